Background: an optimization exercise with open tools, aiming at small area, a short achievable clock period and few clock cycles per item. Do not read the settings as production practice. Only simulation tests tie the RTL to the original design; equivalence was not proved. The runs stand in the order in which they began. Some may have run side by side, so a run need not build on the results above it, and the first need not be the original design. Some runs may be left out. An edit can pass the tests and still lose a function that they never use. Power and IR drop assume default switching activity.

==> run.sh <==
#!/bin/bash
# synth_recipe.tcl (not shown) runs the flow's synth.tcl, then flattens the netlist and writes it again
# the make line also repeats each setting of config.mk as NAME=value (left out here)
make -C /OpenROAD-flow-scripts/flow DESIGN_CONFIG=/design/flow/config.mk WORK_HOME=/design/flow/orfs CLKGATE_MAP_FILE= SYNTH_SCRIPT=/design/flow/synth_recipe.tcl finish
==> config.mk <==
export PLATFORM = sky130hd
export DESIGN_NAME = first_fit_buffer_pool_aging
export DESIGN_NICKNAME = first_fit_buffer_pool_aging
export VERILOG_FILES = /design/flow/design.v
export SDC_FILE = /design/flow/constraint.sdc
export NUM_CORES = 4
export LEC_CHECK = 0
export CAP_MARGIN = 20
export CORE_MARGIN = 2
export CORE_UTILIZATION = 45
export SETUP_SLACK_MARGIN = 1.5
export SLEW_MARGIN = 20
==> constraint.sdc <==
create_clock -name core_clock -period 7.0 [get_ports {aclk}]
set_input_delay 1.4000 -clock core_clock [delete_from_list [all_inputs] [get_ports {aclk}]]
set_output_delay 1.4000 -clock core_clock [all_outputs]
set_load 0.01 [all_outputs]
==> design.v <==
`default_nettype none
package ffbp_pkg;
    localparam int POOL_DEPTH = 16;
    localparam int IDX_W      = (POOL_DEPTH > 1) ? $clog2(POOL_DEPTH) : 1;
    localparam int CNT_W      = $clog2(POOL_DEPTH + 1);
    localparam int DIM_W   = 13;
    localparam int ID_W    = 8;
    localparam int STAMP_W = 32;
    localparam int AGE_W   = 16;
    localparam int KIND_W  = 3;
    localparam logic [AGE_W-1:0] MAX_AGE_RESET = 16'd600;
    localparam logic CMD_ALLOC = 1'b0;
    localparam logic CMD_FREE  = 1'b1;
    localparam logic [KIND_W-1:0] KIND_HIT     = 3'd0;
    localparam logic [KIND_W-1:0] KIND_MISS    = 3'd1;
    localparam logic [KIND_W-1:0] KIND_EVICT   = 3'd2;
    localparam logic [KIND_W-1:0] KIND_STORED  = 3'd3;
    localparam logic [KIND_W-1:0] KIND_DROPPED = 3'd4;
    localparam logic [KIND_W-1:0] KIND_IGNORED = 3'd5;
    typedef struct packed {
        logic [DIM_W-1:0]   width;
        logic [DIM_W-1:0]   height;
        logic [ID_W-1:0]    handle;
        logic [STAMP_W-1:0] stamp;
    } slot_t;
    typedef struct packed {
        logic             push;
        logic             remove;
        logic             clamp;
        logic [IDX_W-1:0] idx;
    } tbl_ctrl_t;
endpackage
`default_nettype wire
`default_nettype none
module ffbp_slot_table (
    input  wire logic        aclk,
    input  wire logic        aresetn,
    input  wire logic        alloc_go,    
    input  wire logic        store_go,    
    input  wire logic [12:0] req_w,       
    input  wire logic [12:0] req_h,       
    input  wire logic [7:0]  wr_id,       
    input  wire logic [31:0] sn,          
    input  wire logic        load,        
    input  wire logic [12:0] ld_w,        
    input  wire logic [12:0] ld_h,        
    input  wire logic [31:0] ld_now,      
    input  wire logic [31:0] ld_thr,      
    input  wire logic        ld_thr_pos,  
    output logic             full,
    output logic             any_sel,
    output logic             sel_fit,
    output logic [12:0]      sel_w,
    output logic [12:0]      sel_h,
    output logic [7:0]       sel_id
);
    localparam int N = 16;
    logic [N-1:0]         valid_q;
    logic [N-1:0][12:0]   w_q;
    logic [N-1:0][12:0]   h_q;
    logic [N-1:0][7:0]    id_q;
    logic [N-1:0][31:0]   st_q;
    logic [N-1:0][N-1:0]  older_q;
    logic [N-1:0]         fit_q, stale_q, ahead_q;
    logic [N-1:0] flag, nof, sel, clamp, ins, st_we, dim_we;
    logic [N-1:0] fit_d, stale_d, ahead_d;
    logic [N-1:0][N-1:0] older;    
    logic         fit_s, stale_s, ahead_s;
    function automatic logic [1:0] cmp32(input logic [31:0] a, input logic [31:0] b);
        logic [31:0] g, l;
        g = a & ~b;
        l = ~a & b;
        for (int s = 1; s < 32; s = s * 2) begin
            for (int i = 0; i + s < 32; i = i + 2 * s) begin
                g[i] = g[i+s] | (~l[i+s] & g[i]);
                l[i] = l[i+s] | (~g[i+s] & l[i]);
            end
        end
        cmp32 = {g[0], l[0]};
    endfunction
    function automatic logic fits(input logic [12:0] w, input logic [12:0] h,
                                  input logic [12:0] rw, input logic [12:0] rh);
        logic [1:0] cw, ch;
        cw = cmp32({19'd0, w}, {19'd0, rw});
        ch = cmp32({19'd0, h}, {19'd0, rh});
        fits = ~cw[0] & ~ch[0];
    endfunction
    function automatic logic [1:0] stamp_cls(input logic [31:0] st, input logic [31:0] thr,
                                             input logic [31:0] now, input logic thr_pos);
        logic [1:0] ct, cn;
        ct = cmp32(st, thr);
        cn = cmp32(st, now);
        stamp_cls = {thr_pos & ct[0], cn[1]};    
    endfunction
    assign full = &valid_q;
    always_comb begin
        logic all_below;
        all_below = 1'b1;
        for (int i = 0; i < N; i++) begin
            ins[i]    = ~valid_q[i] & all_below;
            all_below = all_below & valid_q[i];
        end
    end
    assign fit_s = fits(req_w, req_h, ld_w, ld_h);
    assign {stale_s, ahead_s} = stamp_cls(sn, ld_thr, ld_now, ld_thr_pos);
    for (genvar i = 0; i < N; i++) begin : g_cmp
        logic fit_c, stale_c, ahead_c;
        assign fit_c = fits(w_q[i], h_q[i], ld_w, ld_h);
        assign {stale_c, ahead_c} = stamp_cls(st_q[i], ld_thr, ld_now, ld_thr_pos);
        assign fit_d[i]   = dim_we[i] ? fit_s   : fit_c;
        assign stale_d[i] = st_we[i]  ? stale_s : stale_c;
        assign ahead_d[i] = st_we[i]  ? ahead_s : ahead_c;
        assign flag[i]  = valid_q[i] && (fit_q[i] || stale_q[i]);
        for (genvar j = 0; j < N; j++) begin : g_old
            if (j < i) begin : g_lt
                assign older[j][i] = older_q[j][i];
            end else if (j > i) begin : g_gt
                assign older[j][i] = ~older_q[i][j];
            end else begin : g_eq
                assign older[j][i] = 1'b0;
            end
        end
    end
    always_comb begin
        for (int i = 0; i < N; i++) begin
            logic any_older;
            any_older = 1'b0;
            for (int j = 0; j < N; j++) begin
                any_older = any_older | (flag[j] & older[j][i]);
            end
            nof[i]    = ~any_older;
            sel[i]    = flag[i] & nof[i];
            clamp[i]  = alloc_go & valid_q[i] & ~flag[i] & nof[i] & ahead_q[i];
            dim_we[i] = store_go & ins[i];
            st_we[i]  = dim_we[i] | clamp[i];
        end
    end
    always_comb begin
        any_sel = 1'b0;
        sel_fit = 1'b0;
        sel_w   = '0;
        sel_h   = '0;
        sel_id  = '0;
        for (int i = 0; i < N; i++) begin
            any_sel = any_sel | sel[i];
            sel_fit = sel_fit | (sel[i] & fit_q[i]);
            sel_w   = sel_w  | ({13{sel[i]}} & w_q[i]);
            sel_h   = sel_h  | ({13{sel[i]}} & h_q[i]);
            sel_id  = sel_id | ({8{sel[i]}} & id_q[i]);
        end
    end
    always_ff @(posedge aclk) begin
        if (!aresetn) begin
            valid_q <= '0;
        end else begin
            if (alloc_go) valid_q <= valid_q & ~sel;
            if (store_go) valid_q <= valid_q | ins;
        end
    end
    always_ff @(posedge aclk) begin
        if (load) begin
            fit_q   <= fit_d;
            stale_q <= stale_d;
            ahead_q <= ahead_d;
        end
    end
    for (genvar i = 0; i < N; i++) begin : g_slot
        always_ff @(posedge aclk) begin
            if (dim_we[i]) begin
                w_q[i]  <= req_w;
                h_q[i]  <= req_h;
                id_q[i] <= wr_id;
            end
            if (st_we[i]) begin
                st_q[i] <= sn;
            end
        end
        for (genvar j = i + 1; j < N; j++) begin : g_age
            always_ff @(posedge aclk) begin
                if (dim_we[j]) begin
                    older_q[i][j] <= 1'b1;
                end else if (dim_we[i]) begin
                    older_q[i][j] <= 1'b0;
                end
            end
        end
    end
endmodule
`default_nettype wire
`default_nettype none
module first_fit_buffer_pool_aging (
    input  wire logic                        aclk,
    input  wire logic                        aresetn,
    input  wire logic                        s_axis_tvalid,
    output logic                             s_axis_tready,
    input  wire logic [103:0]                s_axis_tdata,
    input  wire logic [1:0]                  s_axis_tuser,
    output logic                             m_axis_tvalid,
    input  wire logic                        m_axis_tready,
    output logic [39:0]                      m_axis_tdata,
    output logic [2:0]                       m_axis_tuser,
    output logic                             m_axis_tlast,
    input  wire logic                        cfg_wr_en,
    input  wire logic [ffbp_pkg::AGE_W-1:0]  cfg_wr_data
);
    localparam logic [2:0] KIND_HIT     = 3'd0;
    localparam logic [2:0] KIND_MISS    = 3'd1;
    localparam logic [2:0] KIND_EVICT   = 3'd2;
    localparam logic [2:0] KIND_STORED  = 3'd3;
    localparam logic [2:0] KIND_DROPPED = 3'd4;
    localparam logic [2:0] KIND_IGNORED = 3'd5;
    logic [15:0] max_age_q;
    logic        r0_valid, r1_valid;
    logic        r0_cmd, r0_pres, r1_cmd, r1_pres;
    logic [12:0] r0_w, r0_h, r1_w, r1_h;
    logic [7:0]  r0_id, r1_id;
    logic [31:0] r0_sn, r1_sn;      
    logic [31:0] r0_thr;            
    logic        r0_thr_pos;        
    logic        h_valid;
    logic        h_cmd, h_pres;
    logic [12:0] h_w, h_h;
    logic [7:0]  h_id;
    logic [31:0] h_sn;
    logic        out_valid;
    logic [2:0]  out_kind;
    logic [7:0]  out_id;
    logic [12:0] out_w, out_h;
    logic        out_last;
    logic        os_valid;
    logic [2:0]  os_kind, res_kind;
    logic [7:0]  os_id, res_id;
    logic [12:0] os_w, os_h, res_w, res_h;
    logic        os_last, res_last;
    logic        o_ready;
    logic [31:0] in_sn;
    logic        accept, active, done, head_free, r0_free;
    logic        q_cmd, q_pres;
    logic [12:0] q_w, q_h;
    logic [7:0]  q_id;
    logic [31:0] q_sn;
    logic [32:0] q_thr;
    logic full, any_sel, sel_fit;
    logic [12:0] sel_w, sel_h;
    logic [7:0]  sel_id;
    function automatic logic [32:0] sub_age(input logic [31:0] a, input logic [15:0] b);
        logic [15:0] g, p, c;
        logic [15:0] z;
        logic [15:0] hi_dec;
        logic        bout;
        g = ~a[15:0] & b;
        p = ~(a[15:0] ^ b);
        for (int s = 1; s < 16; s = s * 2) begin
            for (int i = 15; i >= s; i--) begin
                g[i] = g[i] | (p[i] & g[i-s]);
                p[i] = p[i] & p[i-s];
            end
        end
        c[0] = 1'b0;
        for (int i = 1; i < 16; i++) c[i] = g[i-1];
        bout = g[15];
        z = ~a[31:16];
        for (int s = 1; s < 16; s = s * 2) begin
            for (int i = 15; i >= s; i--) begin
                z[i] = z[i] & z[i-s];
            end
        end
        hi_dec[0] = ~a[16];
        for (int i = 1; i < 16; i++) hi_dec[i] = a[16+i] ^ z[i-1];
        sub_age[15:0]  = a[15:0] ^ b ^ c;
        sub_age[31:16] = bout ? hi_dec : a[31:16];
        sub_age[32]    = bout & z[15];
    endfunction
    assign s_axis_tready = ~r1_valid;
    assign accept = s_axis_tvalid & ~r1_valid;
    assign in_sn  = s_axis_tuser[0] ? s_axis_tdata[65:34] : s_axis_tdata[97:66];
    assign o_ready   = ~out_valid | m_axis_tready;
    assign active    = h_valid & ~os_valid;
    assign done      = h_cmd | ~any_sel | sel_fit;
    assign head_free = ~h_valid | (active & done);
    assign r0_free   = ~r0_valid | head_free;
    assign q_cmd  = r1_valid ? r1_cmd  : s_axis_tuser[0];
    assign q_pres = r1_valid ? r1_pres : s_axis_tuser[1];
    assign q_w    = r1_valid ? r1_w    : s_axis_tdata[12:0];
    assign q_h    = r1_valid ? r1_h    : s_axis_tdata[25:13];
    assign q_id   = r1_valid ? r1_id   : s_axis_tdata[33:26];
    assign q_sn   = r1_valid ? r1_sn   : in_sn;
    assign q_thr  = sub_age(r1_valid ? r1_sn : s_axis_tdata[97:66], max_age_q);
    always_ff @(posedge aclk) begin
        if (!aresetn) begin
            h_valid   <= 1'b0;
            r0_valid  <= 1'b0;
            r1_valid  <= 1'b0;
            out_valid <= 1'b0;
            os_valid  <= 1'b0;
            max_age_q <= ffbp_pkg::MAX_AGE_RESET;
        end else begin
            if (head_free) begin
                h_valid <= r0_valid;
            end
            if (r0_free) begin
                r0_valid <= r1_valid | accept;
                r1_valid <= 1'b0;
            end else if (accept) begin
                r1_valid <= 1'b1;
            end
            if (o_ready) begin
                out_valid <= os_valid | active;
                os_valid  <= 1'b0;
            end else if (active) begin
                os_valid  <= 1'b1;
            end
            if (cfg_wr_en) begin
                max_age_q <= cfg_wr_data;
            end
        end
    end
    always_ff @(posedge aclk) begin
        if (accept) begin
            r1_cmd  <= s_axis_tuser[0];
            r1_pres <= s_axis_tuser[1];
            r1_w    <= s_axis_tdata[12:0];
            r1_h    <= s_axis_tdata[25:13];
            r1_id   <= s_axis_tdata[33:26];
            r1_sn   <= in_sn;
        end
        if (r0_free) begin
            r0_cmd     <= q_cmd;
            r0_pres    <= q_pres;
            r0_w       <= q_w;
            r0_h       <= q_h;
            r0_id      <= q_id;
            r0_sn      <= q_sn;
            r0_thr     <= q_thr[31:0];
            r0_thr_pos <= ~q_thr[32];
        end
        if (head_free) begin
            h_cmd  <= r0_cmd;
            h_pres <= r0_pres;
            h_w    <= r0_w;
            h_h    <= r0_h;
            h_id   <= r0_id;
            h_sn   <= r0_sn;
        end
    end
    always_comb begin
        if (h_cmd) begin
            res_last = 1'b1;
            if (!h_pres) begin
                res_kind = KIND_IGNORED;
                res_id   = '0;
                res_w    = '0;
                res_h    = '0;
            end else begin
                res_kind = full ? KIND_DROPPED : KIND_STORED;
                res_id   = h_id;
                res_w    = h_w;
                res_h    = h_h;
            end
        end else if (any_sel) begin
            res_kind = sel_fit ? KIND_HIT : KIND_EVICT;
            res_last = sel_fit;
            res_id   = sel_id;
            res_w    = sel_w;
            res_h    = sel_h;
        end else begin
            res_kind = KIND_MISS;
            res_last = 1'b1;
            res_id   = '0;
            res_w    = h_w;
            res_h    = h_h;
        end
    end
    always_ff @(posedge aclk) begin
        if (!os_valid) begin
            os_kind <= res_kind;
            os_id   <= res_id;
            os_w    <= res_w;
            os_h    <= res_h;
            os_last <= res_last;
        end
        if (o_ready) begin
            out_kind <= os_valid ? os_kind : res_kind;
            out_id   <= os_valid ? os_id   : res_id;
            out_w    <= os_valid ? os_w    : res_w;
            out_h    <= os_valid ? os_h    : res_h;
            out_last <= os_valid ? os_last : res_last;
        end
    end
    ffbp_slot_table u_table (
        .aclk     (aclk),
        .aresetn  (aresetn),
        .alloc_go (active & ~h_cmd),
        .store_go (active & h_cmd & h_pres & ~full),
        .req_w    (h_w),
        .req_h    (h_h),
        .wr_id    (h_id),
        .sn       (h_sn),
        .load     (head_free),
        .ld_w     (r0_w),
        .ld_h     (r0_h),
        .ld_now   (r0_sn),
        .ld_thr   (r0_thr),
        .ld_thr_pos (r0_thr_pos),
        .full     (full),
        .any_sel  (any_sel),
        .sel_fit  (sel_fit),
        .sel_w    (sel_w),
        .sel_h    (sel_h),
        .sel_id   (sel_id)
    );
    assign m_axis_tvalid = out_valid;
    assign m_axis_tdata  = {6'b0, out_h, out_w, out_id};
    assign m_axis_tuser  = out_kind;
    assign m_axis_tlast  = out_last;
endmodule
`default_nettype wire
==> results of run 1 <==
==> how the worst min path moves through the flow <==
stage	startpoint	end	slack, ns	cells after the start
2_1_floorplan	r0_cmd	h_cmd	0.40	0
3_3_place_gp	r0_id[4]	h_id[4]	0.40	0
3_5_place_dp	r0_id[4]	h_id[4]	0.41	0
4_1_cts	r0_id[2]	h_id[2]	0.43	0
5_1_grt	r0_id[5]	h_id[5]	0.44	0
6_report	r0_id[2]	h_id[2]	0.42	0
==> final cells by class <==
| cell class | instances | area, um^2 |
|---|---|---|
| antenna | 4 | 10.0 |
| clock buffer | 222 | 4700 |
| inverter | 431 | 1620 |
| clock inverter | 110 | 1310 |
| tap | 2370 | 2970 |
| sequential | 1574 | 45300 |
| fill | 15800 | 88000 |
| multi-input combinational | 4951 | 33000 |
| timing repair buffer | 371 | 3220 |
==> registers in the layout (all words and copies together) (netlist names), 32 cells and up <==
signal	cells
u_table.st_q	512
u_table.h_q	208
u_table.w_q	208
u_table.id_q	128
u_table.older_q	120
h_sn	32
r0_sn	32
r0_thr	32
r1_sn	32
==> cell families after synthesis <==
group | Yosys count
muxes | 156
buffers and inverters | 862
DFF | 1574
and+or+nand+nor | 1648
other | 1
adders and majority gates | 798
xor gates and xnor gates | 30
AOI/OAI and AO/OA | 2313
==> worst max-delay path: cells and delay by family, from the launching register on <==
family	cells	cell delay, ns
compound gates	3	0.96
fa+ha+maj	7	2.82
buf+inv	1	0.61
flops	1	0.49
simple gates	1	0.24
==> cells in the final DEF, fill, tap and decap left out, types with 49 or more instances in the layout <==
cell | synthesis | routed
a211oi_1 | 56 | 56
a21oi_1 | 519 | 519
a221oi_1 | 179 | 179
a22o_1 | 140 | 140
a22oi_1 | 112 | 112
a31oi_1 | 51 | 51
buf_4 | 6 | 206
clkbuf_16 | 0 | 176
clkdlybuf4s50_1 | 0 | 158
dfxtp_1 | 195 | 193
edfxtp_1 | 1379 | 1379
inv_1 | 407 | 390
maj3_1 | 770 | 770
mux2_2 | 100 | 100
mux2i_1 | 56 | 56
nand2_1 | 660 | 652
nand2b_1 | 147 | 146
nand3_1 | 60 | 59
nand4_1 | 56 | 56
nor2_1 | 426 | 410
nor2b_1 | 148 | 147
nor3_1 | 53 | 52
o211ai_1 | 75 | 75
o21ai_0 | 590 | 585
o221ai_1 | 49 | 49
o22ai_1 | 149 | 149
==> routing by layer <==
layer | GRT usage [%] | vias up | part of all wire (%)
li1 | - | 28400 | -
met1 | 45.2 | 32200 | 41
met2 | 46.7 | 4215 | 42
met3 | 7.64 | 712 | 12
met4 | 14.5 | 10 | 4.9
met5 | 0 | - | 0.018
==> power by group through the flow <==
stage                     Combinational [mW]  Clock, mW  Sequential, mW
final                                   2.66       9.62            10.7
after CTS                               2.58       9.71            10.7
after floorplan                         1.51          0            10.8
after global placement                  2.54          0            10.9
after global routing                    2.79       10.1            10.7
after detailed placement                2.57          0            10.9
==> through the flow <==
stage / total power, mW / setup WS [ns] / utilization (%) / hold WS [ns]
3_5_place_dp: 13.5 / 1.31 / 47.8 / 0.410
3_3_place_gp: 13.4 / 1.28 / 47.8 / 0.401
4_1_cts: 23.0 / 1.58 / 51.1 / 0.425
5_1_grt: 23.6 / 1.55 / 51.2 / 0.436
6_report: 23.0 / 1.59 / 51.2 / 0.424
2_1_floorplan: 12.3 / 1.55 / - / 0.400
==> timing repair <==
item                                    CTS  global route
endpoints found under the setup margin    0           121
endpoints found under the hold margin     0             0
gates resized for setup                   0             2
==> reports/metrics.yaml, run 1 <==
synthXorXnorAreaFrac_pct: 0.323
die_h_um: 429
crit_required_ns: 7.57
grt_pass1_vias: 61400
die_w_um: 429
fin_cells: 10000
hpwlAfterDp_um: 207000
r2r-end: "u_table.fit_q[10]"
start_util_pct: 45.1
p_sw_mw: 6.15
drc: 0
synth_compound_area_share_pct: 18.7
fin_area_um2: 92200
drtAntennaViolNets: 0
slew_viol_final: 0
path_clk_slew_ns: 0.06
synth_area_leaders: "edfxtp_1 (51%), maj3_1 (9.5%), dfxtp_1 (4.8%), o21ai_0 (3.6%), a21oi_1 (3.2%)"
status: "no timing/DRC/antenna violations"
worstHoldPathType: "flip-flop to flip-flop"
vdd_ir_drop_max_v: 0.000190
path_common_cell: "maj3_1"
drt_first_pass_iters: 9
criticalPathCategory: "flip-flop to flip-flop"
syn_inst: 7382
synth_top_area_share_pct: 50.9
synth_top_area_cell: "edfxtp_1"
clk_path_buf_depth: 3
synth-seq-area-share_pct: 55.7
cts_tree: "built"
cts_made_buffers: 176
cp-end-kind: "flip-flop"
reg2reg_slack_ns: 1.59
avgSynthCellArea_um2: 11.0
arrival_ns: 5.98
drt_iter0_drc: 9962
gr-total-overflow: 0
max_clock_freq_mhz: 185
p_sw_share_pct: 26.8
p_comb_share_pct: 11.6
relSlewSlack_pct: 19.4
cp-endpoint: "u_table.fit_q[10]"
antenna_found_initial: 14
cp_slowest_cell: "clkinv_1"
ctsHtreeMaxLevel: 4
grt_setup_unrepaired: "false"
r2r_start: "r0_w[2]"
yosysMostFrequentCell: "edfxtp_1"
power_density_nw_per_um2: 249
tightest_slew_ns: 1.21
synth-warning-count: 2
synth-edff-count: 1379
clock_latency_ns: 0.88
grt_use_total_pct: 32.0
period_minus_slack_ns: 5.41
setup_violations: 0
final-hold-violation-count: 0
postCtsSetupRepairBufs: 0
fp.dieArea_um2: 184000
fin_tns_setup_ns: 0
placedInstanceArea_um2: 86100
finalWeightedCongestion: 0.994
netlist_area_um2: 81300
muxShareOfSynthArea_pct: 2.07
critical_path_peak_fanout: 26
p_int_mw: 16.8
num_rows: 156
period_share_pct: 77.2
synth_fa_ha_area_share_pct: 9.90
cts_root_buffer: "clkbuf_16"
areaGrowthSynthToFinish_pct: 13.3
start_kind: "flip-flop"
placed_cells: 9696
synth_cell_types: 82
ctsHoldBuffers: 0
fin_worst_skew_ns: 0.0846
critPathLaunch: "r0_w[2]"
grt_max_degree: 72
core_um2: 180000
avgViaCountPerCell: 6.54
rr_worst_depth: 12
max_stage_delay_ns: 0.61
seq_power_share_pct: 46.6
clkSinkCount: 1574
async_reset_ff_share_pct: 0
drive_gt1_share_pct: 8.96
io_pins: 173
synth_commonest_cells: "edfxtp_1 (1,379), maj3_1 (770), nand2_1 (660)"
synthFlopType: "edfxtp_1"
ys_ff_latch: 1574
via_count: 65600
p_leak_nw: 31.8
cap_violations: 0
path_cells: "clkinv_1, nand2_1, a31oi_1, maj3_1, maj3_1, maj3_1, maj3_1, maj3_1, maj3_1, maj3_1, o311ai_0, o21ai_0"
nets: 7650
synth_comb_area_leader: "compound AO/OA/AOI/OAI gates"
wl_um: 304000
routedWlPerCell_um: 30.3
portBuffers: 160
yosys.area_share.simple_pct: 9.24
grt_first_pass_wirelength_um: 433000
p_clk_share_pct: 41.8
Testbench counts, summed over its fixed seeds: cycles 5,764, items 4,800.
==> run 2, diff against run 1 <==
--- a/design.v
+++ b/design.v
@@ -67,30 +67,4 @@
     logic [N-1:0][N-1:0] older;    
     logic         fit_s, stale_s, ahead_s;
-    function automatic logic [1:0] cmp32(input logic [31:0] a, input logic [31:0] b);
-        logic [31:0] g, l;
-        g = a & ~b;
-        l = ~a & b;
-        for (int s = 1; s < 32; s = s * 2) begin
-            for (int i = 0; i + s < 32; i = i + 2 * s) begin
-                g[i] = g[i+s] | (~l[i+s] & g[i]);
-                l[i] = l[i+s] | (~g[i+s] & l[i]);
-            end
-        end
-        cmp32 = {g[0], l[0]};
-    endfunction
-    function automatic logic fits(input logic [12:0] w, input logic [12:0] h,
-                                  input logic [12:0] rw, input logic [12:0] rh);
-        logic [1:0] cw, ch;
-        cw = cmp32({19'd0, w}, {19'd0, rw});
-        ch = cmp32({19'd0, h}, {19'd0, rh});
-        fits = ~cw[0] & ~ch[0];
-    endfunction
-    function automatic logic [1:0] stamp_cls(input logic [31:0] st, input logic [31:0] thr,
-                                             input logic [31:0] now, input logic thr_pos);
-        logic [1:0] ct, cn;
-        ct = cmp32(st, thr);
-        cn = cmp32(st, now);
-        stamp_cls = {thr_pos & ct[0], cn[1]};    
-    endfunction
     assign full = &valid_q;
     always_comb begin
@@ -102,10 +76,16 @@
         end
     end
-    assign fit_s = fits(req_w, req_h, ld_w, ld_h);
-    assign {stale_s, ahead_s} = stamp_cls(sn, ld_thr, ld_now, ld_thr_pos);
+    ffbp_slot_cmp u_cmp_s (
+        .w (req_w), .h (req_h), .st (sn),
+        .ld_w (ld_w), .ld_h (ld_h), .ld_now (ld_now), .ld_thr (ld_thr), .ld_thr_pos (ld_thr_pos),
+        .fit (fit_s), .stale (stale_s), .ahead (ahead_s)
+    );
     for (genvar i = 0; i < N; i++) begin : g_cmp
         logic fit_c, stale_c, ahead_c;
-        assign fit_c = fits(w_q[i], h_q[i], ld_w, ld_h);
-        assign {stale_c, ahead_c} = stamp_cls(st_q[i], ld_thr, ld_now, ld_thr_pos);
+        ffbp_slot_cmp u_cmp (
+            .w (w_q[i]), .h (h_q[i]), .st (st_q[i]),
+            .ld_w (ld_w), .ld_h (ld_h), .ld_now (ld_now), .ld_thr (ld_thr), .ld_thr_pos (ld_thr_pos),
+            .fit (fit_c), .stale (stale_c), .ahead (ahead_c)
+        );
         assign fit_d[i]   = dim_we[i] ? fit_s   : fit_c;
         assign stale_d[i] = st_we[i]  ? stale_s : stale_c;
@@ -187,4 +167,46 @@
     end
 endmodule
+module ffbp_slot_cmp (
+    input  wire logic [12:0] w,
+    input  wire logic [12:0] h,
+    input  wire logic [31:0] st,
+    input  wire logic [12:0] ld_w,
+    input  wire logic [12:0] ld_h,
+    input  wire logic [31:0] ld_now,
+    input  wire logic [31:0] ld_thr,
+    input  wire logic        ld_thr_pos,
+    output logic             fit,
+    output logic             stale,
+    output logic             ahead
+);
+    function automatic logic [1:0] cmp32(input logic [31:0] a, input logic [31:0] b);
+        logic [31:0] g, l;
+        g = a & ~b;
+        l = ~a & b;
+        for (int s = 1; s < 32; s = s * 2) begin
+            for (int i = 0; i + s < 32; i = i + 2 * s) begin
+                g[i] = g[i+s] | (~l[i+s] & g[i]);
+                l[i] = l[i+s] | (~g[i+s] & l[i]);
+            end
+        end
+        cmp32 = {g[0], l[0]};
+    endfunction
+    function automatic logic fits(input logic [12:0] w, input logic [12:0] h,
+                                  input logic [12:0] rw, input logic [12:0] rh);
+        logic [1:0] cw, ch;
+        cw = cmp32({19'd0, w}, {19'd0, rw});
+        ch = cmp32({19'd0, h}, {19'd0, rh});
+        fits = ~cw[0] & ~ch[0];
+    endfunction
+    function automatic logic [1:0] stamp_cls(input logic [31:0] st, input logic [31:0] thr,
+                                             input logic [31:0] now, input logic thr_pos);
+        logic [1:0] ct, cn;
+        ct = cmp32(st, thr);
+        cn = cmp32(st, now);
+        stamp_cls = {thr_pos & ct[0], cn[1]};    
+    endfunction
+    assign fit = fits(w, h, ld_w, ld_h);
+    assign {stale, ahead} = stamp_cls(st, ld_thr, ld_now, ld_thr_pos);
+endmodule
 `default_nettype wire
 `default_nettype none
@@ -244,32 +266,4 @@
     logic [12:0] sel_w, sel_h;
     logic [7:0]  sel_id;
-    function automatic logic [32:0] sub_age(input logic [31:0] a, input logic [15:0] b);
-        logic [15:0] g, p, c;
-        logic [15:0] z;
-        logic [15:0] hi_dec;
-        logic        bout;
-        g = ~a[15:0] & b;
-        p = ~(a[15:0] ^ b);
-        for (int s = 1; s < 16; s = s * 2) begin
-            for (int i = 15; i >= s; i--) begin
-                g[i] = g[i] | (p[i] & g[i-s]);
-                p[i] = p[i] & p[i-s];
-            end
-        end
-        c[0] = 1'b0;
-        for (int i = 1; i < 16; i++) c[i] = g[i-1];
-        bout = g[15];
-        z = ~a[31:16];
-        for (int s = 1; s < 16; s = s * 2) begin
-            for (int i = 15; i >= s; i--) begin
-                z[i] = z[i] & z[i-s];
-            end
-        end
-        hi_dec[0] = ~a[16];
-        for (int i = 1; i < 16; i++) hi_dec[i] = a[16+i] ^ z[i-1];
-        sub_age[15:0]  = a[15:0] ^ b ^ c;
-        sub_age[31:16] = bout ? hi_dec : a[31:16];
-        sub_age[32]    = bout & z[15];
-    endfunction
     assign s_axis_tready = ~r1_valid;
     assign accept = s_axis_tvalid & ~r1_valid;
@@ -286,5 +280,9 @@
     assign q_id   = r1_valid ? r1_id   : s_axis_tdata[33:26];
     assign q_sn   = r1_valid ? r1_sn   : in_sn;
-    assign q_thr  = sub_age(r1_valid ? r1_sn : s_axis_tdata[97:66], max_age_q);
+    ffbp_sub_age u_sub (
+        .a (r1_valid ? r1_sn : s_axis_tdata[97:66]),
+        .b (max_age_q),
+        .d (q_thr)
+    );
     always_ff @(posedge aclk) begin
         if (!aresetn) begin
@@ -415,3 +413,38 @@
     assign m_axis_tlast  = out_last;
 endmodule
+module ffbp_sub_age (
+    input  wire logic [31:0] a,
+    input  wire logic [15:0] b,
+    output logic [32:0]      d
+);
+    function automatic logic [32:0] sub_age(input logic [31:0] a, input logic [15:0] b);
+        logic [15:0] g, p, c;
+        logic [15:0] z;
+        logic [15:0] hi_dec;
+        logic        bout;
+        g = ~a[15:0] & b;
+        p = ~(a[15:0] ^ b);
+        for (int s = 1; s < 16; s = s * 2) begin
+            for (int i = 15; i >= s; i--) begin
+                g[i] = g[i] | (p[i] & g[i-s]);
+                p[i] = p[i] & p[i-s];
+            end
+        end
+        c[0] = 1'b0;
+        for (int i = 1; i < 16; i++) c[i] = g[i-1];
+        bout = g[15];
+        z = ~a[31:16];
+        for (int s = 1; s < 16; s = s * 2) begin
+            for (int i = 15; i >= s; i--) begin
+                z[i] = z[i] & z[i-s];
+            end
+        end
+        hi_dec[0] = ~a[16];
+        for (int i = 1; i < 16; i++) hi_dec[i] = a[16+i] ^ z[i-1];
+        sub_age[15:0]  = a[15:0] ^ b ^ c;
+        sub_age[31:16] = bout ? hi_dec : a[31:16];
+        sub_age[32]    = bout & z[15];
+    endfunction
+    assign d = sub_age(a, b);
+endmodule
 `default_nettype wire
--- a/config.mk
+++ b/config.mk
@@ -11,2 +11,3 @@
 export SETUP_SLACK_MARGIN = 1.5
 export SLEW_MARGIN = 20
+export SYNTH_HIERARCHICAL = 1
==> run 2 against run 1 <==
Compared with the run above: still clean; non-clock buffer count grew 9; sequential power is essentially flat; count of clock-buffer cells in the layout grew 20; clock power is essentially flat; via count grew 6.3%; routed wire length grew 7.4%; worst hold slack lost 0.0074 ns; flip-flop and latch count is the same; clock skew shrank 0.0033 ns; first-iteration DRC count shrank 9.0%; critical endpoint is now u_table.st_q[208]; largest power group unchanged.
==> reports/metrics.yaml, run 2 <==
status: "no timing/DRC/antenna violations"  # unchanged
seq_power_share_pct: 45.7  # was 46.6%
arrival_ns: 5.62  # was 5.98 ns
setup_violations: 0  # unchanged
routedWlPerCell_um: 28.7  # was 30.3 um
largestRegisters: "u_table.st_q x512, u_table.h_q x208, u_table.w_q x208"  # unchanged
synth_commonest_cells: "edfxtp_1 (1,379), inv_1 (1,145), maj3_1 (901)"  # was edfxtp_1 (1,379), maj3_1 (770), nand2_1 (660)
rr_worst_depth: 13  # was 12
grt_first_pass_wirelength_um: 462000  # was 433,000 um
synthFlopType: "edfxtp_1"  # unchanged
reg2reg_slack_ns: 1.98  # was 1.59 ns
grt_setup_unrepaired: "false"  # unchanged
path_clk_slew_ns: 0.06  # about the same
start_kind: "flip-flop"  # unchanged
max_clock_freq_mhz: 199  # was 185 MHz
cp-end-kind: "flip-flop"  # unchanged
final_common_cell: "edfxtp_1"  # unchanged
p_comb_share_pct: 13.4  # was 11.6%
power_density_nw_per_um2: 233  # was 249 nW/um^2
cap_violations: 0  # unchanged
p_sw_mw: 6.33  # was 6.15 mW
avgViaCountPerCell: 6.13  # was 6.54
synth_area_leaders: "edfxtp_1 (47%), maj3_1 (10%), inv_1 (4.8%), dfxtp_1 (4.4%), nand2b_1 (4.3%)"  # was edfxtp_1 (51%), maj3_1 (9.5%), dfxtp_1 (4.8%), o21ai_0 (3.6%), a21oi_1 (3.2%)
drt_iter0_drc: 9067  # was 9,962
mostFrequentLayoutCells: "edfxtp_1 (1,379), inv_1 (1,128), maj3_1 (901)"  # was edfxtp_1 (1,379), maj3_1 (770), nand2_1 (652)
cts-resized-gates: 0  # unchanged
min_path_cells: 0  # unchanged
clkSinkCount: 1574  # unchanged
portBuffers: 160  # unchanged
r2r_start: "u_table.valid_q[4]"  # was r0_w[2]
relSlewSlack_pct: 17.2  # was 19.4%
r2r-end: "u_table.st_q[208]"  # was u_table.fit_q[10]
io_pins: 173  # unchanged
nets: 8723  # was 7,650
p_leak_nw: 37.5  # was 31.8 nW
ctsHoldBuffers: 0  # unchanged
synth-edff-count: 1379  # unchanged
fillers: 17300  # was 15,800
p_sw_share_pct: 27.0  # was 26.8%
drtAntennaViolNets: 0  # unchanged
num_rows: 163  # was 156
drive_gt1_share_pct: 10.7  # was 8.96%
areaGrowthSynthToFinish_pct: 13.3  # about the same
fin_worst_skew_ns: 0.0813  # was 0.0846 ns
slew_viol_final: 0  # unchanged
vdd_ir_drop_max_v: 0.000299  # was 0.000190 V
hold_end: "h_id[5]"  # was h_id[2]
p_int_mw: 17.1  # was 16.8 mW
syn_inst: 8187  # was 7,382
die_w_um: 448  # was 429 um
synth_top_area_share_pct: 46.6  # was 50.9%
setup_slack_ns: 1.98  # was 1.59 ns
gr-total-overflow: 0  # unchanged
drc: 0  # unchanged
antenna_found_initial: 19  # was 14
synth-seq-area-share_pct: 51.0  # was 55.7%
avgSynthCellArea_um2: 10.9  # was 11.0 um^2
postCtsSetupRepairBufs: 0  # unchanged
fin_util_pct: 51.2  # about the same
yosysMostFrequentCell: "edfxtp_1"  # unchanged
largest_reg_flops: 512  # unchanged
cts_tree: "built"  # unchanged
grt_use_total_pct: 31.9  # was 32.0%
ys_ff_latch: 1574  # unchanged
grt_max_degree: 104  # was 72
grt_pass1_vias: 66400  # was 61,400
fp.dieArea_um2: 201000  # was 184,000 um^2
cts_root_buffer: "clkbuf_16"  # unchanged
criticalPathCategory: "flip-flop to flip-flop"  # unchanged
synth_cell_types: 99  # was 82
hp-start: "r0_id[5]"  # was r0_id[2]
netlist_area_um2: 88900  # was 81,300 um^2
wl_um: 326000  # was 304,000 um
clock_latency_ns: 0.87  # was 0.88 ns
ctsHtreeMaxLevel: 4  # unchanged
via_count: 69700  # was 65,600
tightest_slew_ns: 1.24  # was 1.21 ns
critical_path_peak_fanout: 21  # was 26
p_clk_share_pct: 40.9  # was 41.8%
finalWeightedCongestion: 0.940  # was 0.994
drt_first_pass_iters: 8  # was 9
synth-warning-count: 10  # was 2
die_h_um: 448  # was 429 um
final-hold-violation-count: 0  # unchanged
max_flop_register: "u_table.st_q"  # unchanged
cts_made_buffers: 179  # was 176
clk_path_buf_depth: 3  # unchanged
pre_cts_ws_ns: 2.02  # was 1.31 ns
synth_top_area_cell: "edfxtp_1"  # unchanged
async_reset_ff_share_pct: 0  # unchanged
crit_required_ns: 7.59  # was 7.57 ns
period_minus_slack_ns: 5.02  # was 5.41 ns
start_util_pct: 45.2  # was 45.1%
hpwlAfterDp_um: 214000  # was 207,000 um
core_um2: 197000  # was 180,000 um^2
period_share_pct: 71.8  # was 77.2%
worstHoldPathType: "flip-flop to flip-flop"  # unchanged
-- run 2: changes by cell type after synthesis, moves of 64 or more --
cell | before | now
clkbuf_1 | 381 | 65
maj3_2 | 10 | 136
nand2b_1 | 147 | 606
inv_1 | 407 | 1145
nor2b_1 | 148 | 494
a221oi_1 | 179 | 106
maj3_1 | 770 | 901
a21oi_1 | 519 | 362
a22oi_1 | 112 | 48
nor2_1 | 426 | 130
nand2_1 | 660 | 545
o21ai_0 | 590 | 235
-- run 2: area by class of cell --
type                    instances  area, um^2  area share, %
inverters                    1163        4370           4.34
flip-flops and latches       1574       45300           45.0
well taps                    2640        3300           3.28
clock inverters                81         992          0.985
multi-input cells            5280       38400           38.2
diodes                          7        17.5         0.0174
repair buffers                380        3300           3.28
clock buffers                 242        4960           4.93
-- run 2: per-module statistics from Yosys, one instance, submodules excluded --
| module | times used | flops+latches | cell area (um^2) | cells inside |
|---|---|---|---|---|
| ffbp_slot_table | 1 | 1240 | 44100 | 2610 |
| ffbp_slot_cmp | 17 | 0 | 1820 | 278 |
| ffbp_sub_age | 1 | 0 | 1310 | 179 |
| first_fit_buffer_pool_aging | 1 | 334 | 12500 | 672 |
-- run 2: per-stage QoR --
stage	TNS, ns	instances	power (mW)	hold WS [ns]	instance area (um^2)
global placement	0	11000	13.9	0.401	94700
global route	0	11400	24.1	0.429	101000
finish	0	11400	23.4	0.416	101000
CTS	0	11400	23.5	0.418	101000
detailed placement	0	11000	13.9	0.405	94700
floorplan	-49.01	8192	12.6	0.400	88900
-- run 2: cells by family (layout without fill, tap and decap cells) --
logic type,Yosys count,after routing,synth area share [%]
compound gates,1794,1794,14.3
xor+xnor,26,26,0.256
fa+ha+maj,1055,1055,12.1
buf+inv,1338,1866,6.04
flops,1574,1574,51.0
mux,207,207,2.81
other cells,1,13,0.00422
simple gates,2192,2192,13.5
-- run 2: metal layers --
metal  vias up  GRT usage (%)  wire [um]  part of all wire [%]
li1      30900              -          -                     -
met1     34700           45.3     140000                    43
met2      3498           47.1     138000                    42
met3       641           6.60      33300                    10
met4         6           13.7      14900                   4.6
met5         -              0         35                 0.011
-- run 2: critical path: stages, from the launching register on --
cell      delay (ns)
dfxtp_1         0.50
nand3_1         0.23
nor4_1          0.59
and3_1          0.35
nor3b_1         0.07
buf_4           0.17
nand3_1         0.12
nor2_1          0.09
nand2_1         0.08
or2_2           0.42
inv_2           0.07
nor2_1          0.51
clkinv_1        0.99
buf_4           0.52
-- run 2: worst max path at each step --
stage / from / end / cells after the start
after floorplan: u_table.fit_q[2] / r0_valid / 11
after global placement: s_axis_tdata[66] / r0_thr[28] / 10
after detailed placement: s_axis_tdata[66] / r0_thr[28] / 10
after CTS: u_table.valid_q[0] / u_table.st_q[208] / 13
after global routing: u_table.valid_q[0] / r0_h[5] / 10
final: u_table.valid_q[4] / u_table.st_q[208] / 13
-- run 2: power groups by stage --
stage	combinational (mW)	clock, mW	sequential, mW
floorplan	1.54	0	11.0
global placement	3.00	0	10.9
detailed placement	3.06	0	10.9
CTS	3.07	9.70	10.7
global route	3.33	10.1	10.7
finish	3.15	9.59	10.7
Testbench counts for the RTL of run 2, summed over its fixed seeds: cycles 5,764, items 4,800.
==> run 3, diff against run 2 <==
--- a/design.v
+++ b/design.v
@@ -62,9 +62,15 @@
     logic [N-1:0][31:0]   st_q;
     logic [N-1:0][N-1:0]  older_q;
-    logic [N-1:0]         fit_q, stale_q, ahead_q;
-    logic [N-1:0] flag, nof, sel, clamp, ins, st_we, dim_we;
+    logic [N-1:0]         flag_q, fitv_q, ahead_q;
+    logic [N-1:0] nof, sel, rem, clamp, ins, st_we, dim_we, valid_d;
     logic [N-1:0] fit_d, stale_d, ahead_d;
     logic [N-1:0][N-1:0] older;    
     logic         fit_s, stale_s, ahead_s;
+    logic [12:0]  n_ld_w, n_ld_h;
+    logic [31:0]  n_ld_now, n_ld_thr;
+    assign n_ld_w   = ~ld_w;
+    assign n_ld_h   = ~ld_h;
+    assign n_ld_now = ~ld_now;
+    assign n_ld_thr = ~ld_thr;
     assign full = &valid_q;
     always_comb begin
@@ -78,5 +84,5 @@
     ffbp_slot_cmp u_cmp_s (
         .w (req_w), .h (req_h), .st (sn),
-        .ld_w (ld_w), .ld_h (ld_h), .ld_now (ld_now), .ld_thr (ld_thr), .ld_thr_pos (ld_thr_pos),
+        .ld_w (n_ld_w), .ld_h (n_ld_h), .ld_now (n_ld_now), .ld_thr (n_ld_thr), .ld_thr_pos (ld_thr_pos),
         .fit (fit_s), .stale (stale_s), .ahead (ahead_s)
     );
@@ -85,5 +91,5 @@
         ffbp_slot_cmp u_cmp (
             .w (w_q[i]), .h (h_q[i]), .st (st_q[i]),
-            .ld_w (ld_w), .ld_h (ld_h), .ld_now (ld_now), .ld_thr (ld_thr), .ld_thr_pos (ld_thr_pos),
+            .ld_w (n_ld_w), .ld_h (n_ld_h), .ld_now (n_ld_now), .ld_thr (n_ld_thr), .ld_thr_pos (ld_thr_pos),
             .fit (fit_c), .stale (stale_c), .ahead (ahead_c)
         );
@@ -91,5 +97,4 @@
         assign stale_d[i] = st_we[i]  ? stale_s : stale_c;
         assign ahead_d[i] = st_we[i]  ? ahead_s : ahead_c;
-        assign flag[i]  = valid_q[i] && (fit_q[i] || stale_q[i]);
         for (genvar j = 0; j < N; j++) begin : g_old
             if (j < i) begin : g_lt
@@ -107,9 +112,10 @@
             any_older = 1'b0;
             for (int j = 0; j < N; j++) begin
-                any_older = any_older | (flag[j] & older[j][i]);
+                any_older = any_older | (flag_q[j] & older[j][i]);
             end
             nof[i]    = ~any_older;
-            sel[i]    = flag[i] & nof[i];
-            clamp[i]  = alloc_go & valid_q[i] & ~flag[i] & nof[i] & ahead_q[i];
+            sel[i]    = flag_q[i] & nof[i];
+            rem[i]    = alloc_go & sel[i];
+            clamp[i]  = alloc_go & valid_q[i] & ~flag_q[i] & nof[i] & ahead_q[i];
             dim_we[i] = store_go & ins[i];
             st_we[i]  = dim_we[i] | clamp[i];
@@ -117,5 +123,5 @@
     end
     always_comb begin
-        any_sel = 1'b0;
+        any_sel = |flag_q;
         sel_fit = 1'b0;
         sel_w   = '0;
@@ -123,6 +129,5 @@
         sel_id  = '0;
         for (int i = 0; i < N; i++) begin
-            any_sel = any_sel | sel[i];
-            sel_fit = sel_fit | (sel[i] & fit_q[i]);
+            sel_fit = sel_fit | (sel[i] & fitv_q[i]);
             sel_w   = sel_w  | ({13{sel[i]}} & w_q[i]);
             sel_h   = sel_h  | ({13{sel[i]}} & h_q[i]);
@@ -130,17 +135,20 @@
         end
     end
+    assign valid_d = (valid_q & ~rem) | {N{store_go}} & ins;
     always_ff @(posedge aclk) begin
         if (!aresetn) begin
             valid_q <= '0;
         end else begin
-            if (alloc_go) valid_q <= valid_q & ~sel;
-            if (store_go) valid_q <= valid_q | ins;
+            valid_q <= valid_d;
         end
     end
     always_ff @(posedge aclk) begin
         if (load) begin
-            fit_q   <= fit_d;
-            stale_q <= stale_d;
+            flag_q  <= valid_d & (fit_d | stale_d);
+            fitv_q  <= valid_d & fit_d;
             ahead_q <= ahead_d;
+        end else begin
+            flag_q  <= flag_q & ~rem;
+            fitv_q  <= fitv_q & ~rem;
         end
     end
@@ -180,8 +188,8 @@
     output logic             ahead
 );
-    function automatic logic [1:0] cmp32(input logic [31:0] a, input logic [31:0] b);
+    function automatic logic [1:0] cmp32(input logic [31:0] a, input logic [31:0] nb);
         logic [31:0] g, l;
-        g = a & ~b;
-        l = ~a & b;
+        g = a & nb;
+        l = ~(a | nb);
         for (int s = 1; s < 32; s = s * 2) begin
             for (int i = 0; i + s < 32; i = i + 2 * s) begin
@@ -195,6 +203,6 @@
                                   input logic [12:0] rw, input logic [12:0] rh);
         logic [1:0] cw, ch;
-        cw = cmp32({19'd0, w}, {19'd0, rw});
-        ch = cmp32({19'd0, h}, {19'd0, rh});
+        cw = cmp32({19'd0, w}, {19'h7ffff, rw});
+        ch = cmp32({19'd0, h}, {19'h7ffff, rh});
         fits = ~cw[0] & ~ch[0];
     endfunction
@@ -250,9 +258,8 @@
     logic [12:0] out_w, out_h;
     logic        out_last;
-    logic        os_valid;
-    logic [2:0]  os_kind, res_kind;
-    logic [7:0]  os_id, res_id;
-    logic [12:0] os_w, os_h, res_w, res_h;
-    logic        os_last, res_last;
+    logic [2:0]  res_kind;
+    logic [7:0]  res_id;
+    logic [12:0] res_w, res_h;
+    logic        res_last;
     logic        o_ready;
     logic [31:0] in_sn;
@@ -270,5 +277,5 @@
     assign in_sn  = s_axis_tuser[0] ? s_axis_tdata[65:34] : s_axis_tdata[97:66];
     assign o_ready   = ~out_valid | m_axis_tready;
-    assign active    = h_valid & ~os_valid;
+    assign active    = h_valid & o_ready;
     assign done      = h_cmd | ~any_sel | sel_fit;
     assign head_free = ~h_valid | (active & done);
@@ -291,5 +298,4 @@
             r1_valid  <= 1'b0;
             out_valid <= 1'b0;
-            os_valid  <= 1'b0;
             max_age_q <= ffbp_pkg::MAX_AGE_RESET;
         end else begin
@@ -304,8 +310,5 @@
             end
             if (o_ready) begin
-                out_valid <= os_valid | active;
-                os_valid  <= 1'b0;
-            end else if (active) begin
-                os_valid  <= 1'b1;
+                out_valid <= h_valid;
             end
             if (cfg_wr_en) begin
@@ -371,17 +374,10 @@
     end
     always_ff @(posedge aclk) begin
-        if (!os_valid) begin
-            os_kind <= res_kind;
-            os_id   <= res_id;
-            os_w    <= res_w;
-            os_h    <= res_h;
-            os_last <= res_last;
-        end
-        if (o_ready) begin
-            out_kind <= os_valid ? os_kind : res_kind;
-            out_id   <= os_valid ? os_id   : res_id;
-            out_w    <= os_valid ? os_w    : res_w;
-            out_h    <= os_valid ? os_h    : res_h;
-            out_last <= os_valid ? os_last : res_last;
+        if (active) begin
+            out_kind <= res_kind;
+            out_id   <= res_id;
+            out_w    <= res_w;
+            out_h    <= res_h;
+            out_last <= res_last;
         end
     end
--- a/config.mk
+++ b/config.mk
@@ -9,5 +9,6 @@
 export CORE_MARGIN = 2
 export CORE_UTILIZATION = 45
-export SETUP_SLACK_MARGIN = 1.5
+export SETUP_SLACK_MARGIN = 3.0
 export SLEW_MARGIN = 20
 export SYNTH_HIERARCHICAL = 1
+export TNS_END_PERCENT = 10
==> run 3 against run 2 <==
Compared with the run above: critical endpoint is now u_table.w_q[122]; routed wire length down 9.8%; clock skew down 0.048 ns; register-to-register slack better by 0.80 ns; still clean; combinational power up 2%; area after synthesis down 8.0%; highest routed layer unchanged; power down 3.5%; worst hold slack better by 0.0028 ns; largest cell class unchanged; sequential power about the same.
==> reports/metrics.yaml, run 3 <==
grt_pass1_vias: 64200  # was 66,400
max_flop_register: "u_table.st_q"  # unchanged
fin_worst_skew_ns: 0.0338  # was 0.0813 ns
tightest_slew_ns: 1.15  # was 1.24 ns
largest_reg_flops: 512  # unchanged
reg2reg_slack_ns: 2.78  # was 1.98 ns
drtAntennaViolNets: 0  # unchanged
criticalPathCategory: "input port to flip-flop"  # was flip-flop to flip-flop
largestRegisters: "u_table.st_q x512, u_table.h_q x208, u_table.w_q x208"  # unchanged
setup_slack_ns: 2.76  # was 1.98 ns
multiInputGateArea_um2: 36100  # was 38,400 um^2
netlist_area_um2: 81800  # was 88,900 um^2
cts_made_buffers: 174  # was 179
status: "no timing/DRC/antenna violations"  # unchanged
ctsHtreeMaxLevel: 4  # unchanged
max_clock_freq_mhz: 236  # was 199 MHz
drc: 0  # unchanged
wl_um: 294000  # was 326,000 um
pre_cts_ws_ns: 1.53  # was 2.02 ns
drt_first_pass_iters: 9  # was 8
grt_setup_unrepaired: "true"  # was false
cap_violations: 0  # unchanged
num_rows: 156  # was 163
power_density_nw_per_um2: 243  # was 233 nW/um^2
cts_root_buffer: "clkbuf_16"  # unchanged
synth_commonest_cells: "edfxtp_1 (1,347), o21ai_0 (732), a21oi_1 (716)"  # was edfxtp_1 (1,379), inv_1 (1,145), maj3_1 (901)
synth-edff-count: 1347  # was 1,379
drive_gt1_share_pct: 10.7  # about the same
nets: 8078  # was 8,723
critical_path_peak_fanout: 27  # was 21
crit_required_ns: 7.53  # was 7.59 ns
clock_latency_ns: 0.85  # was 0.87 ns
arrival_ns: 4.77  # was 5.62 ns
synth-seq-area-share_pct: 54.1  # was 51.0%
drt_iter0_drc: 10300  # was 9,067
async_reset_ff_share_pct: 0  # unchanged
cp-end-kind: "flip-flop"  # unchanged
hpwlAfterDp_um: 195000  # was 214,000 um
finalWeightedCongestion: 0.936  # was 0.940
synth_cell_types: 99  # unchanged
synth_top_area_share_pct: 49.5  # was 46.6%
period_share_pct: 60.6  # was 71.8%
gr-total-overflow: 0  # unchanged
start_kind: "input port"  # was flip-flop
fin_cells: 10500  # was 11,400
grt_max_degree: 69  # was 104
routedWlPerCell_um: 28.1  # was 28.7 um
synth_top_area_cell: "edfxtp_1"  # unchanged
avgSynthCellArea_um2: 10.8  # was 10.9 um^2
antenna_found_initial: 16  # was 19
synth-warning-count: 10  # unchanged
mostFrequentLayoutCells: "edfxtp_1 (1,347), o21ai_0 (728), a21oi_1 (714)"  # was edfxtp_1 (1,379), inv_1 (1,128), maj3_1 (901)
io_pins: 173  # unchanged
setup_violations: 0  # unchanged
die_w_um: 430  # was 448 um
syn_inst: 7580  # was 8,187
grt_use_total_pct: 30.6  # was 31.9%
fillers: 15700  # was 17,300
die_h_um: 430  # was 448 um
relSlewSlack_pct: 23.6  # was 17.2%
core_um2: 181000  # was 197,000 um^2
slew_viol_final: 0  # unchanged
portBuffers: 160  # unchanged
grt_first_pass_wirelength_um: 427000  # was 462,000 um
clkSinkCount: 1535  # was 1,574
synthFlopType: "edfxtp_1"  # unchanged
fp.dieArea_um2: 185000  # was 201,000 um^2
synth_area_leaders: "edfxtp_1 (49%), dfxtp_1 (4.6%), o21ai_0 (4.5%), a21oi_1 (4.4%), a31oi_1 (3.6%)"  # was edfxtp_1 (47%), maj3_1 (10%), inv_1 (4.8%), dfxtp_1 (4.4%), nand2b_1 (4.3%)
p_leak_nw: 30.9  # was 37.5 nW
final_common_cell: "edfxtp_1"  # unchanged
ys_ff_latch: 1535  # was 1,574
areaGrowthSynthToFinish_pct: 13.8  # was 13.3%
worstHoldPathType: "flip-flop to flip-flop"  # unchanged
avgViaCountPerCell: 6.85  # was 6.13
cts_tree: "built"  # unchanged
final-hold-violation-count: 0  # unchanged
via_count: 71600  # was 69,700
vdd_ir_drop_max_v: 0.000261  # was 0.000299 V
yosysMostFrequentCell: "edfxtp_1"  # unchanged
ff_latch_area_um2: 44200  # was 45,300 um^2
period_minus_slack_ns: 4.24  # was 5.02 ns
placed_cells: 10100  # was 11,000
start_util_pct: 45.2  # about the same
clk_path_buf_depth: 3  # unchanged
fin_tns_setup_ns: 0  # unchanged
path_clk_slew_ns: 0.06  # about the same
[run 3: path summary, 6_finish.rpt]
| check | from | endpoint | depth (start not counted) |
|---|---|---|---|
| worst max register to register | u_table.flag_q[13] | u_table.flag_q[5] | 17 |
| worst max-delay path | m_axis_tready | u_table.w_q[122] | 11 |
| worst min register to register | r0_id[5] | h_id[5] | 0 |
| worst min-delay path | r0_id[5] | h_id[5] | 0 |
[run 3: modules after synthesis (local to each module, per instance)]
module | area, um^2 | cells inside
ffbp_slot_table | 44300 | 2649
ffbp_slot_cmp | 1480 | 247
ffbp_sub_age | 1310 | 179
first_fit_buffer_pool_aging | 11000 | 553
[run 3: critical path: stages]
cell             delay, ns
clkdlybuf4s50_1       0.46
nand2b_4              0.16
nand2_4               0.12
nor3_4                0.35
and4_1                0.40
nand2_1               0.13
nor3_2                0.33
nand2b_1              0.09
buf_4                 0.23
inv_2                 0.62
buf_4                 0.38
[run 3: final cells by class]
class / count / share of cell area, %
clock inverters: 89 / 0.943
inverters: 197 / 0.875
multi-input cells: 5652 / 38.8
well taps: 2370 / 3.19
repair inverters: 1 / 0.00538
flip-flops and latches: 1535 / 47.5
clock buffers: 231 / 5.06
repair buffers: 372 / 3.55
diodes: 7 / 0.0188
[run 3: per-stage QoR]
stage | hold slack, ns | power [mW] | cell area, um^2 | util, %
after floorplan | 0.400 | 12.4 | 81900 | -
after global placement | 0.401 | 13.6 | 87000 | 48.2
after detailed placement | 0.407 | 13.7 | 87100 | 48.2
after CTS | 0.420 | 22.7 | 92900 | 51.4
after global routing | 0.422 | 23.3 | 93000 | 51.5
final | 0.419 | 22.6 | 93000 | 51.5
[run 3: cell families (layout without fill, tap and decap cells)]
group / Yosys count / after routing / share of synthesized area, %
multiplexers: 183 / 183 / 2.47
other: 1 / 13 / 0.00459
AND/OR/NAND/NOR: 1676 / 1677 / 9.48
buffers and inverters: 400 / 890 / 2.21
adder cells (fa/ha/maj): 256 / 256 / 3.30
XOR/XNOR: 26 / 26 / 0.279
AO/OA/AOI/OAI: 3503 / 3504 / 28.2
flip-flops: 1535 / 1535 / 54.1
[run 3: metal layers]
layer	global-route usage, %	up-vias	part of all wire (%)
met5	0	-	0.057
met4	12.6	26	4.4
met3	6.03	677	10
met2	47.2	4008	45
met1	42.2	35200	41
li1	-	31700	-
[run 3: repair_timing]
item	in CTS	in global routing
hold buffers	0	0
endpoints found under the setup margin	443	319
gates resized for setup	57	20
setup buffers	5	1
pin swaps	1	2
cloned	2	1
[run 3: report_power, final]
part           internal [mW]  switching, mW
combinational           1.03           2.17
sequential              10.2          0.175
clock                   5.12           3.92
Testbench counts for the RTL of run 3, summed over its fixed seeds: cycles 5,764, items 4,800.
==> run 4, diff against run 3 <==
--- a/design.v
+++ b/design.v
@@ -42,5 +42,8 @@
     input  wire logic [7:0]  wr_id,       
     input  wire logic [31:0] sn,          
-    input  wire logic        load,        
+    input  wire logic        h_valid,     
+    input  wire logic        active,      
+    input  wire logic        h_cmd,       
+    output logic             load,        
     input  wire logic [12:0] ld_w,        
     input  wire logic [12:0] ld_h,        
@@ -74,4 +77,5 @@
     assign n_ld_thr = ~ld_thr;
     assign full = &valid_q;
+    assign load = ~h_valid | (active & (h_cmd | ~any_sel | sel_fit));
     always_comb begin
         logic all_below;
@@ -264,5 +268,5 @@
     logic        o_ready;
     logic [31:0] in_sn;
-    logic        accept, active, done, head_free, r0_free;
+    logic        accept, active, head_free, r0_free;
     logic        q_cmd, q_pres;
     logic [12:0] q_w, q_h;
@@ -278,6 +282,4 @@
     assign o_ready   = ~out_valid | m_axis_tready;
     assign active    = h_valid & o_ready;
-    assign done      = h_cmd | ~any_sel | sel_fit;
-    assign head_free = ~h_valid | (active & done);
     assign r0_free   = ~r0_valid | head_free;
     assign q_cmd  = r1_valid ? r1_cmd  : s_axis_tuser[0];
@@ -391,4 +393,7 @@
         .wr_id    (h_id),
         .sn       (h_sn),
+        .h_valid  (h_valid),
+        .active   (active),
+        .h_cmd    (h_cmd),
         .load     (head_free),
         .ld_w     (r0_w),
--- a/config.mk
+++ b/config.mk
@@ -9,5 +9,5 @@
 export CORE_MARGIN = 2
 export CORE_UTILIZATION = 45
-export SETUP_SLACK_MARGIN = 3.0
+export SETUP_SLACK_MARGIN = 4.0
 export SLEW_MARGIN = 20
 export SYNTH_HIERARCHICAL = 1
==> run 4 against run 3 <==
Compared with the run above: combinational power up 11%; utilization up 4.0 points; power up 2.5%; setup slack better by 0.84 ns; die area up 0.19%; count of clock-buffer cells in the layout down 20; clock power up 2%; synthesized cell count down 0.21%; non-clock buffer count up 334; critical endpoint is now out_h[7]; largest cell class unchanged.
==> reports/metrics.yaml, run 4 <==
portBuffers: 160  # unchanged
worstHoldPathType: "flip-flop to flip-flop"  # unchanged
drt_iter0_drc: 10500  # was 10,300
arrival_ns: 3.98  # was 4.77 ns
final_common_cell: "edfxtp_1"  # unchanged
via_count: 74200  # was 71,600
clk_path_buf_depth: 3  # unchanged
num_rows: 156  # unchanged
largestRegisters: "u_table.st_q x512, u_table.h_q x208, u_table.w_q x208"  # unchanged
fin_cells: 10800  # was 10,500
clkSinkCount: 1535  # unchanged
mostFrequentLayoutCells: "edfxtp_1 (1,347), nand2_1 (722), o21ai_0 (678)"  # was edfxtp_1 (1,347), o21ai_0 (728), a21oi_1 (714)
drtAntennaViolNets: 0  # unchanged
synth-edff-count: 1347  # unchanged
critical_path_peak_fanout: 34  # was 27
ys_ff_latch: 1535  # unchanged
tightest_slew_ns: 1.17  # was 1.15 ns
p_sw_mw: 6.51  # was 6.26 mW
avgViaCountPerCell: 6.87  # was 6.85
p_clk_share_pct: 39.8  # was 40.0%
routedWlPerCell_um: 29.3  # was 28.1 um
avgSynthCellArea_um2: 10.8  # about the same
max_clock_freq_mhz: 294  # was 236 MHz
async_reset_ff_share_pct: 0  # unchanged
p_leak_nw: 34.2  # was 30.9 nW
io_pins: 173  # unchanged
hpwlAfterDp_um: 189000  # was 195,000 um
nets: 8421  # was 8,078
path_clk_slew_ns: 0.06  # about the same
p_int_mw: 16.7  # was 16.4 mW
period_share_pct: 48.5  # was 60.6%
core_um2: 181000  # unchanged
die_h_um: 431  # was 430 um
fin_util_pct: 55.4  # was 51.5%
vdd_ir_drop_max_v: 0.000253  # was 0.000261 V
max_flop_register: "u_table.st_q"  # unchanged
p_comb_share_pct: 15.4  # was 14.2%
netlist_area_um2: 81900  # was 81,800 um^2
cts_made_buffers: 171  # was 174
fillers: 15100  # was 15,700
slew_viol_final: 0  # unchanged
drive_gt1_share_pct: 17.9  # was 10.7%
wl_um: 317000  # was 294,000 um
cap_violations: 0  # unchanged
largest_reg_flops: 512  # unchanged
fin_worst_skew_ns: 0.0480  # was 0.0338 ns
setup_violations: 0  # unchanged
final-hold-violation-count: 0  # unchanged
fp.dieArea_um2: 185000  # about the same
synth-warning-count: 10  # unchanged
yosysMostFrequentCell: "edfxtp_1"  # unchanged
grt_setup_unrepaired: "true"  # unchanged
synthFlopType: "edfxtp_1"  # unchanged
power_density_nw_per_um2: 231  # was 243 nW/um^2
clock_latency_ns: 0.86  # was 0.85 ns
cp-end-kind: "flip-flop"  # unchanged
gr-total-overflow: 0  # unchanged
finalWeightedCongestion: 0.935  # was 0.936
p_sw_share_pct: 28.1  # was 27.7%
seq_power_share_pct: 44.8  # was 45.8%
grt_pass1_vias: 66600  # was 64,200
synth_top_area_cell: "edfxtp_1"  # unchanged
fin_area_um2: 100000  # was 93,000 um^2
grt_use_total_pct: 31.8  # was 30.6%
drt_first_pass_iters: 9  # unchanged
synth_commonest_cells: "edfxtp_1 (1,347), nand2_1 (733), o21ai_0 (714)"  # was edfxtp_1 (1,347), o21ai_0 (732), a21oi_1 (716)
synth_cell_types: 102  # was 99
die_w_um: 431  # was 430 um
synth_top_area_share_pct: 49.4  # was 49.5%
criticalPathCategory: "flip-flop to flip-flop"  # was input port to flip-flop
grt_first_pass_wirelength_um: 443000  # was 427,000 um
synth-seq-area-share_pct: 54.0  # was 54.1%
start_util_pct: 45.3  # was 45.2%
grt_max_degree: 69  # unchanged
drc: 0  # unchanged
cts_root_buffer: "clkbuf_16"  # unchanged
areaGrowthSynthToFinish_pct: 22.3  # was 13.8%
fin_tns_setup_ns: 0  # unchanged
antenna_found_initial: 14  # was 16
cts_tree: "built"  # unchanged
start_kind: "flip-flop"  # was input port
relSlewSlack_pct: 21.7  # was 23.6%
syn_inst: 7564  # was 7,580
synth_area_leaders: "edfxtp_1 (49%), dfxtp_1 (4.6%), o21ai_0 (4.4%), a21oi_1 (4.3%), a31oi_1 (3.6%)"  # was edfxtp_1 (49%), dfxtp_1 (4.6%), o21ai_0 (4.5%), a21oi_1 (4.4%), a31oi_1 (3.6%)
placedInstanceArea_um2: 87300  # was 87,100 um^2
status: "no timing/DRC/antenna violations"  # unchanged
period_minus_slack_ns: 3.40  # was 4.24 ns
crit_required_ns: 7.59  # was 7.53 ns
placed_cells: 10100  # about the same
ctsHtreeMaxLevel: 4  # unchanged
## run 4: cell count changes after synthesis, moves of 18 or more
| cell | before | now |
|---|---|---|
| a22o_1 | 142 | 161 |
| o2bb2ai_1 | 21 | 44 |
| clkbuf_1 | 84 | 106 |
| mux2_4 | 0 | 61 |
| o21ai_0 | 732 | 714 |
| mux2i_1 | 35 | 86 |
| a21o_1 | 36 | 12 |
| mux2_2 | 147 | 95 |
| nand2_1 | 672 | 733 |
| a22oi_1 | 218 | 123 |
| a221oi_1 | 190 | 256 |
## run 4: Yosys stat by module, one instance, submodules excluded
module | flip-flops and latches | cells inside | times used | area (um^2)
ffbp_slot_table | 1240 | 2607 | 1 | 44000
ffbp_sub_age | 0 | 179 | 1 | 1310
ffbp_slot_cmp | 0 | 247 | 17 | 1480
first_fit_buffer_pool_aging | 295 | 579 | 1 | 11600
## run 4: routing by layer
layer | vias to the layer above | GRT usage (%) | routed length, um
met5 | - | 0 | 32
met4 | 4 | 16.3 | 19300
met3 | 934 | 5.66 | 32600
met2 | 4685 | 51.3 | 145000
met1 | 36200 | 41.0 | 120000
li1 | 32400 | - | -
## run 4: final timing paths
kind                       from        to  slack (ns)  cells after the start
min reg2reg            r0_id[7]   h_id[7]        0.43                      0
max reg2reg  u_table.flag_q[15]  out_h[7]        3.60                     10
min                    r0_id[7]   h_id[7]        0.43                      0
max          u_table.flag_q[15]  out_h[7]        3.60                     10
## run 4: power groups by stage
stage / sequential (mW) / clock, mW / combinational (mW)
finish: 10.4 / 9.23 / 3.57
global route: 10.4 / 9.67 / 3.80
CTS: 10.4 / 9.31 / 3.27
detailed placement: 10.6 / 0 / 3.06
global placement: 10.6 / 0 / 3.00
floorplan: 10.6 / 0 / 1.87
## run 4: stage by stage
stage          power [mW]  hold WS (ns)  setup WS, ns
3_5_place_dp         13.6         0.419          1.18
2_1_floorplan        12.4         0.400          2.80
4_1_cts              23.0         0.433          3.69
6_report             23.2         0.432          3.60
3_3_place_gp         13.6         0.407          1.20
5_1_grt              23.9         0.440          3.60
## run 4: kinds of logic (layout without fill, tap and decap cells)
kind of cell | count (synthesis) | after routing | synth area share, %
compound gates | 3419 | 3425 | 27.5
xor+xnor | 26 | 26 | 0.278
fa+ha+maj | 256 | 256 | 3.30
buf+inv | 399 | 1237 | 2.15
flops | 1535 | 1535 | 54.0
mux | 242 | 242 | 3.47
other cells | 1 | 19 | 0.00458
simple gates | 1686 | 1693 | 9.32
## run 4: final cells by class
| cell class | instances | area, um^2 | share of cell area [%] |
|---|---|---|---|
| diodes | 13 | 32.5 | 0.0325 |
| clock buffers | 211 | 4550 | 4.55 |
| clock inverters | 106 | 1160 | 1.16 |
| inverters | 198 | 987 | 0.985 |
| multi-input cells | 5648 | 38400 | 38.3 |
| flip-flops and latches | 1535 | 44300 | 44.2 |
| well taps | 2370 | 2970 | 2.96 |
| repair buffers | 706 | 7710 | 7.70 |
| repair inverters | 16 | 119 | 0.119 |
## run 4: worst max-delay path, stage by stage, from the launching register on
cell and delay (ns):
dfxtp_4 0.42, inv_6 0.26, o211ai_1 0.20, nor4_4 0.44
and2_2 0.27, buf_8 0.37, a22o_1 0.31, a221oi_1 0.10
nand4_1 0.16, mux2i_1 0.09, o2bb2ai_1 0.45
## run 4: what timing repair did
action,CTS,global route
endpoints found under the setup margin,1529,1284
gates cloned,37,30
hold buffers,0,0
pin swaps,56,94
endpoints found under the hold margin,0,0
gates resized for setup,408,383
setup buffers,158,154
Testbench counts for the RTL of run 4, summed over its fixed seeds: cycles 5,764, items 4,800.
==> run 5, diff against run 4 <==
--- a/design.v
+++ b/design.v
@@ -245,5 +245,5 @@
     localparam logic [2:0] KIND_IGNORED = 3'd5;
     logic [15:0] max_age_q;
-    logic        r0_valid, r1_valid;
+    logic        r0_valid, r1_valid, r1_free;
     logic        r0_cmd, r0_pres, r1_cmd, r1_pres;
     logic [12:0] r0_w, r0_h, r1_w, r1_h;
@@ -277,6 +277,6 @@
     logic [12:0] sel_w, sel_h;
     logic [7:0]  sel_id;
-    assign s_axis_tready = ~r1_valid;
-    assign accept = s_axis_tvalid & ~r1_valid;
+    assign s_axis_tready = r1_free;
+    assign accept = s_axis_tvalid & r1_free;
     assign in_sn  = s_axis_tuser[0] ? s_axis_tdata[65:34] : s_axis_tdata[97:66];
     assign o_ready   = ~out_valid | m_axis_tready;
@@ -299,4 +299,5 @@
             r0_valid  <= 1'b0;
             r1_valid  <= 1'b0;
+            r1_free   <= 1'b1;
             out_valid <= 1'b0;
             max_age_q <= ffbp_pkg::MAX_AGE_RESET;
@@ -308,6 +309,8 @@
                 r0_valid <= r1_valid | accept;
                 r1_valid <= 1'b0;
+                r1_free  <= 1'b1;
             end else if (accept) begin
                 r1_valid <= 1'b1;
+                r1_free  <= 1'b0;
             end
             if (o_ready) begin
==> flow/run.sh (new file) <==
#!/bin/bash
# The standard layout, except that ports are buffered with buf_2 cells
# instead of the delay buffers buffer_ports picks by default; every input
# and output port still gets its own buffer. Each step's output goes to a
# log file of its own in the work folder.
set -euo pipefail
bash standard.sh synth > synth.log 2>&1
bash standard.sh "BUFFER_PORTS_ARGS=-buffer_cell sky130_fd_sc_hd__buf_2" finish > layout.log 2>&1
==> standard.sh (new file) <==
#!/bin/bash
# synth_recipe.tcl (not shown) runs the flow's synth.tcl, then flattens the netlist and writes it again
# the make line also repeats each setting of config.mk as NAME=value (left out here)
make -C /OpenROAD-flow-scripts/flow DESIGN_CONFIG=/design/flow/config.mk WORK_HOME=/design/flow/orfs CLKGATE_MAP_FILE= SYNTH_SCRIPT=/design/flow/synth_recipe.tcl "${@:-finish}"
--- a/config.mk
+++ b/config.mk
@@ -8,5 +8,5 @@
 export CAP_MARGIN = 20
 export CORE_MARGIN = 2
-export CORE_UTILIZATION = 45
+export CORE_UTILIZATION = 40
 export SETUP_SLACK_MARGIN = 4.0
 export SLEW_MARGIN = 20
removed: run.sh
==> run 5 against run 4 <==
Compared with the run above: still clean on timing, DRC and antenna; count of clock-buffer cells in the layout increased by 2; power rose by 0.39%; die area rose by 12%; clock power is 1% lower; final cell count up 3.0%; sequential share of layout area barely moved; non-clock buffer count up 9; critical path type unchanged; largest power group unchanged.
==> reports/metrics.yaml, run 5 <==
io_pins: 173  # unchanged
max_clock_freq_mhz: 305  # was 294 MHz
setup_violations: 0  # unchanged
synth-seq-area-share_pct: 54.1  # was 54.0%
avgSynthCellArea_um2: 10.8  # about the same
synthFlopType: "edfxtp_1"  # unchanged
final-hold-violation-count: 0  # unchanged
synth-warning-count: 10  # unchanged
hold_end: "h_id[2]"  # was h_id[7]
synth_top_area_share_pct: 49.4  # about the same
tightest_slew_ns: 1.12  # was 1.17 ns
fp.dieArea_um2: 208000  # was 185,000 um^2
clk_path_buf_depth: 3  # unchanged
nets: 8429  # was 8,421
cts_tree: "built"  # unchanged
num_rows: 166  # was 156
finalWeightedCongestion: 0.942  # was 0.935
cap_violations: 0  # unchanged
cts_made_buffers: 169  # was 171
synth_area_leaders: "edfxtp_1 (49%), dfxtp_1 (4.6%), o21ai_0 (4.4%), a21oi_1 (4.3%), a31oi_1 (3.6%)"  # unchanged
period_minus_slack_ns: 3.28  # was 3.40 ns
reg2reg_slack_ns: 3.72  # was 3.60 ns
fin_worst_skew_ns: 0.0450  # was 0.0480 ns
ctsHtreeMaxLevel: 4  # unchanged
critical_path_peak_fanout: 11  # was 34
status: "no timing/DRC/antenna violations"  # unchanged
largest_reg_flops: 512  # unchanged
fillers: 17900  # was 15,100
via_count: 75700  # was 74,200
synth_top_area_cell: "edfxtp_1"  # unchanged
vdd_ir_drop_max_v: 0.000261  # was 0.000253 V
antenna_found_initial: 19  # was 14
period_share_pct: 46.9  # was 48.5%
grt_pass1_vias: 68300  # was 66,600
synth_cell_types: 103  # was 102
synth_commonest_cells: "edfxtp_1 (1,347), nand2_1 (733), o21ai_0 (714)"  # unchanged
p_leak_nw: 33.9  # was 34.2 nW
fin_area_um2: 100000  # about the same
async_reset_ff_share_pct: 0  # unchanged
start_util_pct: 40.1  # was 45.3%
syn_inst: 7566  # was 7,564
power_density_nw_per_um2: 232  # was 231 nW/um^2
relSlewSlack_pct: 24.8  # was 21.7%
drt_first_pass_iters: 14  # was 9
clkSinkCount: 1536  # was 1,535
die_w_um: 456  # was 431 um
portBuffers: 160  # unchanged
mostFrequentLayoutCells: "edfxtp_1 (1,347), nand2_1 (719), o21ai_0 (663)"  # was edfxtp_1 (1,347), nand2_1 (722), o21ai_0 (678)
holdWs_ns: 0.425  # was 0.432 ns
rr_worst_depth: 14  # was 10
ys_ff_latch: 1536  # was 1,535
r2r_start: "r0_h[10]"  # was u_table.flag_q[15]
placedInstanceArea_um2: 86700  # was 87,300 um^2
arrival_ns: 4.05  # was 3.98 ns
min_path_cells: 0  # unchanged
cts_root_buffer: "clkbuf_16"  # unchanged
worstHoldPathType: "flip-flop to flip-flop"  # unchanged
clock_latency_ns: 0.85  # was 0.86 ns
grt_use_total_pct: 30.0  # was 31.8%
start_kind: "flip-flop"  # unchanged
r2r-end: "u_table.fitv_q[15]"  # was out_h[7]
max_flop_register: "u_table.st_q"  # unchanged
yosysMostFrequentCell: "edfxtp_1"  # unchanged
drive_gt1_share_pct: 20.2  # was 17.9%
crit_required_ns: 7.77  # was 7.59 ns
slew_viol_final: 0  # unchanged
core_um2: 204000  # was 181,000 um^2
largestRegisters: "u_table.st_q x512, u_table.h_q x208, u_table.w_q x208"  # unchanged
drc: 0  # unchanged
final_common_cell: "edfxtp_1"  # unchanged
cp-end-kind: "flip-flop"  # unchanged
grt_setup_unrepaired: "true"  # unchanged
synth-edff-count: 1347  # unchanged
criticalPathCategory: "flip-flop to flip-flop"  # unchanged
netlist_area_um2: 81800  # was 81,900 um^2
drtAntennaViolNets: 0  # unchanged
path_clk_slew_ns: 0.07  # was 0.06 ns
fin_tns_setup_ns: 0  # unchanged
areaGrowthSynthToFinish_pct: 22.4  # was 22.3%
hp-start: "r0_id[2]"  # was r0_id[7]
die_h_um: 456  # was 431 um
grt_first_pass_wirelength_um: 465000  # was 443,000 um
routedWlPerCell_um: 29.8  # was 29.3 um
wl_um: 332000  # was 317,000 um
avgViaCountPerCell: 6.81  # was 6.87
drt_iter0_drc: 11900  # was 10,500
hpwlAfterDp_um: 193000  # was 189,000 um
grt_max_degree: 69  # unchanged
gr-total-overflow: 0  # unchanged
[run 5: cell types whose count changed in the layout (fill, tap and decap cells not counted), moves of 16 or more]
cell             delta
buf_2             +156
clkdlybuf4s50_1   -135
mux2_2             +37
mux2_4             -37
buf_6              +25
buf_4              -23
dlymetal6s2s_1     -16
[run 5: where the power goes]
| part | leakage [nW] | switching (mW) | internal [mW] |
|---|---|---|---|
| combinational | 17.3 | 2.50 | 1.25 |
| sequential | 14.0 | 0.173 | 10.2 |
| clock | 2.70 | 3.97 | 5.15 |
| total | 33.9 | 6.64 | 16.6 |
[run 5: timing repair]
action                      CTS  global route
resized for setup           675           177
setup buffers               244            82
setup endpoints to repair  1342           929
pin swaps                   130            86
hold buffers                  0             0
gates cloned                 50            12
[run 5: cells by family after synthesis]
family                     synth area share, %
and+or+nand+nor                           9.34
muxes                                     3.35
AOI/OAI and AO/OA                         27.5
buffers and inverters                     2.13
other                                  0.00458
adders and majority gates                 3.30
DFF                                       54.1
xor gates and xnor gates                 0.278
[run 5: through the flow]
| step | setup slack, ns | total power, mW | utilization (%) | instances |
|---|---|---|---|---|
| 6_report | 3.72 | 23.3 | 49.1 | 11100 |
| 5_1_grt | 3.63 | 23.9 | 49.1 | 11100 |
| 4_1_cts | 3.86 | 23.1 | 48.2 | 11000 |
| 3_5_place_dp | 1.52 | 13.7 | 42.5 | 10400 |
| 3_3_place_gp | 1.47 | 13.6 | 42.5 | 10400 |
| 2_1_floorplan | 2.80 | 12.4 | - | 7571 |
[run 5: area by class of cell]
| cell class | count | area (um^2) | area share [%] |
|---|---|---|---|
| diodes | 16 | 40.0 | 0.0400 |
| clock inverters | 101 | 1110 | 1.11 |
| clock buffers | 213 | 4460 | 4.45 |
| repair buffers | 715 | 7210 | 7.20 |
| multi-input cells | 5647 | 38500 | 38.5 |
| repair inverters | 18 | 136 | 0.136 |
| well taps | 2688 | 3360 | 3.36 |
| flip-flops and latches | 1536 | 44300 | 44.2 |
| inverters | 197 | 1020 | 1.02 |
[run 5: worst max-delay path by stage]
stage / start / end / slack, ns / cells past startpoint
after global placement: m_axis_tready / u_table.flag_q[13] / 1.47 / 10
after floorplan: m_axis_tready / r0_cmd / 2.80 / 6
final: r0_h[10] / u_table.fitv_q[15] / 3.72 / 14
after CTS: r1_valid / r0_thr_pos / 3.86 / 11
after global routing: r0_h[10] / u_table.fitv_q[15] / 3.63 / 14
after detailed placement: m_axis_tready / u_table.st_q[352] / 1.52 / 10
[run 5: Yosys stat by module (local to each module, per instance)]
module,cells inside,area [um^2]
ffbp_sub_age,179,1310
ffbp_slot_table,2607,44000
ffbp_slot_cmp,247,1480
first_fit_buffer_pool_aging,581,11500
[run 5: metal layers]
layer / GRT usage, % / share of wire [%] / vias to the layer above
li1: - / - / 32400
met1: 38.9 / 37 / 37100
met2: 46.5 / 45 / 5221
met3: 5.83 / 11 / 1079
met4: 17.8 / 6.7 / 10
met5: 0 / 0.017 / -
[run 5: worst max-delay path: stages (launching register included)]
cell        delay, ns
edfxtp_1         0.38
buf_6            0.15
clkinvlp_4       0.16
buf_4            0.15
buf_12           0.12
nand2_1          0.10
a221oi_4         0.42
o21ai_1          0.12
or3_4            0.40
a21oi_4          0.28
o22ai_1          0.13
nor3_2           0.33
buf_4            0.17
a32oi_2          0.09
mux2i_1          0.19
Testbench counts for the RTL of run 5, summed over its fixed seeds: cycles 5,764, items 4,800.
==> run 6, diff against run 5 <==
--- a/design.v
+++ b/design.v
@@ -46,4 +46,5 @@
     input  wire logic        h_cmd,       
     output logic             load,        
+    input  wire logic        ld_free,     
     input  wire logic [12:0] ld_w,        
     input  wire logic [12:0] ld_h,        
@@ -67,5 +68,5 @@
     logic [N-1:0]         flag_q, fitv_q, ahead_q;
     logic [N-1:0] nof, sel, rem, clamp, ins, st_we, dim_we, valid_d;
-    logic [N-1:0] fit_d, stale_d, ahead_d;
+    logic [N-1:0] flag_d, fitv_d, ahead_d;
     logic [N-1:0][N-1:0] older;    
     logic         fit_s, stale_s, ahead_s;
@@ -76,14 +77,10 @@
     assign n_ld_now = ~ld_now;
     assign n_ld_thr = ~ld_thr;
-    assign full = &valid_q;
+    ffbp_lowest_free u_free (
+        .valid (valid_q),
+        .ins   (ins),
+        .full  (full)
+    );
     assign load = ~h_valid | (active & (h_cmd | ~any_sel | sel_fit));
-    always_comb begin
-        logic all_below;
-        all_below = 1'b1;
-        for (int i = 0; i < N; i++) begin
-            ins[i]    = ~valid_q[i] & all_below;
-            all_below = all_below & valid_q[i];
-        end
-    end
     ffbp_slot_cmp u_cmp_s (
         .w (req_w), .h (req_h), .st (sn),
@@ -98,7 +95,12 @@
             .fit (fit_c), .stale (stale_c), .ahead (ahead_c)
         );
-        assign fit_d[i]   = dim_we[i] ? fit_s   : fit_c;
-        assign stale_d[i] = st_we[i]  ? stale_s : stale_c;
-        assign ahead_d[i] = st_we[i]  ? ahead_s : ahead_c;
+        ffbp_flag_next u_next (
+            .fit_c (fit_c), .stale_c (stale_c), .ahead_c (ahead_c),
+            .fit_s (fit_s), .stale_s (stale_s), .ahead_s (ahead_s),
+            .dim_we (dim_we[i]), .st_we (st_we[i]), .keep (valid_d[i] & ~ld_free),
+            .load (load), .rem (rem[i]),
+            .flag_q (flag_q[i]), .fitv_q (fitv_q[i]), .ahead_q (ahead_q[i]),
+            .flag_d (flag_d[i]), .fitv_d (fitv_d[i]), .ahead_d (ahead_d[i])
+        );
         for (genvar j = 0; j < N; j++) begin : g_old
             if (j < i) begin : g_lt
@@ -148,12 +150,7 @@
     end
     always_ff @(posedge aclk) begin
-        if (load) begin
-            flag_q  <= valid_d & (fit_d | stale_d);
-            fitv_q  <= valid_d & fit_d;
-            ahead_q <= ahead_d;
-        end else begin
-            flag_q  <= flag_q & ~rem;
-            fitv_q  <= fitv_q & ~rem;
-        end
+        flag_q  <= flag_d;
+        fitv_q  <= fitv_d;
+        ahead_q <= ahead_d;
     end
     for (genvar i = 0; i < N; i++) begin : g_slot
@@ -179,4 +176,45 @@
     end
 endmodule
+module ffbp_lowest_free (
+    input  wire logic [15:0] valid,
+    output logic [15:0]      ins,
+    output logic             full
+);
+    always_comb begin
+        for (int i = 0; i < 16; i++) begin
+            ins[i] = ~valid[i];
+            for (int j = 0; j < i; j++) begin
+                ins[i] = ins[i] & valid[j];
+            end
+        end
+    end
+    assign full = &valid;
+endmodule
+module ffbp_flag_next (
+    input  wire logic fit_c,
+    input  wire logic stale_c,
+    input  wire logic ahead_c,
+    input  wire logic fit_s,
+    input  wire logic stale_s,
+    input  wire logic ahead_s,
+    input  wire logic dim_we,
+    input  wire logic st_we,
+    input  wire logic keep,
+    input  wire logic load,
+    input  wire logic rem,
+    input  wire logic flag_q,
+    input  wire logic fitv_q,
+    input  wire logic ahead_q,
+    output logic      flag_d,
+    output logic      fitv_d,
+    output logic      ahead_d
+);
+    logic fit, stale;
+    assign fit     = dim_we ? fit_s : fit_c;
+    assign stale   = st_we ? stale_s : stale_c;
+    assign flag_d  = load ? (keep & (fit | stale)) : (flag_q & ~rem);
+    assign fitv_d  = load ? (keep & fit) : (fitv_q & ~rem);
+    assign ahead_d = load ? (st_we ? ahead_s : ahead_c) : ahead_q;
+endmodule
 module ffbp_slot_cmp (
     input  wire logic [12:0] w,
@@ -267,4 +305,5 @@
     logic        res_last;
     logic        o_ready;
+    logic        use_h;
     logic [31:0] in_sn;
     logic        accept, active, head_free, r0_free;
@@ -350,30 +389,18 @@
         end
     end
+    assign use_h  = h_cmd ? h_pres : ~any_sel;
+    assign res_id = sel_id | (h_id & {8{h_cmd & h_pres}});
+    assign res_w  = sel_w | (h_w & {13{use_h}});
+    assign res_h  = sel_h | (h_h & {13{use_h}});
     always_comb begin
         if (h_cmd) begin
             res_last = 1'b1;
-            if (!h_pres) begin
-                res_kind = KIND_IGNORED;
-                res_id   = '0;
-                res_w    = '0;
-                res_h    = '0;
-            end else begin
-                res_kind = full ? KIND_DROPPED : KIND_STORED;
-                res_id   = h_id;
-                res_w    = h_w;
-                res_h    = h_h;
-            end
+            res_kind = !h_pres ? KIND_IGNORED : (full ? KIND_DROPPED : KIND_STORED);
         end else if (any_sel) begin
             res_kind = sel_fit ? KIND_HIT : KIND_EVICT;
             res_last = sel_fit;
-            res_id   = sel_id;
-            res_w    = sel_w;
-            res_h    = sel_h;
         end else begin
             res_kind = KIND_MISS;
             res_last = 1'b1;
-            res_id   = '0;
-            res_w    = h_w;
-            res_h    = h_h;
         end
     end
@@ -400,4 +427,5 @@
         .h_cmd    (h_cmd),
         .load     (head_free),
+        .ld_free  (r0_cmd),
         .ld_w     (r0_w),
         .ld_h     (r0_h),
==> run 6 against run 5 <==
Compared with the run above: global-route usage is 0.34 points lower; routed wire length fell by 3.2%; setup slack got worse by 0.0021 ns; sequential share of layout area increased by 1.6 points; utilization shrank 1.4 points; final area fell by 3.8%; final cell count shrank 1.9%; synthesized cell count is 0.37% lower; clock power shrank 3.2%; combinational power down 2%; register-to-register slack hardly changed.
==> reports/metrics.yaml, run 6 <==
status: "no timing/DRC/antenna violations"  # unchanged
avgSynthCellArea_um2: 10.8  # about the same
worstHoldPathType: "flip-flop to flip-flop"  # unchanged
final-hold-violation-count: 0  # unchanged
p_comb_share_pct: 16.0  # was 16.1%
grt_max_degree: 69  # unchanged
min_path_cells: 0  # unchanged
drt_iter0_drc: 10400  # was 11,900
synth-warning-count: 11  # was 10
max_stage_delay_ns: 0.63  # was 0.42 ns
fin_worst_skew_ns: 0.0413  # was 0.0450 ns
cp-end-kind: "flip-flop"  # unchanged
cts_root_buffer: "clkbuf_16"  # unchanged
yosysMostFrequentCell: "edfxtp_1"  # unchanged
num_rows: 165  # was 166
tightest_slew_ns: 1.13  # was 1.12 ns
grt_first_pass_wirelength_um: 451000  # was 465,000 um
cp.buffers_inverters: 2  # was 5
die_w_um: 454  # was 456 um
synth_commonest_cells: "edfxtp_1 (1,331), o21ai_0 (768), a21oi_1 (731)"  # was edfxtp_1 (1,347), nand2_1 (733), o21ai_0 (714)
cap_violations: 0  # unchanged
via_count: 73600  # was 75,700
grt_setup_unrepaired: "true"  # unchanged
pre_cts_ws_ns: 1.92  # was 1.52 ns
p_leak_nw: 32.8  # was 33.9 nW
path_cells: "clkinv_4, buf_6, o31ai_4, nand2_1, maj3_2, maj3_2, a31oi_4, o21bai_4, a221oi_4, mux2i_2, a21oi_1, a21o_1"  # was buf_6, clkinvlp_4, buf_4, buf_12, nand2_1, a221oi_4, o21ai_1, or3_4, a21oi_4, o22ai_1, nor3_2, buf_4, a32oi_2, mux2i_1
cts_made_buffers: 168  # was 169
power_density_nw_per_um2: 238  # was 232 nW/um^2
finalPower_mw: 22.9  # was 23.3 mW
cts_tree: "built"  # unchanged
max_flop_register: "u_table.st_q"  # unchanged
mostFrequentLayoutCells: "edfxtp_1 (1,331), a21oi_1 (709), o21ai_0 (688)"  # was edfxtp_1 (1,347), nand2_1 (719), o21ai_0 (663)
drc: 0  # unchanged
path_depth: 12  # was 14
period_share_pct: 46.9  # about the same
critical_path_peak_fanout: 4  # was 11
ctsHtreeMaxLevel: 4  # unchanged
avgViaCountPerCell: 6.74  # was 6.81
p_clk_share_pct: 38.5  # was 39.2%
core_um2: 202000  # was 204,000 um^2
fin_tns_setup_ns: 0  # unchanged
antenna_found_initial: 21  # was 19
drive_gt1_share_pct: 17.0  # was 20.2%
ctsHoldBuffers: 0  # unchanged
path_delay_family: "compound AO/OA/AOI/OAI gates"  # unchanged
fin_util_pct: 47.7  # was 49.1%
areaGrowthSynthToFinish_pct: 18.7  # was 22.4%
nets: 8236  # was 8,429
clock_latency_ns: 0.85  # about the same
synth-seq-area-share_pct: 54.3  # was 54.1%
fp.dieArea_um2: 207000  # was 208,000 um^2
async_reset_ff_share_pct: 0  # unchanged
setup_slack_ns: 3.72  # about the same
die_h_um: 454  # was 456 um
routedWlPerCell_um: 29.5  # was 29.8 um
p_sw_share_pct: 29.0  # was 28.6%
seq_power_share_pct: 45.4  # was 44.7%
holdWs_ns: 0.417  # was 0.425 ns
synth_top_area_share_pct: 49.2  # was 49.4%
cp_slowest_cell: "a221oi_4"  # unchanged
grt_pass1_vias: 66600  # was 68,300
portBuffers: 160  # unchanged
finalWeightedCongestion: 0.927  # was 0.942
p_int_mw: 16.3  # was 16.6 mW
relSlewSlack_pct: 24.6  # was 24.8%
criticalPathCategory: "flip-flop to flip-flop"  # unchanged
syn_inst: 7538  # was 7,566
grt_use_total_pct: 29.6  # was 30.0%
path_clk_slew_ns: 0.06  # was 0.07 ns
p_sw_mw: 6.64  # about the same
fillers: 18000  # was 17,900
gr-total-overflow: 0  # unchanged
synth-edff-count: 1331  # was 1,347
start_kind: "flip-flop"  # unchanged
largestRegisters: "u_table.st_q x512, u_table.h_q x208, u_table.w_q x208"  # unchanged
clkSinkCount: 1536  # unchanged
max_clock_freq_mhz: 305  # about the same
netlist_area_um2: 81200  # was 81,800 um^2
drtAntennaViolNets: 0  # unchanged
synth_cell_types: 87  # was 103
drt_first_pass_iters: 11  # was 14
io_pins: 173  # unchanged
path_common_cell: "maj3_2"  # was buf_4
synth_area_leaders: "edfxtp_1 (49%), dfxtp_1 (5.1%), o21ai_0 (4.7%), a21oi_1 (4.5%), a31oi_1 (3.5%)"  # was edfxtp_1 (49%), dfxtp_1 (4.6%), o21ai_0 (4.4%), a21oi_1 (4.3%), a31oi_1 (3.6%)
vdd_ir_drop_max_v: 0.000249  # was 0.000261 V
synth_top_area_cell: "edfxtp_1"  # unchanged
ys_ff_latch: 1536  # unchanged
largest_reg_flops: 512  # unchanged
setup_violations: 0  # unchanged
hpwlAfterDp_um: 196000  # was 193,000 um
wl_um: 322000  # was 332,000 um
rr_worst_depth: 12  # was 14
clk_path_buf_depth: 3  # unchanged
synthFlopType: "edfxtp_1"  # unchanged
period_minus_slack_ns: 3.28  # about the same
crit_required_ns: 7.78  # was 7.77 ns
final_common_cell: "edfxtp_1"  # unchanged
start_util_pct: 40.2  # was 40.1%
slew_viol_final: 0  # unchanged
arrival_ns: 4.07  # was 4.05 ns
run 6: changes by cell type after synthesis, sizes merged, moves of 23 or more:
cell     change
a21oi       +29
nor2        +35
nand2       -71
o21ai       +57
nand2b      -55
o2bb2ai     -27
clkbuf      -44
a21o        +34
mux2        -24
o22ai       +31
o31ai       +26
o2111ai     -23
inv         +75
run 6: metrics by stage:
| step | std cells | cell area, um^2 |
|---|---|---|
| 2_1_floorplan | 7543 | 81200 |
| 3_3_place_gp | 10400 | 85900 |
| 3_5_place_dp | 10400 | 85900 |
| 4_1_cts | 10800 | 95100 |
| 5_1_grt | 10900 | 96300 |
| 6_report | 10900 | 96300 |
run 6: power by group through the flow:
stage | registers, mW | logic, mW | clock network (mW)
3_3_place_gp | 10.6 | 2.98 | 0
4_1_cts | 10.4 | 3.46 | 8.90
6_report | 10.4 | 3.67 | 8.83
5_1_grt | 10.4 | 3.87 | 9.26
2_1_floorplan | 10.5 | 1.83 | 0
3_5_place_dp | 10.6 | 3.05 | 0
run 6: metal layers:
layer | global-route usage, % | wire, um | part of all wire [%] | vias to the layer above
li1 | - | - | - | 31900
met3 | 5.90 | 32700 | 10 | 983
met5 | 0 | 86 | 0.027 | -
met4 | 18.6 | 22800 | 7.1 | 14
met1 | 37.1 | 119000 | 37 | 36100
met2 | 46.9 | 147000 | 46 | 4673
run 6: path summary, 6_finish.rpt:
kind                  start                  to  slack, ns
hold / removal     r0_id[1]             h_id[1]       0.42
hold reg to reg    r0_id[1]             h_id[1]       0.42
setup / recovery  r0_thr[5]  u_table.flag_q[15]       3.72
setup reg to reg  r0_thr[5]  u_table.flag_q[15]       3.72
run 6: kinds of logic (layout without fill, tap and decap cells):
group	Yosys count	in the layout	share of synthesized area [%]
multiplexers	198	198	2.78
adder cells (fa/ha/maj)	256	256	3.33
other	1	20	0.00462
XOR/XNOR	26	26	0.281
AND/OR/NAND/NOR	1566	1567	8.56
buffers and inverters	447	1132	2.54
flip-flops	1536	1536	54.3
AO/OA/AOI/OAI	3508	3508	28.2
run 6: worst register-to-register path, stage by stage (launching register included):
cell and delay (ns):
edfxtp_1 0.41, clkinv_4 0.14, buf_6 0.16, o31ai_4 0.17, nand2_1 0.08, maj3_2 0.32, maj3_2 0.37, a31oi_4 0.38
o21bai_4 0.12, a221oi_4 0.63, mux2i_2 0.18, a21oi_1 0.18, a21o_1 0.09
run 6: timing repair:
| action | in CTS | in global routing |
|---|---|---|
| setup buffers | 132 | 47 |
| setup endpoints to repair | 1445 | 575 |
| gates resized for setup | 449 | 170 |
| gates cloned | 27 | 9 |
| pin swaps | 99 | 59 |
run 6: final cells by class:
class / instances / area (um^2) / share of cell area, %
tap: 2672 / 3340 / 3.47
inverter: 270 / 1220 / 1.26
clock inverter: 98 / 895 / 0.929
sequential: 1536 / 44100 / 45.8
multi-input combinational: 5561 / 37100 / 38.5
timing repair inverter: 11 / 68.8 / 0.0714
clock buffer: 210 / 4470 / 4.64
timing repair buffer: 543 / 5040 / 5.23
antenna: 14 / 35.0 / 0.0364
run 6: modules after synthesis, one instance, submodules excluded:
module                       times used  flops+latches
first_fit_buffer_pool_aging           1            296
ffbp_slot_cmp                        17              0
ffbp_slot_table                       1           1240
ffbp_flag_next                       16              0
ffbp_sub_age                          1              0
ffbp_lowest_free                      1              0
Testbench counts for the RTL of run 6, summed over its fixed seeds: cycles 5,764, items 4,800.
==> run 7, diff against run 6 <==
--- a/design.v
+++ b/design.v
@@ -52,4 +52,5 @@
     input  wire logic [31:0] ld_thr,      
     input  wire logic        ld_thr_pos,  
+    input  wire logic        ld_thr_b,    
     output logic             full,
     output logic             any_sel,
@@ -85,5 +86,5 @@
     ffbp_slot_cmp u_cmp_s (
         .w (req_w), .h (req_h), .st (sn),
-        .ld_w (n_ld_w), .ld_h (n_ld_h), .ld_now (n_ld_now), .ld_thr (n_ld_thr), .ld_thr_pos (ld_thr_pos),
+        .ld_w (n_ld_w), .ld_h (n_ld_h), .ld_now (n_ld_now), .ld_thr (n_ld_thr), .ld_thr_pos (ld_thr_pos), .ld_thr_b (ld_thr_b),
         .fit (fit_s), .stale (stale_s), .ahead (ahead_s)
     );
@@ -92,5 +93,5 @@
         ffbp_slot_cmp u_cmp (
             .w (w_q[i]), .h (h_q[i]), .st (st_q[i]),
-            .ld_w (n_ld_w), .ld_h (n_ld_h), .ld_now (n_ld_now), .ld_thr (n_ld_thr), .ld_thr_pos (ld_thr_pos),
+            .ld_w (n_ld_w), .ld_h (n_ld_h), .ld_now (n_ld_now), .ld_thr (n_ld_thr), .ld_thr_pos (ld_thr_pos), .ld_thr_b (ld_thr_b),
             .fit (fit_c), .stale (stale_c), .ahead (ahead_c)
         );
@@ -226,4 +227,5 @@
     input  wire logic [31:0] ld_thr,
     input  wire logic        ld_thr_pos,
+    input  wire logic        ld_thr_b,
     output logic             fit,
     output logic             stale,
@@ -250,12 +252,19 @@
     endfunction
     function automatic logic [1:0] stamp_cls(input logic [31:0] st, input logic [31:0] thr,
-                                             input logic [31:0] now, input logic thr_pos);
-        logic [1:0] ct, cn;
-        ct = cmp32(st, thr);
-        cn = cmp32(st, now);
-        stamp_cls = {thr_pos & ct[0], cn[1]};    
+                                             input logic [31:0] now, input logic thr_pos,
+                                             input logic thr_b);
+        logic [1:0] cnh, ctl, cnl;
+        logic       eqn_hi, eqt_hi, ltt_hi;
+        cnh    = cmp32({16'd0, st[31:16]}, {16'hffff, now[31:16]});
+        ctl    = cmp32({16'd0, st[15:0]},  {16'hffff, thr[15:0]});
+        cnl    = cmp32({16'd0, st[15:0]},  {16'hffff, now[15:0]});
+        eqn_hi = ~(cnh[1] | cnh[0]);
+        eqt_hi = &(st[31:16] ^ thr[31:16]);
+        ltt_hi = cnh[0] & ~(thr_b & eqt_hi);
+        stamp_cls = {thr_pos & (ltt_hi | (eqt_hi & ctl[0])),    
+                     cnh[1] | (eqn_hi & cnl[1])};                
     endfunction
     assign fit = fits(w, h, ld_w, ld_h);
-    assign {stale, ahead} = stamp_cls(st, ld_thr, ld_now, ld_thr_pos);
+    assign {stale, ahead} = stamp_cls(st, ld_thr, ld_now, ld_thr_pos, ld_thr_b);
 endmodule
 `default_nettype wire
@@ -290,4 +299,5 @@
     logic [31:0] r0_thr;            
     logic        r0_thr_pos;        
+    logic        r0_thr_b;          
     logic        h_valid;
     logic        h_cmd, h_pres;
@@ -313,4 +323,5 @@
     logic [31:0] q_sn;
     logic [32:0] q_thr;
+    logic        q_thr_b;
     logic full, any_sel, sel_fit;
     logic [12:0] sel_w, sel_h;
@@ -331,5 +342,6 @@
         .a (r1_valid ? r1_sn : s_axis_tdata[97:66]),
         .b (max_age_q),
-        .d (q_thr)
+        .d (q_thr),
+        .bout (q_thr_b)
     );
     always_ff @(posedge aclk) begin
@@ -379,4 +391,5 @@
             r0_thr     <= q_thr[31:0];
             r0_thr_pos <= ~q_thr[32];
+            r0_thr_b   <= q_thr_b;
         end
         if (head_free) begin
@@ -433,4 +446,5 @@
         .ld_thr   (r0_thr),
         .ld_thr_pos (r0_thr_pos),
+        .ld_thr_b (r0_thr_b),
         .full     (full),
         .any_sel  (any_sel),
@@ -448,7 +462,8 @@
     input  wire logic [31:0] a,
     input  wire logic [15:0] b,
-    output logic [32:0]      d
+    output logic [32:0]      d,
+    output logic             bout    
 );
-    function automatic logic [32:0] sub_age(input logic [31:0] a, input logic [15:0] b);
+    function automatic logic [33:0] sub_age(input logic [31:0] a, input logic [15:0] b);
         logic [15:0] g, p, c;
         logic [15:0] z;
@@ -477,6 +492,7 @@
         sub_age[31:16] = bout ? hi_dec : a[31:16];
         sub_age[32]    = bout & z[15];
+        sub_age[33]    = bout;
     endfunction
-    assign d = sub_age(a, b);
+    assign {bout, d} = sub_age(a, b);
 endmodule
 `default_nettype wire
==> run 7 against run 6 <==
Compared with the run above: clock skew down 0.00079 ns; non-clock buffer count rose by 61; synthesized cell count shrank 0.15%; final area grew 3.5%; clock power grew 4.8%; utilization rose by 0.94 points; largest cell class unchanged.
==> reports/metrics.yaml, run 7 <==
status: "no timing/DRC/antenna violations"  # unchanged
final-hold-violation-count: 0  # unchanged
fillers: 18000  # about the same
p_sw_share_pct: 29.0  # about the same
cts_tree: "built"  # unchanged
ys_ff_latch: 1537  # was 1,536
critical_path_peak_fanout: 35  # was 4
areaGrowthSynthToFinish_pct: 20.6  # was 18.7%
io_pins: 173  # unchanged
synth_cell_types: 90  # was 87
synth_area_leaders: "edfxtp_1 (48%), dfxtp_1 (5.0%), a21oi_1 (3.6%), o21ai_0 (3.5%), xor2_1 (3.0%)"  # was edfxtp_1 (49%), dfxtp_1 (5.1%), o21ai_0 (4.7%), a21oi_1 (4.5%), a31oi_1 (3.5%)
clk_path_buf_depth: 3  # unchanged
cts_root_buffer: "clkbuf_16"  # unchanged
gr-total-overflow: 0  # unchanged
synth-warning-count: 11  # unchanged
arrival_ns: 3.74  # was 4.07 ns
start_util_pct: 40.4  # was 40.2%
wl_um: 333000  # was 322,000 um
avgSynthCellArea_um2: 11.0  # was 10.8 um^2
die_h_um: 459  # was 454 um
seq_power_share_pct: 43.7  # was 45.4%
setup_violations: 0  # unchanged
synth_top_area_share_pct: 48.4  # was 49.2%
grt_first_pass_wirelength_um: 461000  # was 451,000 um
path_cells: "clkinvlp_4, o21ai_0, nor4_2, buf_4, and3_2, buf_8, a22o_1, a221oi_1, nand4_1, inv_1, o31ai_1"  # was clkinv_4, buf_6, o31ai_4, nand2_1, maj3_2, maj3_2, a31oi_4, o21bai_4, a221oi_4, mux2i_2, a21oi_1, a21o_1
core_um2: 205000  # was 202,000 um^2
portBuffers: 160  # unchanged
clkSinkCount: 1537  # was 1,536
hpwlAfterDp_um: 197000  # was 196,000 um
synthFlopType: "edfxtp_1"  # unchanged
path_depth: 11  # was 12
ctsHoldBuffers: 0  # unchanged
crit_required_ns: 7.52  # was 7.78 ns
rr_worst_depth: 11  # was 12
pre_cts_ws_ns: 2.28  # was 1.92 ns
synth-edff-count: 1332  # was 1,331
p_clk_share_pct: 39.0  # was 38.5%
largest_reg_flops: 512  # unchanged
fp.dieArea_um2: 210000  # was 207,000 um^2
cp_slowest_cell: "dfxtp_4"  # was a221oi_4
clock_latency_ns: 0.86  # was 0.85 ns
drt_first_pass_iters: 8  # was 11
finalWeightedCongestion: 0.951  # was 0.927
max_flop_register: "u_table.st_q"  # unchanged
criticalPathCategory: "flip-flop to flip-flop"  # unchanged
async_reset_ff_share_pct: 0  # unchanged
avgViaCountPerCell: 6.74  # about the same
holdWs_ns: 0.420  # was 0.417 ns
p_int_mw: 16.8  # was 16.3 mW
worstHoldPathType: "flip-flop to flip-flop"  # unchanged
power_density_nw_per_um2: 238  # about the same
synth-seq-area-share_pct: 53.3  # was 54.3%
nets: 8336  # was 8,236
die_w_um: 459  # was 454 um
drc: 0  # unchanged
tightest_slew_ns: 1.22  # was 1.13 ns
final_common_cell: "edfxtp_1"  # unchanged
cp-end-kind: "flip-flop"  # unchanged
max_stage_delay_ns: 0.44  # was 0.63 ns
cts_made_buffers: 171  # was 168
p_sw_mw: 6.87  # was 6.64 mW
path_clk_slew_ns: 0.06  # about the same
drtAntennaViolNets: 0  # unchanged
multiInputGateArea_um2: 38800  # was 37,100 um^2
ff_latch_area_um2: 44200  # was 44,100 um^2
netlist_area_um2: 82700  # was 81,200 um^2
p_comb_share_pct: 17.3  # was 16.0%
start_kind: "flip-flop"  # unchanged
p_leak_nw: 35.4  # was 32.8 nW
ctsHtreeMaxLevel: 4  # unchanged
largestRegisters: "u_table.st_q x512, u_table.h_q x208, u_table.w_q x208"  # unchanged
path_delay_family: "compound AO/OA/AOI/OAI gates"  # unchanged
setup_slack_ns: 3.79  # was 3.72 ns
yosysMostFrequentCell: "edfxtp_1"  # unchanged
grt_pass1_vias: 66800  # was 66,600
grt_use_total_pct: 29.8  # was 29.6%
slew_viol_final: 0  # unchanged
grt_setup_unrepaired: "true"  # unchanged
fin_worst_skew_ns: 0.0405  # was 0.0413 ns
fin_util_pct: 48.6  # was 47.7%
num_rows: 166  # was 165
drt_iter0_drc: 11800  # was 10,400
finalPower_mw: 23.7  # was 22.9 mW
synth_commonest_cells: "edfxtp_1 (1,332), a21oi_1 (603), o21ai_0 (583)"  # was edfxtp_1 (1,331), o21ai_0 (768), a21oi_1 (731)
min_path_cells: 0  # unchanged
vdd_ir_drop_max_v: 0.000254  # was 0.000249 V
antenna_found_initial: 11  # was 21
period_minus_slack_ns: 3.21  # was 3.28 ns
syn_inst: 7527  # was 7,538
drive_gt1_share_pct: 19.9  # was 17.0%
cap_violations: 0  # unchanged
period_share_pct: 45.9  # was 46.9%
mostFrequentLayoutCells: "edfxtp_1 (1,332), a21oi_1 (561), o21ai_0 (532)"  # was edfxtp_1 (1,331), a21oi_1 (709), o21ai_0 (688)
via_count: 74300  # was 73,600
grt_max_degree: 69  # unchanged
cp.buffers_inverters: 4  # was 2
fin_tns_setup_ns: 0  # unchanged
synth_top_area_cell: "edfxtp_1"  # unchanged
relSlewSlack_pct: 18.7  # was 24.6%
routedWlPerCell_um: 30.2  # was 29.5 um
max_clock_freq_mhz: 311  # was 305 MHz
-- run 7: cell count changes after synthesis, moves of 105 or more --
cell      previous run  this run
a211oi_1            61       184
xor2_1              20       287
o22ai_1            209       104
nand2_1            662       491
a21oi_1            731       603
o21ai_0            768       583
a31oi_1            459       273
maj3_1             170        51
-- run 7: routing by layer --
| layer | vias up | global-route usage, % | share of wire [%] |
|---|---|---|---|
| met2 | 5005 | 43.9 | 42 |
| met5 | - | 0 | 0.011 |
| met4 | 6 | 13.3 | 5.2 |
| met3 | 857 | 6.92 | 12 |
| li1 | 31800 | - | - |
| met1 | 36600 | 41.7 | 40 |
-- run 7: logic make-up (layout without fill, tap and decap cells) --
kind of cell	after synthesis	in the layout	share of synthesized area, %
AOI/OAI and AO/OA	3334	3335	27.6
and+or+nand+nor	1579	1580	9.24
DFF	1537	1537	53.3
buffers and inverters	476	1278	2.60
xor gates and xnor gates	299	299	3.17
muxes	198	198	2.73
adders and majority gates	103	103	1.36
other	1	13	0.00453
-- run 7: worst paths after layout --
check                         start       end  slack, ns
hold / removal             r0_id[6]   h_id[6]       0.42
setup reg to reg  u_table.flag_q[6]  out_w[7]       3.79
hold reg to reg            r0_id[6]   h_id[6]       0.42
setup / recovery  u_table.flag_q[6]  out_w[7]       3.79
-- run 7: power by group through the flow --
stage          clock (mW)  sequential (mW)  combinational, mW
2_1_floorplan           0             10.6               2.01
3_3_place_gp            0             10.6               3.32
3_5_place_dp            0             10.6               3.40
4_1_cts              9.35             10.4               3.72
5_1_grt              9.69             10.4               4.30
6_report             9.25             10.4               4.10
-- run 7: through the flow --
stage	instance area, um^2	std cells
floorplan	82800	7532
global placement	87900	10400
detailed placement	87900	10400
CTS	97600	10900
global route	99700	11000
finish	99700	11000
-- run 7: what timing repair did --
item	in CTS	in global routing
gates cloned	29	16
setup endpoints to repair	1428	475
resized for setup	530	292
pin swaps	50	47
setup buffers	137	75
-- run 7: worst reg2reg max path, cell delays in order, from the launching register on --
cell and delay (ns):
dfxtp_4 0.44, clkinvlp_4 0.20, o21ai_0 0.26, nor4_2 0.06
buf_4 0.15, and3_2 0.25, buf_8 0.26, a22o_1 0.33
a221oi_1 0.43, nand4_1 0.24, inv_1 0.11, o31ai_1 0.15
-- run 7: per-module statistics from Yosys, one instance, submodules excluded --
| module | flops+latches | times used | cell area, um^2 | cells |
|---|---|---|---|---|
| ffbp_slot_table | 1240 | 1 | 42200 | 2350 |
| ffbp_lowest_free | 0 | 1 | 191 | 30 |
| first_fit_buffer_pool_aging | 297 | 1 | 11400 | 605 |
| ffbp_sub_age | 0 | 1 | 1220 | 167 |
| ffbp_flag_next | 0 | 16 | 67.6 | 11 |
| ffbp_slot_cmp | 0 | 17 | 1570 | 247 |
-- run 7: cell type report --
type	count	share of cell area (%)
Clock buffer	208	4.63
Timing Repair inverter	18	0.137
Multi-Input combinational cell	5521	38.9
Timing Repair Buffer	604	5.91
Inverter	338	1.61
Clock inverter	110	1.13
Antenna cell	7	0.0176
Tap cell	2688	3.37
Sequential cell	1537	44.3
Testbench counts for the RTL of run 7, summed over its fixed seeds: cycles 5,764, items 4,800.

separate check: timing with driven ports:
Ports are ideal in the flow. The routed layouts listed here were re-timed in OpenROAD. Step 1: set_driving_cell puts a clkbuf_16 on aclk and a buf_2 on each other input, an assumption about the parent block. Step 2 moves the port delays by t, midway between the first and last clock arrival at a register: inputs arrive t later, outputs are due t later. That takes back most of the time a late clock gives input paths. a / b / c = ideal ports / drivers / drivers and shift; a / b = the first two.
| run | t, ns | slack for setup (ns) | worst setup path at the end | slew at the worst register clock pin (ns) |
|---|---|---|---|---|
| run 1 | 0.939 | 1.593 / 1.593 / 1.388 | input to register | 0.07 / 0.07 |
| run 2 | 0.916 | 1.977 / 1.977 / 1.935 | input to register | 0.07 / 0.07 |
| run 3 | 0.922 | 2.758 / 2.776 / 1.898 | input to register | 0.07 / 0.07 |
| run 4 | 0.933 | 3.602 / 3.597 / 2.796 | input to register | 0.07 / 0.07 |
| run 5 | 0.922 | 3.720 / 3.720 / 2.939 | input to register | 0.07 / 0.07 |
| run 6 | 0.925 | 3.718 / 3.718 / 3.033 | input to register | 0.07 / 0.07 |
| run 7 | 0.935 | 3.786 / 3.786 / 3.033 | input to register | 0.07 / 0.07 |
After both steps setup and hold are still met in every run listed. For run 3, which loses most, drivers alone change the setup slack by +0.018 ns; drivers and shift together by -0.860 ns.
